From an optimization exercise on the open Yosys and OpenROAD flow, aimed at small area; shortcuts taken in it are not production practice.
In this exercise RTL edits were held to simulation tests only and were not proved equivalent to the original.
Runs are listed by start time; runs that overlapped did not see each other's results, and the first one shown may already differ from the original design.
Some runs may be left out. An edit can pass the tests and still lose a function that they never use.
The flow treats the clock pin as an ideal source, which a real chip does not have.

$ cat design/flow/run.sh
#!/bin/bash
# synth_recipe.tcl (not shown) runs the flow's synth.tcl, then flattens the netlist and writes it again
# the make line also repeats each setting of config.mk as NAME=value (left out here)
make -C /OpenROAD-flow-scripts/flow DESIGN_CONFIG=/design/flow/config.mk WORK_HOME=/design/flow/orfs CLKGATE_MAP_FILE= SYNTH_SCRIPT=/design/flow/synth_recipe.tcl finish
$ cat design/flow/config.mk
export PLATFORM = sky130hd
export DESIGN_NAME = stream_cfg_queue
export DESIGN_NICKNAME = stream_cfg_queue
export VERILOG_FILES = /design/flow/design.v
export SDC_FILE = /design/flow/constraint.sdc
export NUM_CORES = 4
export LEC_CHECK = 0
export CAP_MARGIN = 20
export CORE_MARGIN = 2
export CORE_UTILIZATION = 40
export SLEW_MARGIN = 20
$ cat design/flow/constraint.sdc
create_clock -name core_clock -period 4.0 [get_ports {clk_i}]
set_input_delay 0.8000 -clock core_clock [delete_from_list [all_inputs] [get_ports {clk_i}]]
set_output_delay 0.8000 -clock core_clock [all_outputs]
set_load 0.01 [all_outputs]
$ cat design/flow/design.v
module stream_cfg_queue #(
    parameter int CFGMEM_SIZE = 4,
    parameter int N_AGE       = 8,
    parameter int NBIT_WORD   = 32,
    parameter int LOG2_N_AGE  = $clog2(N_AGE),
    parameter int NBIT_CNT    = $clog2(CFGMEM_SIZE + 1)
) (
    input  logic                                   clk_i,
    input  logic                                   rst_n_i,
    input  logic                                   flush_i,
    input  logic                                   wr_en_i,
    input  logic [LOG2_N_AGE-1:0]                  wr_age_i,
    input  logic [NBIT_WORD-1:0]                   wr_data_i,
    input  logic                                   commit_i,
    input  logic                                   cfg_next_i,
    output logic [CFGMEM_SIZE*N_AGE*NBIT_WORD-1:0] cfgmem_content_o,
    output logic [NBIT_CNT-1:0]                    count_o,
    output logic                                   empty_o,
    output logic                                   full_o,
    output logic                                   err_overflow_o,
    output logic                                   err_underflow_o
);
    localparam int NSLOT = CFGMEM_SIZE + 1;
    localparam logic [NBIT_CNT-1:0] FULL_CNT = NBIT_CNT'(CFGMEM_SIZE);
    logic [NSLOT-1:0][N_AGE-1:0][NBIT_WORD-1:0] slot_q, slot_d;
    logic [NSLOT-1:0][N_AGE-1:0] vld_q, vld_d;
    logic [NBIT_CNT-1:0] count_q, count_d;
    logic                err_ovf_q, err_unf_q;
    logic                is_empty, is_full;
    logic                do_push, do_pop;
    logic [NBIT_CNT-1:0] tgt;       
    logic [NBIT_WORD-1:0] wd_n;
    assign is_empty = (count_q == '0);
    assign is_full  = (count_q == FULL_CNT);
    assign do_pop   = cfg_next_i && !is_empty;
    assign do_push  = commit_i && (!is_full || cfg_next_i);
    assign tgt      = do_pop ? (count_q - 1'b1) : count_q;
    assign wd_n     = ~wr_data_i;
    always_comb begin
        if (do_push && !do_pop) begin
            count_d = count_q + 1'b1;
        end else if (do_pop && !do_push) begin
            count_d = count_q - 1'b1;
        end else begin
            count_d = count_q;
        end
    end
    for (genvar k = 0; k < NSLOT; k++) begin : g_slot
        for (genvar a = 0; a < N_AGE; a++) begin : g_word
            logic wsel;
            assign wsel = wr_en_i && (wr_age_i == LOG2_N_AGE'(a)) && (tgt == NBIT_CNT'(k));
            if (k < NSLOT - 1) begin : g_shift
                assign slot_d[k][a] = ~(({NBIT_WORD{!do_pop && !wsel}} & ~slot_q[k][a]) |
                                        ({NBIT_WORD{do_pop && !wsel}}  & ~slot_q[k+1][a]) |
                                        ({NBIT_WORD{wsel}}             & wd_n));
            end else begin : g_top
                assign slot_d[k][a] = ~(({NBIT_WORD{!wsel}} & ~slot_q[k][a]) |
                                        ({NBIT_WORD{wsel}}  & wd_n));
            end
            logic vld_up;
            if (k < NSLOT - 1) begin : g_vup
                assign vld_up = vld_q[k+1][a];
            end else begin : g_vtop
                assign vld_up = 1'b0;
            end
            assign vld_d[k][a] = !flush_i && !(commit_i && (count_d == NBIT_CNT'(k))) &&
                                 (wsel || (do_pop ? vld_up : vld_q[k][a]));
            if (k < CFGMEM_SIZE) begin : g_out
                assign cfgmem_content_o[(k*N_AGE+a)*NBIT_WORD +: NBIT_WORD] =
                    ~(~slot_q[k][a] | {NBIT_WORD{!(vld_q[k][a] && (count_q > NBIT_CNT'(k)))}});
            end
        end
    end
    always_ff @(posedge clk_i) begin
        slot_q <= slot_d;
    end
    always_ff @(posedge clk_i or negedge rst_n_i) begin
        if (!rst_n_i) begin
            vld_q     <= '0;
            count_q   <= '0;
            err_ovf_q <= 1'b0;
            err_unf_q <= 1'b0;
        end else begin
            vld_q     <= vld_d;
            count_q   <= flush_i ? '0 : count_d;
            err_ovf_q <= !flush_i && (err_ovf_q || (commit_i && is_full && !cfg_next_i));
            err_unf_q <= !flush_i && (err_unf_q || (cfg_next_i && is_empty));
        end
    end
    assign count_o         = count_q;
    assign empty_o         = is_empty;
    assign full_o          = is_full;
    assign err_overflow_o  = err_ovf_q;
    assign err_underflow_o = err_unf_q;
endmodule
==> flow_summary.yaml, run 1 <==
outcome:
  status: "complete, but fails checks"
  so_faults: "setup timing"
routing:
  viasPerCell: 5.69
  dr_total_vias: 57800
  wl_per_cell_microns: 28.3
  drc: 0
  final_antenna_net_count: 0
  first_pass_iters: 7
  finalWirelength_mm: 287
  drtIter0Drc: 6725
floorplanning:
  core_sq_mm: 0.154
  dieArea_sq_mm: 0.158
  ios: 1072
  die_y_microns: 397
  start_util: 0.402
  die_w_microns: 397
  rows: 144
global_route:
  antenna_found_initial: 19
  grt.total_usage: 0.343
  grt.overflow.total: 0
  grt_pass1_wl_mm: 398
  grt_max_degree: 172
  first_global_vias: 54600
cts:
  clkSlewWorstSetupHoldPaths_ns: 0.06
  cts_buffers: 149
  cts.hold.buffers_added: 0
  cts_sinks: 1325
  insertion_delay_ns: 0.79
  htree_levels: 4
  ctsRootBufferMaster: "clkbuf_16"
  tritoncts: "done"
  clk_path_buf_depth: 3
sta:
  fin_crit_ns: 4.02
  hold_violations: 0
  setup_ws_ns: -0.0179
  finalSetupViolations: 2
  finalCritPeriodShare: 1.00
  final.setup_skew_ns: 0.0320
  maxSlewViolCount: 0
  relSlewSlack: 0.189
  fmax_mhz: 249
  rsz0062_at_grt: "yes"
  tightest_slew_ns: 1.22
setup_path:
  r2r-start: "count_q[0]$_DFF_PN0_"
  worst-setup-path-type: "reg2out"
  critical_path_required_ns: 3.20
  critPathTopFamily: "buffers and inverters"
  ff2ff_path_depth: 11
  critical_path.cell_chain: "buf_4, ha_1, ha_1, nor2_4, buf_12, buf_16, and3_2, clkdlybuf4s50_1"
  cp_num_buf_inv: 4
  cp.arrival_ns: 3.22
  start_kind: "flip-flop"
  crit_start: "count_q[0]$_DFF_PN0_"
  timing.rr.end: "slot_q[451]$_DFF_P_"
  critPathMostFrequentCell: "ha_1"
  crit_path_end_kind: "output pin"
  critPathMaxFanout: 75
  max_stage_delay_ns: 0.57
  crit_slowest_cell: "clkdlybuf4s50_1"
  r2r_setup_slack_ns: 0.57
final_layout:
  drive_gt1_frac: 0.130
  synthToLayoutAreaGrowth_pct: 31.4
  layout.nets: 8023
  num-fill-cells: 14200
yosys:
  synth_seq_cells: 1325
  synth_top_area_frac: 0.331
  syn_nets: 7221
  synth_area_sq_mm: 0.0619
  synth-edff-count: 256
  yosys.area.top_type: "dfxtp_1"
  netlist_top_cells_area: "dfxtp_1 (33%), nand2_1 (13%), edfxtp_1 (12%)"
  synth.distinct_cells: 54
  yosys_warnings: 1
  syn-mean-instance-area_sq_um: 8.63
  syn_inst: 7174
  yosysSeqAreaShare: 0.474
  async_flop_share: 0.0340
  synth_ff_type: "dfxtp_1"
min_path:
  hold_class: "in2async"
placed_design:
  port_buffers: 1071
  dp_slack_ns: 0.0962
  gp_congestion: 0.923
  dp_hpwl_mm: 191
run:
  max_cap_viol_count: 0
==> cells in the final DEF (no fill, tap or decap), types with 17 or more instances in the layout <==
| cell type | n |
|---|---|
| nor3_1 | 270 |
| dlymetal6s2s_1 | 115 |
| clkinv_2 | 29 |
| clkbuf_8 | 23 |
| edfxtp_1 | 256 |
| mux2_1 | 177 |
| nand3_1 | 256 |
| clkbuf_1 | 39 |
| buf_4 | 184 |
| o21ai_0 | 259 |
| and3_1 | 470 |
| and3_4 | 34 |
| and2_4 | 17 |
| dlygate4sd2_1 | 210 |
| dfrtp_1 | 44 |
| buf_2 | 31 |
| dfxtp_1 | 1024 |
| mux2_2 | 289 |
| buf_12 | 90 |
| nand2_1 | 2130 |
| clkdlybuf4s50_1 | 670 |
| mux2_4 | 46 |
| clkbuf_16 | 163 |
| a31oi_1 | 291 |
| mux2i_1 | 256 |
| and2_1 | 495 |
==> worst max path at each step <==
stage	end	slack [ns]	cells past startpoint
floorplan	flip-flop	0.16	11
finish	cfgmem_content_o[854]	-0.02	8
global placement	slot_q[809]$_DFF_P_	0.09	8
CTS	cfgmem_content_o[863]	-0.06	8
global route	cfgmem_content_o[854]	-0.07	8
detailed placement	slot_q[997]$_DFF_P_	0.1	8
==> metrics by stage <==
stage | instances | area (sq um) | setup TNS [ns] | utilization | hold slack (ns)
finish | 10200 | 81300 | -0.0248 | 0.528 | 0.111
global route | 10100 | 81300 | -1.24 | 0.528 | 0.130
CTS | 10100 | 80600 | -0.567 | 0.524 | 0.0726
detailed placement | 9810 | 74800 | 0 | 0.486 | 0.482
global placement | 9810 | 74800 | 0 | 0.486 | 0.473
floorplan | 7174 | 61900 | 0 | - | 0.462
==> logic make-up after synthesis <==
logic type / share of synthesized area
AO/OA/AOI/OAI: 0.0546
XOR/XNOR: 0.000283
adder cells (fa/ha/maj): 0.00121
buffers and inverters: 0.0475
flip-flops: 0.474
multiplexers: 0.137
AND/OR/NAND/NOR: 0.285
==> routing by layer <==
| layer | GRT usage | routed length [microns] | vias to the layer above |
|---|---|---|---|
| met4 | 0.186 | 17200 | 2 |
| met1 | 0.424 | 111000 | 28300 |
| met5 | 0 | 12 | - |
| met2 | 0.561 | 134000 | 3127 |
| li1 | - | - | 25800 |
| met3 | 0.0709 | 25000 | 543 |
==> repair_timing <==
action | 4_1_cts | 5_1_grt
endpoints found under the setup margin | 798 | 213
setup buffers | 34 | 6
pin swaps | 2 | 0
cloned | 11 | 8
resized for setup | 350 | 153
==> synthesized netlist by cell type, types with 2 or more instances <==
cell      count
dfrtp_1      45
xnor2_1       2
a21oi_1       5
o21ai_1       2
nand2_4       4
a22oi_1       8
buf_4         3
mux2_2      289
mux2_1      177
o21ai_0     259
nand3_1     260
o22ai_1       2
edfxtp_1    256
and3_1      515
ha_1          6
nor2b_1      23
mux2_4       46
dfxtp_1    1024
buf_6        30
inv_1         6
buf_2        64
clkbuf_1    586
nand2_1    2137
and2_1      522
mux2i_1     256
a31oi_1     291
buf_1         8
or3_1         9
nor3_1      270
nor2_1       28
o31ai_1       5
nand2b_1      7
or2_2         8
==> final cells by class <==
type,instances,area (sq um),share of cell area
multi-input cells,5150,30200,0.372
flip-flops and latches,1325,29300,0.361
repair buffers,1342,14200,0.174
clock buffers,217,4340,0.0534
well taps,2044,2560,0.0315
clock inverters,60,618,0.00760
inverters,8,30.0,0.000369
diodes,9,22.5,0.000277
Power of run 1 is not shown: the default activity estimate is doubtful for this run.
==> run 2, diff against run 1 <==
==> design/flow/design.v (replaced) <==
module stream_cfg_queue #(
    parameter int CFGMEM_SIZE = 4,
    parameter int N_AGE       = 8,
    parameter int NBIT_WORD   = 32,
    parameter int LOG2_N_AGE  = $clog2(N_AGE),
    parameter int NBIT_CNT    = $clog2(CFGMEM_SIZE + 1)
) (
    input  logic                                   clk_i,
    input  logic                                   rst_n_i,
    input  logic                                   flush_i,
    input  logic                                   wr_en_i,
    input  logic [LOG2_N_AGE-1:0]                  wr_age_i,
    input  logic [NBIT_WORD-1:0]                   wr_data_i,
    input  logic                                   commit_i,
    input  logic                                   cfg_next_i,
    output logic [CFGMEM_SIZE*N_AGE*NBIT_WORD-1:0] cfgmem_content_o,
    output logic [NBIT_CNT-1:0]                    count_o,
    output logic                                   empty_o,
    output logic                                   full_o,
    output logic                                   err_overflow_o,
    output logic                                   err_underflow_o
);
    localparam int NSLOT = CFGMEM_SIZE + 1;
    localparam logic [NBIT_CNT-1:0] FULL_CNT = NBIT_CNT'(CFGMEM_SIZE);
    logic [NSLOT-1:0][N_AGE-1:0][NBIT_WORD-1:0] slot_n_q, slot_n_d;
    logic [NSLOT-1:0][N_AGE-1:0][NBIT_WORD-1:0] slot;
    logic [NBIT_CNT-1:0] count_q, count_d;
    logic                err_ovf_q, err_unf_q;
    logic                stale_q;
    logic                is_empty, is_full;
    logic                do_push, do_pop;
    logic [NBIT_CNT-1:0] tgt;       
    assign is_empty = (count_q == '0);
    assign is_full  = (count_q == FULL_CNT);
    assign do_pop   = cfg_next_i && !is_empty;
    assign do_push  = commit_i && (!is_full || cfg_next_i);
    assign tgt      = do_pop ? (count_q - 1'b1) : count_q;
    assign slot     = ~slot_n_q;
    always_comb begin
        if (do_push && !do_pop) begin
            count_d = count_q + 1'b1;
        end else if (do_pop && !do_push) begin
            count_d = count_q - 1'b1;
        end else begin
            count_d = count_q;
        end
    end
    logic [NSLOT-1:0][N_AGE-1:0] sel_h, sel_s, sel_w;
    stream_cfg_queue_sel #(
        .NSLOT     (NSLOT),
        .N_AGE     (N_AGE),
        .LOG2_N_AGE(LOG2_N_AGE),
        .NBIT_CNT  (NBIT_CNT)
    ) u_sel (
        .flush_i  (flush_i),
        .wr_en_i  (wr_en_i),
        .wr_age_i (wr_age_i),
        .commit_i (commit_i),
        .do_pop_i (do_pop),
        .stale_i  (stale_q),
        .tgt_i    (tgt),
        .count_d_i(count_d),
        .sel_h_o  (sel_h),
        .sel_s_o  (sel_s),
        .sel_w_o  (sel_w)
    );
    for (genvar k = 0; k < NSLOT; k++) begin : g_slot
        for (genvar a = 0; a < N_AGE; a++) begin : g_word
            if (k < NSLOT - 1) begin : g_shift
                assign slot_n_d[k][a] = ~(({NBIT_WORD{sel_h[k][a]}} & slot[k][a]) |
                                          ({NBIT_WORD{sel_s[k][a]}} & slot[k+1][a]) |
                                          ({NBIT_WORD{sel_w[k][a]}} & wr_data_i));
            end else begin : g_top
                assign slot_n_d[k][a] = ~(({NBIT_WORD{sel_h[k][a]}} & slot[k][a]) |
                                          ({NBIT_WORD{sel_w[k][a]}} & wr_data_i));
            end
        end
    end
    always_ff @(posedge clk_i) begin
        slot_n_q <= slot_n_d;
    end
    always_ff @(posedge clk_i or negedge rst_n_i) begin
        if (!rst_n_i) begin
            count_q   <= '0;
            err_ovf_q <= 1'b0;
            err_unf_q <= 1'b0;
            stale_q   <= 1'b1;
        end else begin
            count_q   <= flush_i ? '0 : count_d;
            err_ovf_q <= !flush_i && (err_ovf_q || (commit_i && is_full && !cfg_next_i));
            err_unf_q <= !flush_i && (err_unf_q || (cfg_next_i && is_empty));
            stale_q   <= 1'b0;
        end
    end
    for (genvar k = 0; k < CFGMEM_SIZE; k++) begin : g_out
        logic hide;
        assign hide = !(count_q > NBIT_CNT'(k));
        assign cfgmem_content_o[k*N_AGE*NBIT_WORD +: N_AGE*NBIT_WORD] =
            ~(slot_n_q[k] | {(N_AGE*NBIT_WORD){hide}});
    end
    assign count_o         = count_q;
    assign empty_o         = is_empty;
    assign full_o          = is_full;
    assign err_overflow_o  = err_ovf_q;
    assign err_underflow_o = err_unf_q;
endmodule
module stream_cfg_queue_sel #(
    parameter int NSLOT      = 5,
    parameter int N_AGE      = 8,
    parameter int LOG2_N_AGE = 3,
    parameter int NBIT_CNT   = 3
) (
    input  logic                        flush_i,
    input  logic                        wr_en_i,
    input  logic [LOG2_N_AGE-1:0]       wr_age_i,
    input  logic                        commit_i,
    input  logic                        do_pop_i,
    input  logic                        stale_i,
    input  logic [NBIT_CNT-1:0]         tgt_i,
    input  logic [NBIT_CNT-1:0]         count_d_i,
    output logic [NSLOT-1:0][N_AGE-1:0] sel_h_o,
    output logic [NSLOT-1:0][N_AGE-1:0] sel_s_o,
    output logic [NSLOT-1:0][N_AGE-1:0] sel_w_o
);
    for (genvar k = 0; k < NSLOT; k++) begin : g_slot
        logic clr;
        assign clr = flush_i || (commit_i && (count_d_i == NBIT_CNT'(k)));
        for (genvar a = 0; a < N_AGE; a++) begin : g_word
            logic w;
            assign w = !clr && wr_en_i && (wr_age_i == LOG2_N_AGE'(a)) && (tgt_i == NBIT_CNT'(k));
            assign sel_w_o[k][a] = w;
            if (k == 0) begin : g_bottom
                assign sel_h_o[k][a] = !clr && !w && !do_pop_i && !stale_i;
            end else begin : g_above
                assign sel_h_o[k][a] = !clr && !w && !do_pop_i;
            end
            if (k < NSLOT - 1) begin : g_shift
                assign sel_s_o[k][a] = !clr && !w && do_pop_i;
            end else begin : g_top
                assign sel_s_o[k][a] = 1'b0;
            end
        end
    end
endmodule
==> design/flow/flow/run.sh (new file) <==
#!/bin/bash
# The standard layout, with the smallest buffer (buf_1) on every input and output
# port instead of the one buffer_ports picks by default, and power recovery
# (downsizing gates off the critical paths) after global routing.
set -uo pipefail
export BUFFER_PORTS_ARGS="-buffer_cell sky130_fd_sc_hd__buf_1"
export RECOVER_POWER=100
if ! bash standard.sh > standard.log 2>&1; then
  tail -40 standard.log
  exit 1
fi
==> design/flow/standard.sh (new file) <==
#!/bin/bash
# synth_recipe.tcl (not shown) runs the flow's synth.tcl, then flattens the netlist and writes it again
# the make line also repeats each setting of config.mk as NAME=value (left out here)
make -C /OpenROAD-flow-scripts/flow DESIGN_CONFIG=/design/flow/config.mk WORK_HOME=/design/flow/orfs CLKGATE_MAP_FILE= SYNTH_SCRIPT=/design/flow/synth_recipe.tcl "${@:-finish}"
--- a/design/flow/config.mk
+++ b/design/flow/config.mk
@@ -5,7 +5,12 @@
 export SDC_FILE = /design/flow/constraint.sdc
 export NUM_CORES = 4
 export LEC_CHECK = 0
+export ABC_AREA = 1
 export CAP_MARGIN = 20
 export CORE_MARGIN = 2
-export CORE_UTILIZATION = 40
+export CORE_UTILIZATION = 60
+export CTS_BUF_LIST = sky130_fd_sc_hd__clkbuf_4 sky130_fd_sc_hd__clkbuf_8
+export CTS_CLUSTER_DIAMETER = 60
+export CTS_CLUSTER_SIZE = 30
 export SLEW_MARGIN = 20
+export SYNTH_HIERARCHICAL = 1
removed: design/flow/run.sh
==> run 2 against run 1 <==
- the flow now stops in 3_2_place_iop
- synthesized cell count fell by 18%
- synthesized area fell by 19%
==> flow_summary.yaml, run 2 <==
outcome:
  status: "aborted with a tool error"
  haltStage: "3_2_place_iop"
  error: "[ERROR PPL-0024] Number of IO pins (1072) exceeds maximum number of available positions (1058). Increase the die perimeter from 1174.36um to 1457.92um."
floorplanning:
  start_util: 0.604
  die_y_microns: 294
  die_w_microns: 294
  rows: 106
yosys:
  syn_nets: 5907
  yosys_warnings: 7
  syn-mean-instance-area_sq_um: 8.59
  synth_area_sq_mm: 0.0503
  syn_inst: 5860
==> run 3, diff against run 2 <==
==> design/flow/flow/run.sh (replaced) <==
#!/bin/bash
# The standard layout, with the smallest buffer (buf_1) on every input and output
# port instead of the one buffer_ports picks by default.
set -uo pipefail
export BUFFER_PORTS_ARGS="-buffer_cell sky130_fd_sc_hd__buf_1"
if ! bash standard.sh > standard.log 2>&1; then
  tail -40 standard.log
  exit 1
fi
--- a/design/flow/config.mk
+++ b/design/flow/config.mk
@@ -9,8 +9,5 @@
 export CAP_MARGIN = 20
 export CORE_MARGIN = 2
 export CORE_UTILIZATION = 60
-export CTS_BUF_LIST = sky130_fd_sc_hd__clkbuf_4 sky130_fd_sc_hd__clkbuf_8
-export CTS_CLUSTER_DIAMETER = 60
-export CTS_CLUSTER_SIZE = 30
 export SLEW_MARGIN = 20
 export SYNTH_HIERARCHICAL = 1
==> run 3 against run 2 <==
- the run again fails in 3_2_place_iop
- synthesized area did not move
- synthesized cell count did not move
==> flow_summary.yaml, run 3 <==
outcome:
  status: "aborted with a tool error"
  haltStage: "3_2_place_iop"
  error: "[ERROR PPL-0024] Number of IO pins (1072) exceeds maximum number of available positions (1058). Increase the die perimeter from 1174.36um to 1457.92um."
yosys:
  syn_inst: 5860
  syn_nets: 5907
  yosys_warnings: 7
  synth_area_sq_mm: 0.0503
  syn-mean-instance-area_sq_um: 8.59
floorplanning:
  start_util: 0.604
  die_y_microns: 294
  die_w_microns: 294
  rows: 106
==> run 4, diff against run 3 <==
==> design/flow/design.v (replaced) <==
module stream_cfg_queue #(
    parameter int CFGMEM_SIZE = 4,
    parameter int N_AGE       = 8,
    parameter int NBIT_WORD   = 32,
    parameter int LOG2_N_AGE  = $clog2(N_AGE),
    parameter int NBIT_CNT    = $clog2(CFGMEM_SIZE + 1)
) (
    input  logic                                   clk_i,
    input  logic                                   rst_n_i,
    input  logic                                   flush_i,
    input  logic                                   wr_en_i,
    input  logic [LOG2_N_AGE-1:0]                  wr_age_i,
    input  logic [NBIT_WORD-1:0]                   wr_data_i,
    input  logic                                   commit_i,
    input  logic                                   cfg_next_i,
    output logic [CFGMEM_SIZE*N_AGE*NBIT_WORD-1:0] cfgmem_content_o,
    output logic [NBIT_CNT-1:0]                    count_o,
    output logic                                   empty_o,
    output logic                                   full_o,
    output logic                                   err_overflow_o,
    output logic                                   err_underflow_o
);
    localparam int NSLOT = CFGMEM_SIZE + 1;
    logic [NSLOT-1:0][N_AGE-1:0][NBIT_WORD-1:0] slot_n_q, slot_n_d;
    logic [CFGMEM_SIZE-1:0] cnt_q, cnt_d;
    logic                   err_ovf_q, err_unf_q;
    logic                   stale_q;
    logic                   is_empty, is_full;
    logic                   do_push, do_pop;
    logic [NSLOT-1:0]       at_cnt;     
    logic [NSLOT-1:0]       tgt;        
    logic [NSLOT-1:0]       at_cnt_d;   
    assign is_empty = !cnt_q[0];
    assign is_full  = cnt_q[CFGMEM_SIZE-1];
    assign do_pop   = cfg_next_i && !is_empty;
    assign do_push  = commit_i && (!is_full || cfg_next_i);
    always_comb begin
        if (do_push && !do_pop) begin
            cnt_d = {cnt_q[CFGMEM_SIZE-2:0], 1'b1};
        end else if (do_pop && !do_push) begin
            cnt_d = {1'b0, cnt_q[CFGMEM_SIZE-1:1]};
        end else begin
            cnt_d = cnt_q;
        end
        for (int k = 0; k < NSLOT; k++) begin
            at_cnt[k]   = (k == 0 || cnt_q[(k == 0) ? 0 : k - 1]) && (k == CFGMEM_SIZE || !cnt_q[(k == CFGMEM_SIZE) ? 0 : k]);
            at_cnt_d[k] = (k == 0 || cnt_d[(k == 0) ? 0 : k - 1]) && (k == CFGMEM_SIZE || !cnt_d[(k == CFGMEM_SIZE) ? 0 : k]);
        end
        for (int k = 0; k < NSLOT; k++) begin
            tgt[k] = do_pop ? (k < CFGMEM_SIZE && at_cnt[(k < CFGMEM_SIZE) ? k + 1 : 0]) : at_cnt[k];
        end
    end
    logic [NSLOT-1:0][N_AGE-1:0] sel_h_n, sel_s_n, sel_w;
    logic [CFGMEM_SIZE-1:0]      hide;
    stream_cfg_queue_sel #(
        .NSLOT     (NSLOT),
        .N_AGE     (N_AGE),
        .LOG2_N_AGE(LOG2_N_AGE)
    ) u_sel (
        .flush_i   (flush_i),
        .wr_en_i   (wr_en_i),
        .wr_age_i  (wr_age_i),
        .commit_i  (commit_i),
        .do_pop_i  (do_pop),
        .stale_i   (stale_q),
        .tgt_i     (tgt),
        .at_cnt_d_i(at_cnt_d),
        .cnt_i     (cnt_q),
        .hide_o    (hide),
        .sel_h_n_o (sel_h_n),
        .sel_s_n_o (sel_s_n),
        .sel_w_o   (sel_w)
    );
    for (genvar k = 0; k < NSLOT; k++) begin : g_slot
        for (genvar a = 0; a < N_AGE; a++) begin : g_word
            logic [NBIT_WORD-1:0] keep;
            if (k < NSLOT - 1) begin : g_shift
                assign keep = ~(({NBIT_WORD{sel_h_n[k][a]}} | slot_n_q[k][a]) &
                                ({NBIT_WORD{sel_s_n[k][a]}} | slot_n_q[k+1][a]));
            end else begin : g_top
                assign keep = ~({NBIT_WORD{sel_h_n[k][a]}} | slot_n_q[k][a]);
            end
            assign slot_n_d[k][a] = ~(({NBIT_WORD{sel_w[k][a]}} & wr_data_i) | keep);
        end
    end
    always_ff @(posedge clk_i) begin
        slot_n_q <= slot_n_d;
    end
    always_ff @(posedge clk_i or negedge rst_n_i) begin
        if (!rst_n_i) begin
            cnt_q     <= '0;
            err_ovf_q <= 1'b0;
            err_unf_q <= 1'b0;
            stale_q   <= 1'b1;
        end else begin
            cnt_q     <= flush_i ? '0 : cnt_d;
            err_ovf_q <= !flush_i && (err_ovf_q || (commit_i && is_full && !cfg_next_i));
            err_unf_q <= !flush_i && (err_unf_q || (cfg_next_i && is_empty));
            stale_q   <= 1'b0;
        end
    end
    for (genvar k = 0; k < CFGMEM_SIZE; k++) begin : g_out
        assign cfgmem_content_o[k*N_AGE*NBIT_WORD +: N_AGE*NBIT_WORD] =
            ~(slot_n_q[k] | {(N_AGE*NBIT_WORD){hide[k]}});
    end
    always_comb begin
        count_o = '0;
        for (int k = 0; k < CFGMEM_SIZE; k++) begin
            if (cnt_q[k]) begin
                count_o = NBIT_CNT'(k + 1);
            end
        end
    end
    assign empty_o         = is_empty;
    assign full_o          = is_full;
    assign err_overflow_o  = err_ovf_q;
    assign err_underflow_o = err_unf_q;
endmodule
module stream_cfg_queue_sel #(
    parameter int NSLOT      = 5,
    parameter int N_AGE      = 8,
    parameter int LOG2_N_AGE = 3
) (
    input  logic                        flush_i,
    input  logic                        wr_en_i,
    input  logic [LOG2_N_AGE-1:0]       wr_age_i,
    input  logic                        commit_i,
    input  logic                        do_pop_i,
    input  logic                        stale_i,
    input  logic [NSLOT-1:0]            tgt_i,
    input  logic [NSLOT-1:0]            at_cnt_d_i,
    input  logic [NSLOT-2:0]            cnt_i,
    output logic [NSLOT-2:0]            hide_o,
    output logic [NSLOT-1:0][N_AGE-1:0] sel_h_n_o,
    output logic [NSLOT-1:0][N_AGE-1:0] sel_s_n_o,
    output logic [NSLOT-1:0][N_AGE-1:0] sel_w_o
);
    assign hide_o = ~cnt_i;
    for (genvar k = 0; k < NSLOT; k++) begin : g_slot
        logic clr;
        assign clr = flush_i || (commit_i && at_cnt_d_i[k]);
        for (genvar a = 0; a < N_AGE; a++) begin : g_word
            logic w;
            assign w = !clr && wr_en_i && (wr_age_i == LOG2_N_AGE'(a)) && tgt_i[k];
            assign sel_w_o[k][a] = w;
            if (k == 0) begin : g_bottom
                assign sel_h_n_o[k][a] = clr || w || do_pop_i || stale_i;
            end else begin : g_above
                assign sel_h_n_o[k][a] = clr || w || do_pop_i;
            end
            if (k < NSLOT - 1) begin : g_shift
                assign sel_s_n_o[k][a] = clr || w || !do_pop_i;
            end else begin : g_top
                assign sel_s_n_o[k][a] = 1'b1;
            end
        end
    end
endmodule
--- a/design/flow/config.mk
+++ b/design/flow/config.mk
@@ -5,9 +5,10 @@
 export SDC_FILE = /design/flow/constraint.sdc
 export NUM_CORES = 4
 export LEC_CHECK = 0
-export ABC_AREA = 1
 export CAP_MARGIN = 20
+export CORE_ASPECT_RATIO = 4
 export CORE_MARGIN = 2
-export CORE_UTILIZATION = 60
+export CORE_UTILIZATION = 55
+export SETUP_SLACK_MARGIN = 0.1
 export SLEW_MARGIN = 20
 export SYNTH_HIERARCHICAL = 1
==> run 4 against run 3 <==
- synthesized area fell by 6.3%
- synthesized cell count fell by 2.2%
- the run now finishes clean
==> flow_summary.yaml, run 4 <==
outcome:
  status: "no timing/DRC/antenna violations"
yosys:
  syn_inst: 5730
  syn_nets: 5771
  yosys_warnings: 7
  synth_area_sq_mm: 0.0471
  syn-mean-instance-area_sq_um: 8.22
run:
  max_cap_viol_count: 0
floorplanning:
  rows: 214
  die_y_microns: 589
  core_sq_mm: 0.0849
  start_util: 0.555
  ios: 1072
  die_w_microns: 150
  dieArea_sq_mm: 0.0886
sta:
  relSlewSlack: 0.144
  fin_crit_ns: 3.98
  holdWs_ns: 0.0959
  rsz0062_at_grt: "no"
  finalCritPeriodShare: 0.995
  hold_violations: 0
  final.setup_skew_ns: 0.0267
  fin_tns_setup_ns: 0
  finalSetupViolations: 0
  tightest_slew_ns: 1.28
  maxSlewViolCount: 0
  fmax_mhz: 251
routing:
  drtIter0Drc: 6504
  viasPerCell: 6.91
  first_pass_iters: 19
  dr_total_vias: 52600
  finalWirelength_mm: 238
  final_antenna_net_count: 0
  wl_per_cell_microns: 31.2
  drc: 0
global_route:
  grt_max_degree: 117
  grt_pass1_wl_mm: 332
  antenna_found_initial: 7
  grt.overflow.total: 0
  grt.total_usage: 0.512
  first_global_vias: 50300
final_layout:
  instances_no_fill: 7616
  synthToLayoutAreaGrowth_pct: 20.6
  largest-register: "slot_n_q"
  layout.nets: 6501
  drive_gt1_frac: 0.0788
  most-common-layout-cells: "nor2_1 (1,307), dfxtp_1 (1,280), a21oi_1 (1,279)"
  mostFrequentLayoutCell: "nor2_1"
  largest_reg_flops: 1280
  top_regs: "slot_n_q: 1280 flops, cnt_q: 4 flops"
  num-fill-cells: 7322
setup_path:
  critical_path.cell_chain: "inv_8, nor2_1, buf_1"
  start_kind: "flip-flop"
  r2r_setup_slack_ns: 0.48
  cp_num_buf_inv: 2
  max_stage_delay_ns: 0.86
  critical_path.endpoint: "cfgmem_content_o[999]"
  crit_start: "cnt_q[3]$_DFF_PN0_"
  ff2ff_path_depth: 9
  critical_path_depth: 3
  crit_path_end_kind: "output pin"
  timing.rr.end: "slot_n_q[89]$_DFF_P_"
  crit_slowest_cell: "nor2_1"
  worst-setup-path-type: "reg2out"
  critical_path_required_ns: 3.20
  cp.arrival_ns: 3.18
  critPathMaxFanout: 111
  r2r-start: "cnt_q[3]$_DFF_PN0_"
  critPathTopFamily: "simple AND/OR/NAND/NOR gates"
placed_design:
  port_buffers: 1071
  post-place-cells: 7445
  gp_congestion: 0.987
  dp_hpwl_mm: 163
min_path:
  hold_class: "in2async"
cts:
  clkSlewWorstSetupHoldPaths_ns: 0.07
  cts.hold.buffers_added: 0
  insertion_delay_ns: 0.71
  ctsRootBufferMaster: "clkbuf_16"
  clk_path_buf_depth: 3
  tritoncts: "done"
  cts_buffers: 89
  ctsResizeCount: 0
  post_cts_buffers: 0
  cts_sinks: 1287
  htree_levels: 3
[run 4: worst min-delay path by stage]
stage | slack (ns) | startpoint | endpoint
finish | 0.1 | rst_n_i | cnt_q[3]$_DFF_PN0_
CTS | 0.09 | rst_n_i | cnt_q[0]$_DFF_PN0_
detailed placement | 0.46 | slot_n_q[1186]$_DFF_P_ | slot_n_q[1186]$_DFF_P_
global placement | 0.46 | slot_n_q[1157]$_DFF_P_ | slot_n_q[1157]$_DFF_P_
floorplan | 0.45 | slot_n_q[1055]$_DFF_P_ | slot_n_q[1055]$_DFF_P_
global route | 0.14 | rst_n_i | cnt_q[3]$_DFF_PN0_
[run 4: layer usage]
metal,vias to the layer above,routed length (microns),GRT usage
met5,-,36,0
met4,6,32300,0.566
met3,1416,30100,0.145
met2,4802,104000,0.777
met1,24600,71600,0.526
li1,21800,-,-
[run 4: through the flow]
| stage | cell area (sq um) | worst slack (ns) | utilization |
|---|---|---|---|
| after floorplan | 47100 | 0.890 | - |
| after global placement | 53600 | 0.331 | 0.632 |
| after detailed placement | 53600 | 0.244 | 0.632 |
| after CTS | 56700 | 0.302 | 0.668 |
| after global routing | 56800 | 0.120 | 0.670 |
| final | 56800 | 0.0202 | 0.670 |
[run 4: layout make-up]
class / count / area, sq um / area share
clock buffer: 118 / 2550 / 0.0448
inverter: 14 / 82.6 / 0.00145
antenna: 4 / 10.0 / 0.000176
sequential: 1287 / 25800 / 0.454
tap: 1080 / 1350 / 0.0238
timing repair buffer: 1272 / 6790 / 0.119
multi-input combinational: 3796 / 19700 / 0.346
clock inverter: 45 / 568 / 0.00999
Power of run 4 is not shown: the default activity estimate is doubtful for this run.
==> run 5, diff against run 4 <==
==> design/flow/flow/run.sh (replaced) <==
#!/bin/bash
# The standard layout, with the smallest buffer (buf_1) on every input and output
# port instead of the one buffer_ports picks by default, and power recovery
# (downsizing gates off the critical paths) after global routing.
set -uo pipefail
export BUFFER_PORTS_ARGS="-buffer_cell sky130_fd_sc_hd__buf_1"
export RECOVER_POWER=100
if ! bash standard.sh > standard.log 2>&1; then
  tail -40 standard.log
  exit 1
fi
==> run 5 against run 4 <==
- now fails the layout checks on capacitance limit, slew limit
- setup slack improved by 0.080 ns
- global-route usage unchanged
- wire length is 0.50% lower
- synthesized area unchanged
- clock skew rose by 0.0011 ns
- die area unchanged
- register-to-register slack lost 0.26 ns
- final cell count about the same
- via count fell by 0.55%
- critical endpoint unchanged
- largest cell class unchanged
==> flow_summary.yaml, run 5 <==
outcome:
  status: "complete, but fails checks"
  so_faults: "capacitance limit, slew limit"
routing:
  drtIter0Drc: 6635
  final_antenna_net_count: 0
  wl_per_cell_microns: 31.1
  viasPerCell: 6.87
  dr_total_vias: 52300
  first_pass_iters: 8
  drc: 0
  finalWirelength_mm: 237
final_layout:
  layout.nets: 6501
  utilization: 0.662
  top_regs: "slot_n_q: 1280 flops, cnt_q: 4 flops"
  mostFrequentLayoutCell: "nor2_1"
  largest-register: "slot_n_q"
  synthToLayoutAreaGrowth_pct: 19.3
  largest_reg_flops: 1280
  design_area_sq_mm: 0.0562
  most-common-layout-cells: "nor2_1 (1,308), dfxtp_1 (1,280), a21oi_1 (1,279)"
  drive_gt1_frac: 0.0739
  num-fill-cells: 7401
cts:
  insertion_delay_ns: 0.71
  cts_sinks: 1287
  cts_buffers: 89
  ctsResizeCount: 0
  post_cts_buffers: 0
  cts.hold.buffers_added: 0
  ctsRootBufferMaster: "clkbuf_16"
  tritoncts: "done"
  htree_levels: 3
  clk_path_buf_depth: 3
  clkSlewWorstSetupHoldPaths_ns: 0.07
yosys:
  yosys_warnings: 7
  syn_nets: 5771
  syn_inst: 5730
  syn-mean-instance-area_sq_um: 8.22
  synth_area_sq_mm: 0.0471
floorplanning:
  ios: 1072
  die_y_microns: 589
  rows: 214
  start_util: 0.555
  dieArea_sq_mm: 0.0886
  die_w_microns: 150
  core_sq_mm: 0.0849
placed_design:
  dp_slack_ns: 0.244
  port_buffers: 1071
  placed_area_sq_mm: 0.0536
  gp_congestion: 0.987
  dp_hpwl_mm: 163
sta:
  finalSetupViolations: 0
  finalCritPeriodShare: 0.975
  tightest_slew_ns: 1.76
  fin_crit_ns: 3.90
  maxSlewViolCount: 64
  relSlewSlack: -0.170
  fmax_mhz: 256
  rsz0062_at_grt: "no"
  hold_violations: 0
  fin_tns_setup_ns: 0
  setup_ws_ns: 0.100
  final.setup_skew_ns: 0.0278
setup_path:
  critPathTopFamily: "simple AND/OR/NAND/NOR gates"
  start_kind: "flip-flop"
  critical_path.cell_chain: "inv_8, nor2_1, buf_1"
  crit_path_end_kind: "output pin"
  max_stage_delay_ns: 0.84
  timing.rr.end: "slot_n_q[839]$_DFF_P_"
  worst-setup-path-type: "reg2out"
  r2r_setup_slack_ns: 0.22
  ff2ff_path_depth: 10
  critPathMaxFanout: 111
  critical_path_required_ns: 3.20
  r2r-start: "cnt_q[3]$_DFF_PN0_"
  cp.arrival_ns: 3.10
  crit_slowest_cell: "nor2_1"
  cp_num_buf_inv: 2
global_route:
  antenna_found_initial: 6
  grt.total_usage: 0.512
  grt.overflow.total: 0
  grt_pass1_wl_mm: 332
  first_global_vias: 50300
  grt_max_degree: 117
run:
  max_cap_viol_count: 3
min_path:
  hold_class: "in2async"
[run 5: cell types whose count changed in the layout (fill, tap and decap cells not counted), moves of 17 or more]
cell / before / now
clkbuf_1: 9 / 42
clkbuf_2: 31 / 56
buf_1: 1039 / 1015
buf_4: 105 / 83
buf_12: 92 / 72
o21ai_4: 62 / 42
o21ai_0: 5 / 22
[run 5: layout make-up]
cell class	count	area (sq um)	area share
antenna	5	12.5	0.000223
timing repair buffer	1272	6410	0.114
inverter	14	77.6	0.00138
tap	1080	1350	0.0240
sequential	1287	25800	0.459
clock inverter	45	568	0.0101
clock buffer	118	2550	0.0453
multi-input combinational	3796	19400	0.346
[run 5: worst max-delay path by stage]
| stage | from | endpoint | slack, ns | cells after the start |
|---|---|---|---|---|
| CTS | cnt_q[3]$_DFF_PN0_ | cfgmem_content_o[945] | 0.30 | 4 |
| floorplan | commit_i | slot_n_q[961]$_DFF_P_ | 0.89 | 11 |
| detailed placement | cfg_next_i | slot_n_q[779]$_DFF_P_ | 0.24 | 10 |
| finish | cnt_q[3]$_DFF_PN0_ | cfgmem_content_o[999] | 0.1 | 3 |
| global placement | cfg_next_i | slot_n_q[794]$_DFF_P_ | 0.33 | 10 |
| global route | cnt_q[3]$_DFF_PN0_ | slot_n_q[839]$_DFF_P_ | 0.08 | 10 |
[run 5: layer usage]
| metal | wire length [microns] | track usage | up-vias |
|---|---|---|---|
| li1 | - | - | 21800 |
| met1 | 71800 | 0.526 | 24400 |
| met5 | 21 | 0 | - |
| met4 | 32400 | 0.566 | 4 |
| met2 | 104000 | 0.777 | 4782 |
| met3 | 28800 | 0.145 | 1402 |
[run 5: worst register-to-register path: stages, from the launching register on]
cell	delay [ns]
dfrtp_1	0.79
a22oi_1	0.18
o21ai_0	0.49
nor2_1	0.19
a21boi_0	0.40
nand2_1	0.11
buf_4	0.23
o21ai_4	0.13
buf_2	0.78
o22ai_1	0.20
a21oi_1	0.20
[run 5: through the flow]
stage,instances,hold slack [ns]
3_3_place_gp,7445,0.459
6_report,7617,0.0829
2_1_floorplan,5730,0.451
3_5_place_dp,7445,0.463
4_1_cts,7608,0.0915
5_1_grt,7613,0.133
Power of run 5 is not shown: the default activity estimate is doubtful for this run.
==> run 6, diff against run 5 <==
==> design/flow/flow/run.sh (replaced) <==
#!/bin/bash
# The standard layout, with two changes in how it is made:
#  - the smallest buffer (buf_1) on every input and output port, instead of the
#    one buffer_ports picks by default;
#  - global placement's repair may not use the largest buffers (nobig.tcl),
#    which it otherwise picks for the long high-fanout nets.
set -uo pipefail
here=$(pwd)
export BUFFER_PORTS_ARGS="-buffer_cell sky130_fd_sc_hd__buf_1"
export PRE_GLOBAL_PLACE_TCL="$here/flow/nobig.tcl"
if ! bash standard.sh > standard.log 2>&1; then
  tail -40 standard.log
  exit 1
fi
==> design/flow/flow/nobig.tcl (new file) <==
set_dont_use {sky130_fd_sc_hd__buf_12 sky130_fd_sc_hd__buf_16 sky130_fd_sc_hd__buf_8 sky130_fd_sc_hd__bufbuf_16 sky130_fd_sc_hd__bufbuf_8}
--- a/design/flow/config.mk
+++ b/design/flow/config.mk
@@ -9,6 +9,8 @@
 export CORE_ASPECT_RATIO = 4
 export CORE_MARGIN = 2
 export CORE_UTILIZATION = 55
+export CTS_CLUSTER_DIAMETER = 60
+export CTS_CLUSTER_SIZE = 25
 export SETUP_SLACK_MARGIN = 0.1
 export SLEW_MARGIN = 20
 export SYNTH_HIERARCHICAL = 1
==> run 6 against run 5 <==
- the run now finishes clean
- fmax is 2.7% higher
- wire length is 1.6% lower
- global-route usage is 1.2 points lower
- count of clock-buffer cells in the layout is 57 lower
- via count is 1.2% lower
- final area is 3.3% lower
- synthesized cell count stayed put
- clock skew is 0.018 ns higher
- register-to-register slack better by 0.30 ns
- utilization is 2.2 points lower
- hold slack worse by 0.040 ns
==> flow_summary.yaml, run 6 <==
global_route:
  grt_busiest_layer: "met2"
  grtUsageMet3: 0.135
  first_global_vias: 49500
  grt.overflow.total: 0
  met1_usage: 0.506
  grt.total_usage: 0.501
  grt_pass1_wl_mm: 325
  use_met2: 0.780
  antenna_found_initial: 6
  grt_max_degree: 113
setup_path:
  crit_path_end_kind: "output pin"
  r2r_setup_slack_ns: 0.52
  timing.rr.end: "slot_n_q[967]$_DFF_P_"
  r2r-start: "cnt_q[3]$_DFF_PN0_"
  worst-setup-path-type: "reg2out"
  crit_slowest_cell: "inv_8"
  start_kind: "flip-flop"
  critPathMaxFanout: 111
  critical_path.cell_chain: "buf_2, inv_8, buf_4, nor2_1, buf_1"
  cp.arrival_ns: 3.00
  max_stage_delay_ns: 0.68
  critical_path_required_ns: 3.20
  ff2ff_path_depth: 11
floorplanning:
  rows: 214
  start_util: 0.555
  ios: 1072
  die_y_microns: 589
  core_sq_mm: 0.0849
  dieArea_sq_mm: 0.0886
  die_w_microns: 150
routing:
  wl_per_cell_microns: 30.6
  dr_total_vias: 51700
  first_pass_iters: 10
  drc: 0
  drtIter0Drc: 6084
  final_antenna_net_count: 0
  viasPerCell: 6.79
  finalWirelength_mm: 233
outcome:
  status: "no timing/DRC/antenna violations"
cts:
  clkSlewWorstSetupHoldPaths_ns: 0.11
  clk_path_buf_depth: 3
  ctsResizeCount: 0
  post_cts_buffers: 0
  cts_buffers: 57
  htree_levels: 2
  cts_sinks: 1287
  ctsRootBufferMaster: "clkbuf_16"
  insertion_delay_ns: 0.73
  tritoncts: "done"
  cts.hold.buffers_added: 0
sta:
  tightest_slew_ns: 1.24
  relSlewSlack: 0.171
  final.setup_skew_ns: 0.0454
  maxSlewViolCount: 0
  fin_tns_setup_ns: 0
  finalCritPeriodShare: 0.949
  finalSetupViolations: 0
  fin_crit_ns: 3.80
  hold_violations: 0
  fmax_mhz: 263
  rsz0062_at_grt: "no"
yosys:
  syn_nets: 5771
  syn_inst: 5730
  yosys_warnings: 7
  syn-mean-instance-area_sq_um: 8.22
  synth_area_sq_mm: 0.0471
placed_design:
  port_buffers: 1071
  gp_congestion: 1.03
  dp_hpwl_mm: 165
final_layout:
  largest_reg_flops: 1280
  mostFrequentLayoutCell: "nor2_1"
  largest-register: "slot_n_q"
  drive_gt1_frac: 0.0788
  top_regs: "slot_n_q: 1280 flops, cnt_q: 4 flops"
  most-common-layout-cells: "nor2_1 (1,307), dfxtp_1 (1,280), a21oi_1 (1,279)"
  layout.nets: 6561
  synthToLayoutAreaGrowth_pct: 15.3
run:
  max_cap_viol_count: 0
min_path:
  hold_class: "in2async"
-- run 6: worst max-delay path by stage --
stage                                  start                    end  slack [ns]  depth (start not counted)
after floorplan                     commit_i  slot_n_q[961]$_DFF_P_        0.89                         11
after global placement            cfg_next_i  slot_n_q[967]$_DFF_P_        0.13                         12
after detailed placement            commit_i  slot_n_q[635]$_DFF_P_        0.06                         12
after CTS                 cnt_q[2]$_DFF_PN0_  cfgmem_content_o[635]        0.37                          5
after global routing      cnt_q[2]$_DFF_PN0_  cfgmem_content_o[758]        0.18                          5
final                     cnt_q[2]$_DFF_PN0_  cfgmem_content_o[766]        0.20                          5
-- run 6: metal layers --
| metal | up-vias | part of all wire |
|---|---|---|
| met5 | - | 0.00018 |
| met4 | 6 | 0.13 |
| met3 | 1287 | 0.12 |
| met2 | 4500 | 0.45 |
| met1 | 24100 | 0.30 |
| li1 | 21800 | - |
-- run 6: cell type report --
type | count | area, sq um
repair buffers | 1364 | 5900
clock buffers | 61 | 1440
inverters | 14 | 82.6
diodes | 4 | 10.0
flip-flops and latches | 1287 | 25800
fillers | 7617 | 30500
well taps | 1080 | 1350
multi-input cells | 3796 | 19700
clock inverters | 4 | 57.6
-- run 6: metrics by stage --
| step | cells | utilization | cell area [sq um] | hold WS [ns] | setup WS [ns] |
|---|---|---|---|---|---|
| final | 7610 | 0.640 | 54300 | 0.0432 | 0.203 |
| after global routing | 7607 | 0.640 | 54300 | 0.0446 | 0.181 |
| after CTS | 7604 | 0.639 | 54300 | 0.0296 | 0.370 |
| after detailed placement | 7539 | 0.622 | 52800 | 0.464 | 0.0640 |
| after global placement | 7539 | 0.622 | 52800 | 0.459 | 0.130 |
| after floorplan | 5730 | - | 47100 | 0.451 | 0.890 |
-- run 6: worst max-delay path, delay by kind of cell, from the launching register on --
kind	cells	cell delay [ns]
flip-flops	1	0.47
buffers and inverters	4	1.49
AND/OR/NAND/NOR	1	0.18
Power of run 6 is not shown: the default activity estimate is doubtful for this run.
==> run 7, diff against run 6 <==
--- a/design/flow/design.v
+++ b/design/flow/design.v
@@ -50,37 +50,44 @@
             tgt[k] = do_pop ? (k < CFGMEM_SIZE && at_cnt[(k < CFGMEM_SIZE) ? k + 1 : 0]) : at_cnt[k];
         end
     end
-    logic [NSLOT-1:0][N_AGE-1:0] sel_h_n, sel_s_n, sel_w;
-    logic [CFGMEM_SIZE-1:0]      hide;
-    stream_cfg_queue_sel #(
-        .NSLOT     (NSLOT),
-        .N_AGE     (N_AGE),
-        .LOG2_N_AGE(LOG2_N_AGE)
-    ) u_sel (
-        .flush_i   (flush_i),
-        .wr_en_i   (wr_en_i),
-        .wr_age_i  (wr_age_i),
-        .commit_i  (commit_i),
-        .do_pop_i  (do_pop),
-        .stale_i   (stale_q),
-        .tgt_i     (tgt),
-        .at_cnt_d_i(at_cnt_d),
-        .cnt_i     (cnt_q),
-        .hide_o    (hide),
-        .sel_h_n_o (sel_h_n),
-        .sel_s_n_o (sel_s_n),
-        .sel_w_o   (sel_w)
-    );
+    localparam int NSEL  = 2;
+    localparam int SLICE = NBIT_WORD / NSEL;
+    logic [NSEL-1:0][NSLOT-1:0][N_AGE-1:0] sel_h_n, sel_s_n, sel_w;
+    logic [NSEL-1:0][CFGMEM_SIZE-1:0]      hide;
+    for (genvar c = 0; c < NSEL; c++) begin : g_sel
+        stream_cfg_queue_sel #(
+            .NSLOT     (NSLOT),
+            .N_AGE     (N_AGE),
+            .LOG2_N_AGE(LOG2_N_AGE)
+        ) u_sel (
+            .flush_i   (flush_i),
+            .wr_en_i   (wr_en_i),
+            .wr_age_i  (wr_age_i),
+            .commit_i  (commit_i),
+            .do_pop_i  (do_pop),
+            .stale_i   (stale_q),
+            .tgt_i     (tgt),
+            .at_cnt_d_i(at_cnt_d),
+            .cnt_i     (cnt_q),
+            .hide_o    (hide[c]),
+            .sel_h_n_o (sel_h_n[c]),
+            .sel_s_n_o (sel_s_n[c]),
+            .sel_w_o   (sel_w[c])
+        );
+    end
     for (genvar k = 0; k < NSLOT; k++) begin : g_slot
         for (genvar a = 0; a < N_AGE; a++) begin : g_word
-            logic [NBIT_WORD-1:0] keep;
-            if (k < NSLOT - 1) begin : g_shift
-                assign keep = ~(({NBIT_WORD{sel_h_n[k][a]}} | slot_n_q[k][a]) &
-                                ({NBIT_WORD{sel_s_n[k][a]}} | slot_n_q[k+1][a]));
-            end else begin : g_top
-                assign keep = ~({NBIT_WORD{sel_h_n[k][a]}} | slot_n_q[k][a]);
+            for (genvar c = 0; c < NSEL; c++) begin : g_slice
+                logic [SLICE-1:0] keep;
+                if (k < NSLOT - 1) begin : g_shift
+                    assign keep = ~(({SLICE{sel_h_n[c][k][a]}} | slot_n_q[k][a][c*SLICE +: SLICE]) &
+                                    ({SLICE{sel_s_n[c][k][a]}} | slot_n_q[k+1][a][c*SLICE +: SLICE]));
+                end else begin : g_top
+                    assign keep = ~({SLICE{sel_h_n[c][k][a]}} | slot_n_q[k][a][c*SLICE +: SLICE]);
+                end
+                assign slot_n_d[k][a][c*SLICE +: SLICE] =
+                    ~(({SLICE{sel_w[c][k][a]}} & wr_data_i[c*SLICE +: SLICE]) | keep);
             end
-            assign slot_n_d[k][a] = ~(({NBIT_WORD{sel_w[k][a]}} & wr_data_i) | keep);
         end
     end
     always_ff @(posedge clk_i) begin
@@ -100,8 +107,12 @@
         end
     end
     for (genvar k = 0; k < CFGMEM_SIZE; k++) begin : g_out
-        assign cfgmem_content_o[k*N_AGE*NBIT_WORD +: N_AGE*NBIT_WORD] =
-            ~(slot_n_q[k] | {(N_AGE*NBIT_WORD){hide[k]}});
+        for (genvar a = 0; a < N_AGE; a++) begin : g_word
+            for (genvar c = 0; c < NSEL; c++) begin : g_slice
+                assign cfgmem_content_o[(k*N_AGE+a)*NBIT_WORD+c*SLICE +: SLICE] =
+                    ~(slot_n_q[k][a][c*SLICE +: SLICE] | {SLICE{hide[c][k]}});
+            end
+        end
     end
     always_comb begin
         count_o = '0;
==> run 7 against run 6 <==
- final cell count rose by 2.3%
- hold slack got worse by 0.027 ns
- register-to-register slack got worse by 0.18 ns
- global-route usage fell by 6.3 points
- flip-flop and latch count did not move
- count of clock-buffer cells in the layout fell by 1
- sequential share of layout area rose by 0.38 points
- setup slack improved by 0.056 ns
==> flow_summary.yaml, run 7 <==
setup_path:
  cp.arrival_ns: 2.94
  critical_path_required_ns: 3.20
  r2r-start: "cnt_q[0]$_DFF_PN0_"
  start_kind: "flip-flop"
  critPathMaxFanout: 64
  worst-setup-path-type: "reg2out"
  crit_path_end_kind: "output pin"
  crit_start: "cnt_q[3]$_DFF_PN0_"
sta:
  relSlewSlack: 0.173
  maxSlewViolCount: 0
  final.setup_skew_ns: 0.0254
  finalSetupViolations: 0
  hold_violations: 0
  holdWs_ns: 0.0161
  fmax_mhz: 267
  tightest_slew_ns: 1.24
  finalCritPeriodShare: 0.935
  rsz0062_at_grt: "no"
  fin_crit_ns: 3.74
global_route:
  grt_max_degree: 72
  first_global_vias: 48200
  grt_busiest_layer: "met2"
  antenna_found_initial: 6
  grt_pass1_wl_mm: 309
  use_met2: 0.723
  met1_usage: 0.505
  grt.total_usage: 0.438
  grt.overflow.total: 0
  grtUsageMet3: 0.0912
cts:
  htree_levels: 2
  cts_buffers: 57
  clkSlewWorstSetupHoldPaths_ns: 0.11
  post_cts_buffers: 0
  insertion_delay_ns: 0.69
  tritoncts: "done"
  ctsRootBufferMaster: "clkbuf_16"
  cts.hold.buffers_added: 0
  ctsResizeCount: 0
  clk_path_buf_depth: 3
  cts_sinks: 1287
floorplanning:
  die_w_microns: 153
  start_util: 0.554
  dieArea_sq_mm: 0.0918
  die_y_microns: 600
  core_sq_mm: 0.0881
  ios: 1072
  rows: 218
routing:
  dr_total_vias: 51300
  drtIter0Drc: 5731
  finalWirelength_mm: 214
  wl_per_cell_microns: 27.5
  first_pass_iters: 8
  viasPerCell: 6.59
  drc: 0
  final_antenna_net_count: 0
final_layout:
  top_regs: "slot_n_q: 1280 flops, cnt_q: 4 flops"
  layout.nets: 6722
  ff_latch_area_sq_mm: 0.0258
  largest-register: "slot_n_q"
  drive_gt1_frac: 0.0652
  num-fill-cells: 8278
  instances_no_fill: 7785
  largest_reg_flops: 1280
  multi_input_area_sq_mm: 0.0195
  most-common-layout-cells: "nor2_1 (1,362), a21oi_1 (1,289), dfxtp_1 (1,280)"
  mostFrequentLayoutCell: "nor2_1"
  synthToLayoutAreaGrowth_pct: 10.4
placed_design:
  post-place-cells: 7721
  port_buffers: 1071
  dp_hpwl_mm: 155
  gp_congestion: 1.00
yosys:
  syn-mean-instance-area_sq_um: 8.08
  yosys_warnings: 7
  syn_nets: 6090
  syn_inst: 6049
  synth_area_sq_mm: 0.0488
outcome:
  status: "no timing/DRC/antenna violations"
min_path:
  hold_class: "in2async"
run:
  max_cap_viol_count: 0
==> run 7: layout make-up <==
| class | instances | share of cell area |
|---|---|---|
| sequential | 1287 | 0.479 |
| multi-input combinational | 3944 | 0.362 |
| timing repair buffer | 1368 | 0.105 |
| clock buffer | 60 | 0.0267 |
| tap | 1100 | 0.0255 |
| inverter | 23 | 0.00197 |
| clock inverter | 1 | 0.000302 |
| antenna | 2 | 0.0000928 |
==> run 7: metal layers <==
layer | wire length (microns) | part of all wire
met3 | 23200 | 0.11
met5 | 54 | 0.00025
met2 | 99400 | 0.46
met1 | 73600 | 0.34
met4 | 17600 | 0.082
==> run 7: worst paths after layout <==
| check | slack (ns) | endpoint | cells past startpoint |
|---|---|---|---|
| worst max-delay path | 0.26 | cfgmem_content_o[921] | 5 |
| worst min-delay path | 0.02 | err_unf_q$_DFF_PN0_ | 1 |
| worst min register to register | 0.48 | slot_n_q[1071]$_DFF_P_ | 2 |
| worst max register to register | 0.34 | slot_n_q[886]$_DFF_P_ | 11 |
| min in group core_clock | 0.42 | slot_n_q[1207]$_DFF_P_ | 2 |
| max in group asynchronous | 3.62 | stale_q$_DFF_PN1_ | 1 |
==> run 7: critical path, cell delays in order (launching register included) <==
cell	delay (ns)
dfrtp_1	0.52
buf_2	0.27
inv_4	0.64
buf_4	0.46
nor2_1	0.14
buf_1	0.15
==> run 7: per-stage QoR <==
| stage | TNS [ns] | util | area [sq um] | setup WS [ns] |
|---|---|---|---|---|
| floorplan | 0 | - | 48800 | 0.907 |
| detailed placement | -0.151 | 0.595 | 52400 | -0.0260 |
| global placement | 0 | 0.595 | 52400 | 0.0807 |
| finish | 0 | 0.612 | 53900 | 0.259 |
| CTS | 0 | 0.611 | 53900 | 0.302 |
| global route | 0 | 0.612 | 53900 | 0.139 |
Power of run 7 is not shown: the default activity estimate is doubtful for this run.
==> run 8, diff against run 7 <==
==> design/flow/flow/run.sh (replaced) <==
#!/bin/bash
# The standard layout, with two changes in how it is made:
#  - the smallest buffer (buf_1) on every input and output port, instead of the
#    one buffer_ports picks by default;
#  - repair in global placement, CTS and global routing may not use the largest
#    buffers (nobig.tcl), which it otherwise picks for the long high-fanout nets.
set -uo pipefail
here=$(pwd)
export BUFFER_PORTS_ARGS="-buffer_cell sky130_fd_sc_hd__buf_1"
export PRE_GLOBAL_PLACE_TCL="$here/flow/nobig.tcl"
export PRE_CTS_TCL="$here/flow/nobig.tcl"
export PRE_GLOBAL_ROUTE_TCL="$here/flow/nobig.tcl"
if ! bash standard.sh > standard.log 2>&1; then
  tail -40 standard.log
  exit 1
fi
--- a/design/flow/config.mk
+++ b/design/flow/config.mk
@@ -8,7 +8,7 @@
 export CAP_MARGIN = 20
 export CORE_ASPECT_RATIO = 4
 export CORE_MARGIN = 2
-export CORE_UTILIZATION = 55
+export CORE_UTILIZATION = 58
 export CTS_CLUSTER_DIAMETER = 60
 export CTS_CLUSTER_SIZE = 25
 export SETUP_SLACK_MARGIN = 0.1
==> run 8 against run 7 <==
- non-clock buffer count up 35
- flip-flop and latch count unchanged
- sequential share of layout area down 0.14 points
- register-to-register slack worse by 0.08 ns
- count of clock-buffer cells in the layout unchanged
- clock skew down 0.0018 ns
- final cell count up 0.15%
- setup slack worse by 0.0027 ns
- critical path depth up 6
- largest cell class unchanged
==> flow_summary.yaml, run 8 <==
final_layout:
  synthToLayoutAreaGrowth_pct: 10.7
  largest_reg_flops: 1280
  largest-register: "slot_n_q"
  drive_gt1_frac: 0.0694
  layout.nets: 6757
  mostFrequentLayoutCell: "nor2_1"
  design_area_sq_mm: 0.0541
  top_regs: "slot_n_q: 1280 flops, cnt_q: 4 flops"
  num-fill-cells: 7664
  most-common-layout-cells: "nor2_1 (1,362), a21oi_1 (1,289), dfxtp_1 (1,280)"
routing:
  dr_total_vias: 51200
  drc: 0
  drtIter0Drc: 6549
  wl_per_cell_microns: 26.9
  viasPerCell: 6.57
  finalWirelength_mm: 210
  first_pass_iters: 6
  final_antenna_net_count: 0
placed_design:
  port_buffers: 1071
  placed_area_sq_mm: 0.0526
  dp_hpwl_mm: 148
  dp_slack_ns: -0.223
  gp_congestion: 1.03
min_path:
  hold_class: "reg2reg"
  hold_start: "slot_n_q[1145]$_DFF_P_"
  whs_path_depth: 2
  holdPathEnd: "slot_n_q[1145]$_DFF_P_"
yosys:
  syn_nets: 6090
  synth_area_sq_mm: 0.0488
  yosys_warnings: 7
  syn_inst: 6049
  syn-mean-instance-area_sq_um: 8.08
setup_path:
  critical_path.cell_chain: "nor2b_1, o21ai_1, and3_1, a311oi_2, buf_2, a21boi_0, nand2_1, o21ai_0, buf_4, o22ai_1, a21oi_1"
  critPathTopFamily: "compound AO/OA/AOI/OAI gates"
  r2r-start: "cnt_q[3]$_DFF_PN0_"
  r2r_setup_slack_ns: 0.26
  critPathMaxFanout: 16
  critical_path_required_ns: 4.60
  crit_path_end_kind: "flip-flop"
  cp_num_buf_inv: 2
  cp.arrival_ns: 4.35
  ff2ff_path_depth: 11
  start_kind: "flip-flop"
  worst-setup-path-type: "reg2reg"
  timing.rr.end: "slot_n_q[625]$_DFF_P_"
  max_stage_delay_ns: 0.79
  crit_slowest_cell: "a21boi_0"
floorplanning:
  rows: 213
  start_util: 0.584
  core_sq_mm: 0.0837
  dieArea_sq_mm: 0.0871
  die_y_microns: 584
  die_w_microns: 149
  ios: 1072
global_route:
  grt.total_usage: 0.457
  grt.overflow.total: 0
  grt_max_degree: 76
  antenna_found_initial: 5
  first_global_vias: 44800
  grt_pass1_wl_mm: 300
sta:
  hold_violations: 0
  final.setup_skew_ns: 0.0236
  maxSlewViolCount: 0
  fmax_mhz: 267
  fin_crit_ns: 3.74
  rsz0062_at_grt: "no"
  fin_tns_setup_ns: 0
  relSlewSlack: 0.171
  setup_ws_ns: 0.256
  finalSetupViolations: 0
  tightest_slew_ns: 1.24
  finalCritPeriodShare: 0.936
cts:
  ctsResizeCount: 0
  tritoncts: "done"
  clkSlewWorstSetupHoldPaths_ns: 0.11
  cts_sinks: 1287
  insertion_delay_ns: 0.69
  cts_buffers: 57
run:
  max_cap_viol_count: 0
outcome:
  status: "no timing/DRC/antenna violations"
-- run 8: worst max-delay path by stage --
stage                       start                    end  slack, ns  cells after the start
2_1_floorplan            commit_i  slot_n_q[838]$_DFF_P_       0.91                     12
3_3_place_gp           cfg_next_i  slot_n_q[593]$_DFF_P_      -0.05                     13
3_5_place_dp           cfg_next_i  slot_n_q[625]$_DFF_P_      -0.22                     13
4_1_cts        cnt_q[3]$_DFF_PN0_  slot_n_q[625]$_DFF_P_       0.32                     11
5_1_grt        cnt_q[1]$_DFF_PN0_  slot_n_q[728]$_DFF_P_       0.12                     10
6_report       cnt_q[3]$_DFF_PN0_  slot_n_q[625]$_DFF_P_       0.26                     11
-- run 8: repair_timing --
action / 4_1_cts / 5_1_grt
hold buffers: 1 / 0
endpoints found under the hold margin: 3 / 0
endpoints found under the setup margin: 0 / 0
setup buffers: 0 / 0
-- run 8: metal layers --
metal  share of wire  track usage  vias up
met4           0.075        0.282        6
met3            0.14        0.104      572
met1            0.37        0.622    24000
met5         0.00017            0        -
li1                -            -    22500
met2            0.42        0.656     4151
-- run 8: tightest hold or removal path, stage by stage, from the launching register on --
cell     delay (ns)
dfxtp_1        0.32
nor2_1         0.08
a21oi_1        0.04
-- run 8: through the flow --
stage	hold slack [ns]	std cells	utilization
2_1_floorplan	0.451	6049	-
3_3_place_gp	0.459	7730	0.628
3_5_place_dp	0.463	7731	0.628
4_1_cts	0.477	7793	0.646
5_1_grt	0.479	7794	0.646
6_report	0.477	7797	0.646
-- run 8: layout make-up --
| type | instances | area [sq um] | area share |
|---|---|---|---|
| flip-flops and latches | 1287 | 25800 | 0.477 |
| multi-input cells | 3944 | 19500 | 0.361 |
| repair buffers | 1403 | 5860 | 0.108 |
| clock buffers | 60 | 1440 | 0.0266 |
| well taps | 1075 | 1350 | 0.0249 |
| inverters | 23 | 106 | 0.00197 |
| clock inverters | 1 | 16.3 | 0.000301 |
| diodes | 4 | 10.0 | 0.000185 |
Power of run 8 is not shown: the default activity estimate is doubtful for this run.
==> run 9, diff against run 8 <==
==> design/flow/flow/run.sh (replaced) <==
#!/bin/bash
# The standard layout, with three changes in how it is made:
#  - the smallest buffer (buf_1) on every input and output port, instead of the
#    one buffer_ports picks by default;
#  - global placement's repair may not use the largest buffers (nobig.tcl),
#    which it otherwise picks for the long high-fanout nets;
#  - pins may sit one routing track apart (the default is two), so that the
#    1072 ports fit on the edge of a compact die.
set -uo pipefail
here=$(pwd)
export BUFFER_PORTS_ARGS="-buffer_cell sky130_fd_sc_hd__buf_1"
export PRE_GLOBAL_PLACE_TCL="$here/flow/nobig.tcl"
export PLACE_PINS_ARGS="-min_distance 1 -min_distance_in_tracks"
if ! bash standard.sh > standard.log 2>&1; then
  tail -40 standard.log
  exit 1
fi
--- a/design/flow/config.mk
+++ b/design/flow/config.mk
@@ -6,9 +6,8 @@
 export NUM_CORES = 4
 export LEC_CHECK = 0
 export CAP_MARGIN = 20
-export CORE_ASPECT_RATIO = 4
 export CORE_MARGIN = 2
-export CORE_UTILIZATION = 58
+export CORE_UTILIZATION = 65
 export CTS_CLUSTER_DIAMETER = 60
 export CTS_CLUSTER_SIZE = 25
 export SETUP_SLACK_MARGIN = 0.1
==> run 9 against run 8 <==
- first-iteration DRC count rose by 43%
- utilization rose by 8.9 points
- synthesized area did not move
- clock skew barely moved
- final area rose by 1.2%
- setup slack got worse by 0.00085 ns
- critical endpoint is now slot_n_q[662]$_DFF_P_
- critical path type unchanged
- count of clock-buffer cells in the layout rose by 24
- global-route usage rose by 3.7 points
- critical path depth fell by 1
==> flow_summary.yaml, run 9 <==
outcome:
  status: "no timing/DRC/antenna violations"
sta:
  fin_tns_setup_ns: 0
  finalSetupViolations: 0
  finalCritPeriodShare: 0.936
  final.setup_skew_ns: 0.0240
  rsz0062_at_grt: "no"
  fmax_mhz: 267
  fin_crit_ns: 3.74
  tightest_slew_ns: 1.21
  hold_violations: 0
  relSlewSlack: 0.190
  maxSlewViolCount: 0
setup_path:
  start_kind: "flip-flop"
  worst-setup-path-type: "reg2reg"
  crit_path_end_kind: "flip-flop"
  critical_path_required_ns: 4.50
  critPathMaxFanout: 16
  cp.arrival_ns: 4.25
cts:
  cts_sinks: 1287
  insertion_delay_ns: 0.66
  htree_levels: 3
  post_cts_buffers: 0
  clk_path_buf_depth: 3
  clkSlewWorstSetupHoldPaths_ns: 0.10
  ctsResizeCount: 0
  ctsRootBufferMaster: "clkbuf_16"
  cts.hold.buffers_added: 0
  tritoncts: "done"
  cts_buffers: 73
yosys:
  synth_area_sq_mm: 0.0488
  syn-mean-instance-area_sq_um: 8.08
  syn_inst: 6049
  syn_nets: 6090
  yosys_warnings: 7
floorplanning:
  core_sq_mm: 0.0744
  ios: 1072
  start_util: 0.656
  die_w_microns: 278
  dieArea_sq_mm: 0.0774
  die_y_microns: 278
  rows: 100
routing:
  dr_total_vias: 53100
  finalWirelength_mm: 204
  drc: 0
  first_pass_iters: 9
  wl_per_cell_microns: 26.4
  final_antenna_net_count: 0
  viasPerCell: 6.89
  drtIter0Drc: 9356
final_layout:
  synthToLayoutAreaGrowth_pct: 12.0
  drive_gt1_frac: 0.0725
  largest_reg_flops: 1280
  largest-register: "slot_n_q"
  top_regs: "slot_n_q: 1280 flops, cnt_q: 4 flops"
  num-fill-cells: 5973
  layout.nets: 6713
  most-common-layout-cells: "nor2_1 (1,362), a21oi_1 (1,288), dfxtp_1 (1,280)"
  mostFrequentLayoutCell: "nor2_1"
placed_design:
  gp_congestion: 1.08
  dp_hpwl_mm: 137
  port_buffers: 1071
min_path:
  hold_class: "in2async"
global_route:
  grt_max_degree: 69
  antenna_found_initial: 12
  first_global_vias: 46300
  grt.total_usage: 0.494
  grt_pass1_wl_mm: 293
  grt.overflow.total: 0
run:
  max_cap_viol_count: 0
run 9: final timing paths:
kind | start | to | slack [ns] | cells past startpoint
setup / recovery | cnt_q[2]$_DFF_PN0_ | slot_n_q[662]$_DFF_P_ | 0.26 | 10
hold / removal | rst_n_i | err_ovf_q$_DFF_PN0_ | 0.04 | 1
setup reg to reg | cnt_q[2]$_DFF_PN0_ | slot_n_q[662]$_DFF_P_ | 0.26 | 10
hold reg to reg | slot_n_q[1073]$_DFF_P_ | slot_n_q[1073]$_DFF_P_ | 0.48 | 2
max in group asynchronous | rst_n_i | stale_q$_DFF_PN1_ | 3.61 | 1
min in group core_clock | slot_n_q[1073]$_DFF_P_ | slot_n_q[1073]$_DFF_P_ | 0.48 | 2
run 9: per-stage QoR:
step | utilization | hold slack (ns) | instances | instance area, sq um | setup slack, ns
2_1_floorplan | - | 0.451 | 6049 | 48800 | 0.907
3_3_place_gp | 0.700 | 0.459 | 7564 | 52100 | 0.169
3_5_place_dp | 0.700 | 0.463 | 7566 | 52100 | 0.0814
4_1_cts | 0.733 | 0.0380 | 7689 | 54600 | 0.348
5_1_grt | 0.735 | 0.0521 | 7696 | 54700 | 0.149
6_report | 0.735 | 0.0423 | 7703 | 54700 | 0.255
run 9: layer usage:
metal | global-route usage | wire length, microns | up-vias | share of wire
met1 | 0.662 | 74500 | 24800 | 0.37
li1 | - | - | 22500 | -
met2 | 0.651 | 78700 | 4929 | 0.39
met5 | 0.0200 | 235 | - | 0.0012
met3 | 0.214 | 35800 | 879 | 0.18
met4 | 0.296 | 14500 | 12 | 0.071
run 9: worst max-delay path, cell delays in order (launching register included):
cell and delay, ns:
dfrtp_1 0.58, nor2b_1 0.23, a221o_1 0.39, a311oi_2 0.69, a21boi_0 0.33, nand2_1 0.48, buf_2 0.27, o21ai_1 0.07
buf_2 0.27, o22ai_1 0.22, a21oi_1 0.07
run 9: layout make-up:
type | instances | area (sq um) | share of cell area
tap | 969 | 1210 | 0.0222
multi-input combinational | 3944 | 19600 | 0.358
clock inverter | 39 | 484 | 0.00885
timing repair buffer | 1343 | 5520 | 0.101
inverter | 23 | 106 | 0.00194
antenna | 14 | 35.0 | 0.000640
clock buffer | 84 | 1990 | 0.0364
sequential | 1287 | 25800 | 0.472
Power of run 9 is not shown: the default activity estimate is doubtful for this run.

port drivers added, routing unchanged:
How much do the figures lean on ideal ports? The routed layouts below were timed once more, with nothing changed but the port constraints.
Step 1 (the two cells are an assumption about what drives the block):
set clk [get_ports {clk_i}]
set_driving_cell -lib_cell sky130_fd_sc_hd__clkbuf_16 $clk
set_driving_cell -lib_cell sky130_fd_sc_hd__buf_2 [delete_from_list [all_inputs] $clk]
Step 2 also shifts input and output timing later by t, the mid clock arrival at the registers, as if the neighbouring blocks saw the same clock.
Slacks: ideal / step 1 / step 2; pairs: ideal / step 1.
| run | t, ns | setup WS [ns] | worst hold slack (ns) | latest minus earliest clock arrival (ns) | slew at the worst register clock pin (ns) |
|---|---|---|---|---|---|
| run 1 | 0.863 | -0.018 / -0.104 / -0.008 | 0.111 / 0.054 / 0.489 | 0.034 / 0.034 | 0.07 / 0.07 |
| run 4 | 0.774 | 0.020 / -0.062 / -0.061 | 0.096 / 0.041 / 0.477 | 0.033 / 0.033 | 0.09 / 0.09 |
| run 5 | 0.776 | 0.100 / 0.019 / -0.321 | 0.083 / 0.028 / 0.475 | 0.031 / 0.031 | 0.09 / 0.09 |
| run 6 | 0.788 | 0.203 / 0.124 / -0.097 | 0.043 / -0.012 / 0.478 | 0.047 / 0.047 | 0.11 / 0.11 |
| run 7 | 0.774 | 0.259 / 0.170 / -0.258 | 0.016 / 0.029 / 0.479 | 0.035 / 0.035 | 0.11 / 0.11 |
| run 8 | 0.760 | 0.256 / 0.256 / -0.346 | 0.477 / 0.477 / 0.477 | 0.024 / 0.024 | 0.11 / 0.11 |
| run 9 | 0.718 | 0.255 / 0.255 / -0.254 | 0.042 / 0.093 / 0.477 | 0.029 / 0.029 | 0.10 / 0.10 |
The setup slack of run 8, which loses most, moves by 0.000 ns with the drivers and by -0.602 ns with both steps.
